From an optimization exercise on the open Yosys and OpenROAD flow, aimed at small area; shortcuts taken in it are not production practice.
At most, simulation tests tie the RTL to the original design; equivalence was not proved.
The runs stand in the order in which they began. Some may have run side by side, so a run need not build on the results above it, and the first need not be the original design.
Not every run is shown, and edits may drop behaviour that the tests do not exercise.
Function not checked in runs 2 and 3: the RTL went through the layout flow alone.
Power figures rest on the tool's default switching activity, not on a simulated workload.

===== design/flow/config.mk =====
export PLATFORM = sky130hd
export DESIGN_NAME = id_stage
export DESIGN_NICKNAME = id_stage
export VERILOG_FILES = /design/flow/design.v
export SDC_FILE = /design/flow/constraint.sdc
export NUM_CORES = 4
export LEC_CHECK = 0
export CAP_MARGIN = 20
export CORE_MARGIN = 2
export CORE_UTILIZATION = 35
export PLACE_DENSITY = 0.55
export SLEW_MARGIN = 20

===== design/flow/constraint.sdc =====
create_clock -name core_clock -period 3.5 [get_ports {clk}]
set_input_delay 0.7000 -clock core_clock [delete_from_list [all_inputs] [get_ports {clk}]]
set_output_delay 0.7000 -clock core_clock [all_outputs]
set_load 0.01 [all_outputs]

===== design/flow/design.v =====
`timescale 1ns/100ps
`default_nettype none
package rv_isa_pkg;
    localparam logic [6:0] op_lui    = 7'b0110111;
    localparam logic [6:0] op_auipc  = 7'b0010111;
    localparam logic [6:0] op_jal    = 7'b1101111;
    localparam logic [6:0] op_jalr   = 7'b1100111;
    localparam logic [6:0] op_branch = 7'b1100011;
    localparam logic [6:0] op_load   = 7'b0000011;
    localparam logic [6:0] op_store  = 7'b0100011;
    localparam logic [6:0] op_imm    = 7'b0010011;
    localparam logic [6:0] op_r_type = 7'b0110011;
    localparam logic [2:0] f3_lb  = 3'b000;
    localparam logic [2:0] f3_lh  = 3'b001;
    localparam logic [2:0] f3_lw  = 3'b010;
    localparam logic [2:0] f3_lbu = 3'b100;
    localparam logic [2:0] f3_lhu = 3'b101;
    localparam logic [2:0] f3_sb = 3'b000;
    localparam logic [2:0] f3_sh = 3'b001;
    localparam logic [2:0] f3_sw = 3'b010;
    localparam logic [2:0] f3_beq  = 3'b000;
    localparam logic [2:0] f3_bne  = 3'b001;
    localparam logic [2:0] f3_blt  = 3'b100;
    localparam logic [2:0] f3_bge  = 3'b101;
    localparam logic [2:0] f3_bltu = 3'b110;
    localparam logic [2:0] f3_bgeu = 3'b111;
    localparam logic [2:0] f3_add_sub = 3'b000;
    localparam logic [2:0] f3_sll     = 3'b001;
    localparam logic [2:0] f3_slt     = 3'b010;
    localparam logic [2:0] f3_sltu    = 3'b011;
    localparam logic [2:0] f3_xor     = 3'b100;
    localparam logic [2:0] f3_srl_sra = 3'b101;  
    localparam logic [2:0] f3_or      = 3'b110;
    localparam logic [2:0] f3_and     = 3'b111;
    typedef struct packed {
        logic [6:0] funct7;
        logic [4:0] rs2;
        logic [4:0] rs1;
        logic [2:0] funct3;
        logic [4:0] rd;
        logic [6:0] opcode;
    } r_fmt_t;
    typedef struct packed {
        logic [11:0] imm_11_0;
        logic [4:0]  rs1;
        logic [2:0]  funct3;
        logic [4:0]  rd;
        logic [6:0]  opcode;
    } i_fmt_t;
    typedef struct packed {
        logic [6:0] imm_11_5;
        logic [4:0] rs2;
        logic [4:0] rs1;
        logic [2:0] funct3;
        logic [4:0] imm_4_0;
        logic [6:0] opcode;
    } s_fmt_t;
    typedef struct packed {
        logic       imm_12;
        logic [5:0] imm_10_5;
        logic [4:0] rs2;
        logic [4:0] rs1;
        logic [2:0] funct3;
        logic [3:0] imm_4_1;
        logic       imm_11;
        logic [6:0] opcode;
    } b_fmt_t;
    typedef struct packed {
        logic [19:0] imm_31_12;
        logic [4:0]  rd;
        logic [6:0]  opcode;
    } u_fmt_t;
    typedef struct packed {
        logic       imm_20;
        logic [9:0] imm_10_1;
        logic       imm_11;
        logic [7:0] imm_19_12;
        logic [4:0] rd;
        logic [6:0] opcode;
    } j_fmt_t;
    typedef union packed {
        r_fmt_t      r;
        i_fmt_t      i;
        s_fmt_t      s;
        b_fmt_t      b;
        u_fmt_t      u;
        j_fmt_t      j;
        logic [31:0] raw;
    } rv_inst_t;
endpackage
`default_nettype wire
`timescale 1ns/100ps
`default_nettype none
package id_ctrl_pkg;
    typedef enum logic [3:0] {
        alu_add = 4'd0,  
        alu_sub = 4'd1,
        alu_and = 4'd2,
        alu_or  = 4'd3,
        alu_xor = 4'd4,
        alu_slt = 4'd5,
        alu_sll = 4'd6,
        alu_srl = 4'd7,
        alu_sra = 4'd8,
        alu_beq = 4'd9,
        alu_bne = 4'd10,
        alu_bge = 4'd11,
        alu_blt = 4'd12,
        alu_lui = 4'd13
    } alu_op_t;
    typedef enum logic [1:0] {
        size_byte = 2'd0,
        size_half = 2'd1,
        size_word = 2'd2
    } mem_size_t;
    typedef enum logic [1:0] {
        wb_pc4 = 2'd0,
        wb_mem = 2'd1,
        wb_alu = 2'd2
    } wb_sel_t;
    typedef enum logic [1:0] {
        jmp_none = 2'b00,
        jmp_jump = 2'b10
    } jump_t;
    typedef struct packed {
        logic      mem_read;
        logic      mem_write;
        logic      reg_write;
        logic      alu_src_a;   
        logic      alu_src_b;   
        wb_sel_t   mem_to_reg;
        jump_t     jump;
        alu_op_t   alu_op;
        mem_size_t inst_size;
        logic      is_signed;
    } id_ctrl_t;
    typedef struct packed {
        logic        we;
        logic [4:0]  rd;
        logic [31:0] data;
    } wb_req_t;
    typedef struct packed {
        logic        valid;
        id_ctrl_t    ctrl;
        logic [31:0] pc;
        logic [31:0] rs1_data;
        logic [31:0] rs2_data;
        logic [31:0] imm;
        logic [4:0]  rd;
    } id_ex_t;
endpackage
`default_nettype wire
`timescale 1ns/100ps
`default_nettype none
import rv_isa_pkg::*;
import id_ctrl_pkg::*;
module id_control (
    input  rv_isa_pkg::rv_inst_t  inst,
    output id_ctrl_pkg::id_ctrl_t ctrl
);
    wire [6:0] opcode = inst.r.opcode;
    wire [2:0] funct3 = inst.r.funct3;
    wire       bit30  = inst.r.funct7[5];
    wire lui   = (opcode == op_lui);
    wire auipc = (opcode == op_auipc);
    wire jal   = (opcode == op_jal);
    wire jalr  = (opcode == op_jalr);
    wire lb  = (opcode == op_load) && (funct3 == f3_lb);
    wire lh  = (opcode == op_load) && (funct3 == f3_lh);
    wire lw  = (opcode == op_load) && (funct3 == f3_lw);
    wire lbu = (opcode == op_load) && (funct3 == f3_lbu);
    wire lhu = (opcode == op_load) && (funct3 == f3_lhu);
    wire sb = (opcode == op_store) && (funct3 == f3_sb);
    wire sh = (opcode == op_store) && (funct3 == f3_sh);
    wire sw = (opcode == op_store) && (funct3 == f3_sw);
    wire beq  = (opcode == op_branch) && (funct3 == f3_beq);
    wire bne  = (opcode == op_branch) && (funct3 == f3_bne);
    wire blt  = (opcode == op_branch) && (funct3 == f3_blt);
    wire bge  = (opcode == op_branch) && (funct3 == f3_bge);
    wire bltu = (opcode == op_branch) && (funct3 == f3_bltu);
    wire bgeu = (opcode == op_branch) && (funct3 == f3_bgeu);
    wire addi  = (opcode == op_imm) && (funct3 == f3_add_sub);
    wire slti  = (opcode == op_imm) && (funct3 == f3_slt);
    wire sltiu = (opcode == op_imm) && (funct3 == f3_sltu);
    wire xori  = (opcode == op_imm) && (funct3 == f3_xor);
    wire ori   = (opcode == op_imm) && (funct3 == f3_or);
    wire andi  = (opcode == op_imm) && (funct3 == f3_and);
    wire slli  = (opcode == op_imm) && (funct3 == f3_sll);
    wire srli  = (opcode == op_imm) && (funct3 == f3_srl_sra) && !bit30;
    wire srai  = (opcode == op_imm) && (funct3 == f3_srl_sra) && bit30;
    wire add   = (opcode == op_r_type) && (funct3 == f3_add_sub) && !bit30;
    wire sub   = (opcode == op_r_type) && (funct3 == f3_add_sub) && bit30;
    wire slt   = (opcode == op_r_type) && (funct3 == f3_slt);
    wire sltu  = (opcode == op_r_type) && (funct3 == f3_sltu);
    wire xor_r = (opcode == op_r_type) && (funct3 == f3_xor);
    wire or_r  = (opcode == op_r_type) && (funct3 == f3_or);
    wire and_r = (opcode == op_r_type) && (funct3 == f3_and);
    wire sll   = (opcode == op_r_type) && (funct3 == f3_sll);
    wire srl   = (opcode == op_r_type) && (funct3 == f3_srl_sra) && !bit30;
    wire sra   = (opcode == op_r_type) && (funct3 == f3_srl_sra) && bit30;
    wire load   = lb || lh || lw || lbu || lhu;
    wire store  = sb || sh || sw;
    wire branch = beq || bne || blt || bge || bltu || bgeu;
    wire op_i   = addi || slti || sltiu || xori || ori || andi || slli || srli || srai;
    wire op_r   = add || sub || slt || sltu || xor_r || or_r || and_r || sll || srl || sra;
    wire known  = load || store || branch || op_i || op_r || lui || auipc || jal || jalr;
    always_comb begin
        ctrl = '0;  
        if (load) begin
            ctrl.mem_read   = 1'b1;
            ctrl.reg_write  = 1'b1;
            ctrl.alu_src_a  = 1'b1;
            ctrl.alu_src_b  = 1'b1;
            ctrl.mem_to_reg = wb_mem;
        end else if (store) begin
            ctrl.mem_write = 1'b1;
            ctrl.alu_src_a = 1'b1;
            ctrl.alu_src_b = 1'b1;
        end else if (branch) begin
            ctrl.alu_src_a = 1'b1;  
        end else if (lui || auipc) begin
            ctrl.reg_write  = 1'b1;
            ctrl.alu_src_b  = 1'b1;  
            ctrl.mem_to_reg = wb_alu;
        end else if (jal || jalr) begin
            ctrl.reg_write  = 1'b1;
            ctrl.alu_src_a  = jalr;
            ctrl.alu_src_b  = 1'b1;
            ctrl.mem_to_reg = wb_pc4;
            ctrl.jump       = jmp_jump;
        end else if (op_i || op_r) begin
            ctrl.reg_write  = 1'b1;
            ctrl.alu_src_a  = 1'b1;
            ctrl.alu_src_b  = op_i;
            ctrl.mem_to_reg = wb_alu;
        end
        if (sub)                                   ctrl.alu_op = alu_sub;
        else if (andi || and_r)                    ctrl.alu_op = alu_and;
        else if (ori || or_r)                      ctrl.alu_op = alu_or;
        else if (xori || xor_r)                    ctrl.alu_op = alu_xor;
        else if (slti || sltiu || slt || sltu)     ctrl.alu_op = alu_slt;
        else if (slli || sll)                      ctrl.alu_op = alu_sll;
        else if (srli || srl)                      ctrl.alu_op = alu_srl;
        else if (srai || sra)                      ctrl.alu_op = alu_sra;
        else if (beq)                              ctrl.alu_op = alu_beq;
        else if (bne)                              ctrl.alu_op = alu_bne;
        else if (bge || bgeu)                      ctrl.alu_op = alu_bge;
        else if (blt || bltu)                      ctrl.alu_op = alu_blt;
        else if (lui)                              ctrl.alu_op = alu_lui;
        else                                       ctrl.alu_op = alu_add;  
        if (known) begin
            if (lb || lbu || sb)      ctrl.inst_size = size_byte;
            else if (lh || lhu || sh) ctrl.inst_size = size_half;
            else                      ctrl.inst_size = size_word;
            ctrl.is_signed = !(lbu || lhu || sltu || sltiu || bltu || bgeu);
        end
    end
endmodule
`default_nettype wire
`timescale 1ns/100ps
`default_nettype none
import rv_isa_pkg::*;
module id_imm_gen (
    input  rv_isa_pkg::rv_inst_t inst,
    output logic [31:0]          imm
);
    logic sign;  
    assign sign = inst.raw[31];
    always_comb begin
        imm = 32'd0;  
        case (inst.i.opcode)
            op_load, op_jalr: begin
                imm = {{20{sign}}, inst.i.imm_11_0};
            end
            op_imm: begin
                if (inst.i.funct3 == f3_sll || inst.i.funct3 == f3_srl_sra) begin
                    imm = {27'd0, inst.r.rs2};  
                end else begin
                    imm = {{20{sign}}, inst.i.imm_11_0};
                end
            end
            op_store: begin
                imm = {{20{sign}}, inst.s.imm_11_5, inst.s.imm_4_0};
            end
            op_branch: begin
                imm = {{19{sign}}, inst.b.imm_12, inst.b.imm_11,
                       inst.b.imm_10_5, inst.b.imm_4_1, 1'b0};
            end
            op_lui, op_auipc: begin
                imm = {inst.u.imm_31_12, 12'd0};
            end
            op_jal: begin
                imm = {{11{sign}}, inst.j.imm_20, inst.j.imm_19_12,
                       inst.j.imm_11, inst.j.imm_10_1, 1'b0};
            end
            default: begin
                imm = 32'd0;
            end
        endcase
    end
endmodule
`default_nettype wire
`timescale 1ns/100ps
`default_nettype none
module id_reg_file (
    input  logic                 clk,
    input  logic                 reset,
    input  logic [4:0]           rs1,
    input  logic [4:0]           rs2,
    input  id_ctrl_pkg::wb_req_t wb,
    output logic [31:0]          rs1_data,
    output logic [31:0]          rs2_data
);
    logic [31:0] regs [1:31];  
    function automatic logic [31:0] read_port(input logic [4:0] addr);
        logic [31:0] data;
        if (addr == 5'd0) begin
            data = 32'd0;
        end else if (wb.we && wb.rd == addr) begin
            data = wb.data;
        end else begin
            data = regs[addr];
        end
        read_port = data;
    endfunction
    always_ff @(posedge clk) begin
        if (!reset) begin
            for (integer i = 1; i < 32; i = i + 1) begin
                regs[i] <= 32'd0;
            end
        end else if (wb.we && wb.rd != 5'd0) begin
            regs[wb.rd] <= wb.data;
        end
    end
    always_comb begin
        rs1_data = read_port(rs1);
        rs2_data = read_port(rs2);
    end
endmodule
`default_nettype wire
`timescale 1ns/100ps
`default_nettype none
import id_ctrl_pkg::*;
module id_ex_reg (
    input  logic                  clk,
    input  logic                  reset,
    input  logic                  stall,
    input  logic                  flush,
    input  logic                  inst_valid,
    input  id_ctrl_pkg::id_ctrl_t ctrl,
    input  logic [31:0]           pc,
    input  logic [31:0]           rs1_data,
    input  logic [31:0]           rs2_data,
    input  logic [31:0]           imm,
    input  logic [4:0]            rd,
    output id_ctrl_pkg::id_ex_t   id_ex
);
    id_ctrl_pkg::id_ex_t next_entry;
    always_comb begin
        next_entry = '0;  
        if (flush) begin
            next_entry = '0;  
        end else if (stall) begin
            next_entry = id_ex;
        end else if (inst_valid) begin
            next_entry.valid    = 1'b1;
            next_entry.ctrl     = ctrl;
            next_entry.pc       = pc;
            next_entry.rs1_data = rs1_data;
            next_entry.rs2_data = rs2_data;
            next_entry.imm      = imm;
            next_entry.rd       = rd;
        end
    end
    always_ff @(posedge clk) begin
        if (!reset) begin
            id_ex <= '0;
        end else begin
            id_ex <= next_entry;
        end
    end
endmodule
`default_nettype wire
`timescale 1ns/100ps
`default_nettype none
import id_ctrl_pkg::*;
module id_stage (
    input  logic                 clk,
    input  logic                 reset,
    input  rv_isa_pkg::rv_inst_t inst,
    input  logic [31:0]          pc,
    input  logic                 inst_valid,
    input  logic                 stall,
    input  logic                 flush,
    input  id_ctrl_pkg::wb_req_t wb,
    output id_ctrl_pkg::id_ex_t  id_ex
);
    id_ctrl_pkg::id_ctrl_t ctrl;
    logic [31:0] imm;
    logic [31:0] rs1_data;
    logic [31:0] rs2_data;
    id_control u_control (
        .inst (inst),
        .ctrl (ctrl)
    );
    id_imm_gen u_imm_gen (
        .inst (inst),
        .imm  (imm)
    );
    id_reg_file u_reg_file (
        .clk      (clk),
        .reset    (reset),
        .rs1      (inst.r.rs1),
        .rs2      (inst.r.rs2),
        .wb       (wb),
        .rs1_data (rs1_data),
        .rs2_data (rs2_data)
    );
    id_ex_reg u_id_ex_reg (
        .clk        (clk),
        .reset      (reset),
        .stall      (stall),
        .flush      (flush),
        .inst_valid (inst_valid),
        .ctrl       (ctrl),
        .pc         (pc),
        .rs1_data   (rs1_data),
        .rs2_data   (rs2_data),
        .imm        (imm),
        .rd         (inst.r.rd),
        .id_ex      (id_ex)
    );
endmodule
`default_nettype wire

===== design/flow/run.sh =====
#!/bin/bash
# synth_recipe.tcl (not shown) runs the flow's synth.tcl, then flattens the netlist and writes it again
# the make line also repeats each setting of config.mk as NAME=value (left out here)
make -C /OpenROAD-flow-scripts/flow DESIGN_CONFIG=/design/flow/config.mk WORK_HOME=/design/flow/orfs CLKGATE_MAP_FILE= SYNTH_SCRIPT=/design/flow/synth_recipe.tcl finish

==> reports/results.ini, run 1 <==
[pwr]
power.density_cell_area_mw_per_mm2 = 483
power.static_leakage_uw = 0.0248
vdd_ir_drop_max_v = 0.000557

[layout]
nNetsFinal = 4633
layout-drive-gt1-share_pct = 25.9
syn2layout_area_growth_pct = 20.3
largest_reg_flops = 1024
most_frequent_standard_cell_in_the_layout_excluding_fill_and_tap_cells = edfxtp_1
most_used_cells_in_the_layout_excluding_fill_and_tap_cells = 1,024 x edfxtp_1, 1,000 x and2_1, 497 x mux4_2

[floorplan]
floorplan.die.height_um = 419
i_o_pin_cnt = 257
die_area_mm2 = 0.175
die_w_um = 419
initial_utilization_pct = 35.2
core-area_mm2 = 0.171
placement_rows = 152

[clock_tree]
cts.path.max_buffers = 3
worst_skew_pair.late_latency_ns = 0.79
cts_hold_buf = 0
cts.sinks = 1172
clk_transition_reported_paths_ns = 0.06
cts_resized = 0
total_cts_buffers = 138
cts-htree-levels = 4
cts-root-buf = clkbuf_16
post-cts-setup-buffers = 0
cts_tree = built

[yosys]
synth_enable_flop_cells = 1024
postSynthCellCount = 4180
largest_family_of_logic_cells_by_synthesized_area = multiplexers
async_flop_share_pct = 0
syn_avg_cell_area_um2 = 14.4
yosys_most_used_dff = edfxtp_1
ys_ff_latch = 1172
synth_xor_xnor_area_share_pct = 0.146
yosys.area_share.adder_pct = 0
post_synth_num_cell_types = 72
mux_share_of_post_synthesis_cell_area_pct = 21.3
compound_gate_portion_of_the_synthesized_area_pct = 5.41
netlist_area_pre_place_mm2 = 0.0602
yosysSeqAreaShare_pct = 56.0
number_of_warnings_reported_in_the_yosys_synthesis_log = 4
synth_simple_gate_area_share_pct = 13.7

[hold_path]
hold_path_end = u_id_ex_reg.id_ex[36]
min-delay-start = u_id_ex_reg.id_ex[36]
worstHoldPathType = flop to flop
worst_hold_path.num_cells = 2

[sta]
hold_viol = 0
fmaxAchievable_mhz = 364
grt_setup_unrepaired = false
final_min_period_over_clock_period_pct = 78.5
slew-limit-headroom_pct = 21.6
report.final.setup_viol = 0
final.setup.tns_ns = 0
final_clock_skew_ns = 0.0225
layout_setup_ws_ns = 0.754
final_max_slew_viol_count = 0
worstMarginPinSlew_ns = 1.17
finalCriticalPeriod_ns = 2.75

[global_routing]
grt_max_degree = 60
grt_antenna_before_repair = 9
grt_pass1_wl_mm = 316
grtUsageTotal_pct = 25.7
grt-ovfl-total = 0
via_count_of_the_first_global_routing_pass = 40600

[worst_setup_path]
critPathTopFamily = buffers and inverters
timing.setup.critical_path_class = flop to primary output
critPathCaptureType = primary output
critical_path.startpoint_type = flop
arrival_time_of_data_at_the_critical_path_endpoint_ns = 2.05
critical_path.max_stage_delay_ns = 0.64
path_depth = 1
timing.critical_path.cells = clkdlybuf4s50_1
critical_path.reg2reg.startpoint = u_reg_file.regs[9][21]
slowest_stage = clkdlybuf4s50_1
worst-endpoint-required_ns = 2.80
r2r.worst_path.cells = 6
path_max_fanout = 2
timing.critical_path.buf_inv = 1
ff2ff_setup_slack_ns = 1.07
rr_endpoint = u_id_ex_reg.id_ex[58]

[detailed_routing]
wl_met1_mm = 86.8
met2_length_mm = 111
drt_first_pass_iters = 6
num_vias = 40300
wl_met3_mm = 17.4
routed.top_layer = met5
totalWireLength_mm = 228
viasPerCell = 5.87
detail_route.drc_violations = 0
drt-wirelength-per-cell_um = 33.1
drtAntennaViolNets = 0
iteration_0_drc_markers = 4881

[placement]
place_congestion = 0.897
dpl_worst_slack_ns = 0.0174
dp.final_hpwl_mm = 154
port_buffers = 255

[job]
count_of_maximum_capacitance_violations = 0

[status]
status = complete, no violations

-- kinds of logic after synthesis --
kind of cell,Yosys count
compound gates,463
xor+xnor,10
buf+inv,453
flops,1172
mux,655
other cells,1
simple gates,1426
-- per-layer routing --
| metal | vias up | track usage (%) |
|---|---|---|
| met1 | 21100 | 32.3 |
| met4 | 8 | 12.7 |
| met5 | - | 0 |
| li1 | 16700 | - |
| met2 | 2122 | 42.9 |
| met3 | 425 | 4.37 |
-- stage by stage --
stage | hold slack [ns] | area [µm²] | instances | total power (µW) | util (%)
2_1_floorplan | 0.470 | 60300 | 4212 | 18700 | -
3_3_place_gp | 0.434 | 67900 | 6616 | 20600 | 39.6
3_5_place_dp | 0.438 | 67900 | 6618 | 20700 | 39.7
4_1_cts | 0.412 | 72400 | 6870 | 35200 | 42.3
5_1_grt | 0.467 | 72400 | 6871 | 35800 | 42.3
6_report | 0.444 | 72400 | 6872 | 35000 | 42.3
-- Yosys cell counts, drive strengths merged, types with 11 or more instances --
master / instances / share of area, %
mux2i: 99 / 1.6
nor4: 27 / 0.28
nand4: 23 / 0.24
buf: 141 / 1.4
a21oi: 28 / 0.24
nand2: 145 / 0.90
a211oi: 14 / 0.17
nor2b: 21 / 0.22
o21ai: 86 / 0.72
edfxtp: 1024 / 51
clkbuf: 300 / 1.9
o221ai: 12 / 0.17
nor3: 12 / 0.10
a221o: 30 / 0.50
nor2: 116 / 0.72
mux4: 497 / 19
mux2: 59 / 1.1
o22ai: 86 / 0.89
nand3: 31 / 0.26
inv: 11 / 0.069
a22oi: 126 / 1.6
dfxtp: 148 / 4.9
and2: 1002 / 10
-- area by class of cell --
type,instances,area [µm²]
Fill cell,15400,98700
Inverter,12,45.0
Multi-Input combinational cell,2587,25200
Tap cell,2233,2790
Clock buffer,202,3930
Clock inverter,50,558
Sequential cell,1172,33700
Antenna cell,1,2.50
Timing Repair Buffer,615,6170
-- worst max path at each step --
stage,startpoint,to,slack (ns)
after floorplan,wb[34],u_reg_file.regs[12][0],-0.77
after global placement,inst[20],u_id_ex_reg.id_ex[58],-0.008
after detailed placement,inst[20],u_id_ex_reg.id_ex[58],0.02
after CTS,u_id_ex_reg.id_ex[65],id_ex[65],0.65
after global routing,u_id_ex_reg.id_ex[65],id_ex[65],0.71
final,u_id_ex_reg.id_ex[65],id_ex[65],0.75
-- power by group --
| group | switching [µW] | leakage, µW | internal, µW |
|---|---|---|---|
| sequential | 399 | 0.0109 | 15900 |
| clock | 5950 | 0.00218 | 8610 |
| combinational | 2340 | 0.0117 | 1800 |
-- worst register-to-register path, stage by stage (launching register included) --
cell and delay, ns:
edfxtp_1 0.49, mux4_2 0.48, mux2i_1 0.28, nor2_1 0.08
a2111oi_0 0.71, buf_4 0.23, o21ai_1 0.05
==> inputs of run 2 (changes only) <==
--- a/design/flow/design.v
+++ b/design/flow/design.v
@@ -302,87 +302,154 @@
 `default_nettype wire
 `timescale 1ns/100ps
 `default_nettype none
+module id_hold_reg #(
+    parameter int W = 32
+) (
+    input  logic         clk,
+    input  logic         hold,
+    input  logic         load,
+    input  logic [W-1:0] d,
+    output logic [W-1:0] q
+);
+    always_ff @(posedge clk) begin
+        q <= (q & {W{hold}}) | (d & {W{load}});
+    end
+endmodule
+module id_rd_bit #(
+    parameter int N = 33
+) (
+    input  logic [N-1:0] s,
+    input  logic [N-1:0] d,
+    output logic         y
+);
+    assign y = |(s & d);
+endmodule
 module id_reg_file (
     input  logic                 clk,
     input  logic                 reset,
     input  logic [4:0]           rs1,
     input  logic [4:0]           rs2,
     input  id_ctrl_pkg::wb_req_t wb,
-    output logic [31:0]          rs1_data,
-    output logic [31:0]          rs2_data
+    input  logic                 load,      
+    input  logic                 hold,      
+    input  logic [31:0]          q1,        
+    input  logic [31:0]          q2,        
+    output logic [31:0]          n1,        
+    output logic [31:0]          n2         
 );
-    logic [31:0] regs [1:31];  
-    function automatic logic [31:0] read_port(input logic [4:0] addr);
-        logic [31:0] data;
-        if (addr == 5'd0) begin
-            data = 32'd0;
-        end else if (wb.we && wb.rd == addr) begin
-            data = wb.data;
-        end else begin
-            data = regs[addr];
+    logic [31:1][31:0] rf;
+    logic [31:1]       wdec;    
+    logic [31:1]       wsel;    
+    logic [31:1]       hsel;    
+    logic [32:0]       sel1;    
+    logic [32:0]       sel2;
+    always_comb begin
+        for (integer i = 1; i < 32; i = i + 1) begin
+            wdec[i]    = wb.we && (wb.rd == i[4:0]);
+            wsel[i]    = reset && wdec[i];
+            hsel[i]    = reset && !wdec[i];
+            sel1[i-1]  = load && (rs1 == i[4:0]) && !wdec[i];
+            sel2[i-1]  = load && (rs2 == i[4:0]) && !wdec[i];
         end
-        read_port = data;
-    endfunction
-    always_ff @(posedge clk) begin
-        if (!reset) begin
+        sel1[31] = load && wb.we && (wb.rd == rs1) && (rs1 != 5'd0);
+        sel2[31] = load && wb.we && (wb.rd == rs2) && (rs2 != 5'd0);
+        sel1[32] = hold;
+        sel2[32] = hold;
+    end
+    for (genvar i = 1; i < 32; i = i + 1) begin : g_reg
+        id_hold_reg #(.W(32)) u_x (
+            .clk  (clk),
+            .hold (hsel[i]),
+            .load (wsel[i]),
+            .d    (wb.data),
+            .q    (rf[i])
+        );
+    end
+    for (genvar b = 0; b < 32; b = b + 1) begin : g_rd
+        logic [32:0] d1, d2;
+        always_comb begin
             for (integer i = 1; i < 32; i = i + 1) begin
-                regs[i] <= 32'd0;
+                d1[i-1] = rf[i][b];
             end
-        end else if (wb.we && wb.rd != 5'd0) begin
-            regs[wb.rd] <= wb.data;
+            d1[31] = wb.data[b];
+            d1[32] = q1[b];
+            d2 = {q2[b], d1[31:0]};
         end
-    end
-    always_comb begin
-        rs1_data = read_port(rs1);
-        rs2_data = read_port(rs2);
+        id_rd_bit #(.N(33)) u_p1 (.s(sel1), .d(d1), .y(n1[b]));
+        id_rd_bit #(.N(33)) u_p2 (.s(sel2), .d(d2), .y(n2[b]));
     end
 endmodule
 `default_nettype wire
 `timescale 1ns/100ps
 `default_nettype none
+import rv_isa_pkg::*;
 import id_ctrl_pkg::*;
 module id_ex_reg (
     input  logic                  clk,
-    input  logic                  reset,
-    input  logic                  stall,
-    input  logic                  flush,
-    input  logic                  inst_valid,
-    input  id_ctrl_pkg::id_ctrl_t ctrl,
+    input  logic                  load,      
+    input  logic                  hold,      
+    input  logic [3:0]            cls,       
+    input  logic [31:7]           ibits,     
     input  logic [31:0]           pc,
-    input  logic [31:0]           rs1_data,
-    input  logic [31:0]           rs2_data,
-    input  logic [31:0]           imm,
-    input  logic [4:0]            rd,
+    input  logic [31:0]           n1,        
+    input  logic [31:0]           n2,        
+    output logic [31:0]           q1,
+    output logic [31:0]           q2,
     output id_ctrl_pkg::id_ex_t   id_ex
 );
-    id_ctrl_pkg::id_ex_t next_entry;
+    logic        v_q;
+    logic [3:0]  cls_q;
+    logic [31:7] ib_q;
+    logic [31:0] pc_q;
+    id_hold_reg #(.W(1))  u_v   (.clk(clk), .hold(hold), .load(load), .d(1'b1),  .q(v_q));
+    id_hold_reg #(.W(4))  u_cls (.clk(clk), .hold(hold), .load(load), .d(cls),   .q(cls_q));
+    id_hold_reg #(.W(25)) u_ib  (.clk(clk), .hold(hold), .load(load), .d(ibits), .q(ib_q));
+    id_hold_reg #(.W(32)) u_pc  (.clk(clk), .hold(hold), .load(load), .d(pc),    .q(pc_q));
+    always_ff @(posedge clk) begin
+        q1 <= n1;
+        q2 <= n2;
+    end
+    logic [6:0] opc;
     always_comb begin
-        next_entry = '0;  
-        if (flush) begin
-            next_entry = '0;  
-        end else if (stall) begin
-            next_entry = id_ex;
-        end else if (inst_valid) begin
-            next_entry.valid    = 1'b1;
-            next_entry.ctrl     = ctrl;
-            next_entry.pc       = pc;
-            next_entry.rs1_data = rs1_data;
-            next_entry.rs2_data = rs2_data;
-            next_entry.imm      = imm;
-            next_entry.rd       = rd;
-        end
+        case (cls_q)
+            4'd1:    opc = op_load;
+            4'd2:    opc = op_store;
+            4'd3:    opc = op_branch;
+            4'd4:    opc = op_jalr;
+            4'd5:    opc = op_jal;
+            4'd6:    opc = op_imm;
+            4'd7:    opc = op_r_type;
+            4'd8:    opc = op_lui;
+            4'd9:    opc = op_auipc;
+            default: opc = 7'd0;
+        endcase
     end
-    always_ff @(posedge clk) begin
-        if (!reset) begin
-            id_ex <= '0;
-        end else begin
-            id_ex <= next_entry;
-        end
+    rv_isa_pkg::rv_inst_t  inst_q;
+    id_ctrl_pkg::id_ctrl_t ctrl_q;
+    logic [31:0]           imm_q;
+    assign inst_q = {ib_q, opc};
+    id_control u_control (
+        .inst (inst_q),
+        .ctrl (ctrl_q)
+    );
+    id_imm_gen u_imm_gen (
+        .inst (inst_q),
+        .imm  (imm_q)
+    );
+    always_comb begin
+        id_ex.valid    = v_q;
+        id_ex.ctrl     = ctrl_q;
+        id_ex.pc       = pc_q;
+        id_ex.rs1_data = q1;
+        id_ex.rs2_data = q2;
+        id_ex.imm      = imm_q;
+        id_ex.rd       = ib_q[11:7];
     end
 endmodule
 `default_nettype wire
 `timescale 1ns/100ps
 `default_nettype none
+import rv_isa_pkg::*;
 import id_ctrl_pkg::*;
 module id_stage (
     input  logic                 clk,
@@ -395,40 +462,51 @@
     input  id_ctrl_pkg::wb_req_t wb,
     output id_ctrl_pkg::id_ex_t  id_ex
 );
-    id_ctrl_pkg::id_ctrl_t ctrl;
-    logic [31:0] imm;
-    logic [31:0] rs1_data;
-    logic [31:0] rs2_data;
-    id_control u_control (
-        .inst (inst),
-        .ctrl (ctrl)
-    );
-    id_imm_gen u_imm_gen (
-        .inst (inst),
-        .imm  (imm)
-    );
+    logic load;
+    logic hold;
+    assign hold = reset && !flush && stall;
+    assign load = reset && !flush && !stall && inst_valid;
+    logic [3:0] cls;
+    always_comb begin
+        case (inst.r.opcode)
+            op_load:   cls = 4'd1;
+            op_store:  cls = 4'd2;
+            op_branch: cls = 4'd3;
+            op_jalr:   cls = 4'd4;
+            op_jal:    cls = 4'd5;
+            op_imm:    cls = 4'd6;
+            op_r_type: cls = 4'd7;
+            op_lui:    cls = 4'd8;
+            op_auipc:  cls = 4'd9;
+            default:   cls = 4'd0;
+        endcase
+    end
+    logic [31:0] q1, q2, n1, n2;
     id_reg_file u_reg_file (
-        .clk      (clk),
-        .reset    (reset),
-        .rs1      (inst.r.rs1),
-        .rs2      (inst.r.rs2),
-        .wb       (wb),
-        .rs1_data (rs1_data),
-        .rs2_data (rs2_data)
+        .clk  (clk),
+        .reset(reset),
+        .rs1  (inst.r.rs1),
+        .rs2  (inst.r.rs2),
+        .wb   (wb),
+        .load (load),
+        .hold (hold),
+        .q1   (q1),
+        .q2   (q2),
+        .n1   (n1),
+        .n2   (n2)
     );
     id_ex_reg u_id_ex_reg (
-        .clk        (clk),
-        .reset      (reset),
-        .stall      (stall),
-        .flush      (flush),
-        .inst_valid (inst_valid),
-        .ctrl       (ctrl),
-        .pc         (pc),
-        .rs1_data   (rs1_data),
-        .rs2_data   (rs2_data),
-        .imm        (imm),
-        .rd         (inst.r.rd),
-        .id_ex      (id_ex)
+        .clk   (clk),
+        .load  (load),
+        .hold  (hold),
+        .cls   (cls),
+        .ibits (inst.raw[31:7]),
+        .pc    (pc),
+        .n1    (n1),
+        .n2    (n2),
+        .q1    (q1),
+        .q2    (q2),
+        .id_ex (id_ex)
     );
 endmodule
 `default_nettype wire
--- a/design/flow/config.mk
+++ b/design/flow/config.mk
@@ -10,3 +10,4 @@
 export CORE_UTILIZATION = 35
 export PLACE_DENSITY = 0.55
 export SLEW_MARGIN = 20
+export SYNTH_HIERARCHICAL = 1
==> run 2 against run 1 <==
Compared with the run above: now fails the layout checks on negative setup slack; first-iteration DRC count is 43% higher; critical path depth is 10 higher; count of clock-buffer cells in the layout is 33 lower; area after synthesis is 21% lower; wire length is 0.79% lower; register-to-register slack better by 0.76 ns; synthesized cell count is 1.9% higher; final cell count is 1.0% lower; setup slack worse by 1.0 ns; clock skew is 0.0065 ns higher; largest cell class is now multi-input combinational cells.
==> reports/results.ini, run 2 <==
[hold_path]
worst_hold_path.num_cells = 1  ; was 2
min-delay-start = u_id_ex_reg.u_pc.q[29]  ; was u_id_ex_reg.id_ex[36]
worstHoldPathType = flop to flop  ; unchanged
hold_path_end = u_id_ex_reg.u_pc.q[29]  ; was u_id_ex_reg.id_ex[36]

[worst_setup_path]
ff2ff_setup_slack_ns = 1.83  ; was 1.07 ns
rr_endpoint = u_id_ex_reg.q1[27]  ; was u_id_ex_reg.id_ex[58]
path_max_fanout = 5  ; was 2
critical_path.startpoint_type = flop  ; unchanged
worst-endpoint-required_ns = 2.80  ; about the same
timing.setup.critical_path_class = flop to primary output  ; unchanged
critPathCaptureType = primary output  ; unchanged
arrival_time_of_data_at_the_critical_path_endpoint_ns = 3.05  ; was 2.05 ns
r2r.worst_path.cells = 4  ; was 6
critical_path.reg2reg.startpoint = u_id_ex_reg.q1[27]  ; was u_reg_file.regs[9][21]

[sta]
slew-limit-headroom_pct = 12.9  ; was 21.6%
layout_setup_ws_ns = -0.251  ; was 0.754 ns
report.final.setup_viol = 33  ; was 0
hold_viol = 0  ; unchanged
finalCriticalPeriod_ns = 3.75  ; was 2.75 ns
final_clock_skew_ns = 0.0290  ; was 0.0225 ns
final_max_slew_viol_count = 0  ; unchanged
worstMarginPinSlew_ns = 1.30  ; was 1.17 ns
grt_setup_unrepaired = true  ; was false
final_min_period_over_clock_period_pct = 107  ; was 78.5%
fmaxAchievable_mhz = 267  ; was 364 MHz

[clock_tree]
total_cts_buffers = 116  ; was 138
cts.path.max_buffers = 3  ; unchanged
cts-root-buf = clkbuf_16  ; unchanged
cts-htree-levels = 3  ; was 4
cts_hold_buf = 0  ; unchanged
worst_skew_pair.late_latency_ns = 0.75  ; was 0.79 ns
cts_tree = built  ; unchanged
clk_transition_reported_paths_ns = 0.06  ; about the same
cts.sinks = 1118  ; was 1,172

[placement]
dp.final_hpwl_mm = 156  ; was 154 mm
detailed_place.area_mm2 = 0.0561  ; was 0.0679 mm²
dpl_worst_slack_ns = -0.380  ; was 0.0174 ns
place_congestion = 0.945  ; was 0.897
port_buffers = 255  ; unchanged

[pwr]
power.internal_uw = 20700  ; was 26,300 µW
net_load_switching_power_uw = 6460  ; was 8690 µW
share_of_total_power_in_the_clock_network_pct = 47.3  ; was 41.6%
totalPowerFinal_uw = 27100  ; was 35,000 µW
vdd_ir_drop_max_v = 0.000380  ; was 0.000557 V
power.static_leakage_uw = 0.0227  ; was 0.0248 µW
pwr-share-comb_pct = 5.1  ; was 11.8%
power.density_cell_area_mw_per_mm2 = 450  ; was 483 mW/mm²
p_seq_share_pct = 47.6  ; was 46.6%
sw_frac_of_total_pct = 23.8  ; was 24.8%

[yosys]
synth_enable_flop_cells = 0  ; was 1,024
yosys_top_cell_area_share_pct = 47.3  ; was 51.1%
ys_ff_latch = 1118  ; was 1,172
syn_avg_cell_area_um2 = 11.1  ; was 14.4 µm²
async_flop_share_pct = 0  ; unchanged
yosysSeqAreaShare_pct = 47.3  ; was 56.0%
post_synth_num_cell_types = 67  ; was 72
yosys_most_used_dff = dfxtp_1  ; was edfxtp_1
netlist_top_cells_area = dfxtp_1 47%, a22o_1 18%, a22oi_1 14%  ; was edfxtp_1 51%, mux4_2 19%, and2_1 10%
netlist_area_pre_place_mm2 = 0.0473  ; was 0.0602 mm²
synth_common_cells = 1,118 x dfxtp_1, 991 x a22o_1, 897 x a22oi_1, 199 x buf_6, 195 x nand4_1  ; was 1,024 x edfxtp_1, 1,001 x and2_1, 497 x mux4_2, 299 x clkbuf_1, 148 x dfxtp_1
postSynthCellCount = 4260  ; was 4,180
synth_largest_area_cell = dfxtp_1  ; was edfxtp_1
number_of_warnings_reported_in_the_yosys_synthesis_log = 15  ; was 4
most_frequent_cell_after_synthesis = dfxtp_1  ; was edfxtp_1

[layout]
top_register = u_reg_file.g.u_x.q
finished_core_util_pct = 45.0  ; was 42.3%
largest_reg_flops = 992  ; was 1,024
nNetsFinal = 5046  ; was 4,633
syn2layout_area_growth_pct = 27.4  ; was 20.3%
most_frequent_standard_cell_in_the_layout_excluding_fill_and_tap_cells = dfxtp_1  ; was edfxtp_1
final.fill_count = 12500  ; was 15,400
layout-drive-gt1-share_pct = 22.1  ; was 25.9%
most_used_cells_in_the_layout_excluding_fill_and_tap_cells = 1,114 x dfxtp_1, 991 x a22o_1, 897 x a22oi_1  ; was 1,024 x edfxtp_1, 1,000 x and2_1, 497 x mux4_2
design_area_mm2 = 0.0602  ; was 0.0724 mm²

[global_routing]
grtUsageTotal_pct = 31.4  ; was 25.7%
grt-ovfl-total = 0  ; unchanged
grt_antenna_before_repair = 13  ; was 9
via_count_of_the_first_global_routing_pass = 43100  ; was 40,600
grt_max_degree = 64  ; was 60
grt_pass1_wl_mm = 318  ; was 316 mm

[detailed_routing]
iteration_0_drc_markers = 6985  ; was 4,881
num_vias = 45900  ; was 40,300
drt-wirelength-per-cell_um = 33.2  ; was 33.1 µm
detail_route.drc_violations = 0  ; unchanged
totalWireLength_mm = 226  ; was 228 mm
drt_first_pass_iters = 12  ; was 6
viasPerCell = 6.74  ; was 5.87
drtAntennaViolNets = 0  ; unchanged

[floorplan]
floorplan.die.height_um = 372  ; was 419 µm
core-area_mm2 = 0.134  ; was 0.171 mm²
i_o_pin_cnt = 257  ; unchanged
die_area_mm2 = 0.138  ; was 0.175 mm²
die_w_um = 372  ; was 419 µm
placement_rows = 134  ; was 152
initial_utilization_pct = 35.4  ; was 35.2%

[status]
violatedChecks = negative setup slack
status = failed layout checks  ; was complete, no violations

[job]
count_of_maximum_capacitance_violations = 0  ; unchanged

==> run 2: cell count changes in the layout (fill, tap and decap cells not counted), sizes merged, moves of 172 or more <==
cell	delta
buf	+271
edfxtp	-1024
nand4	+172
and2	-962
mux4	-497
dfxtp	+970
a22oi	+835
a22o	+1055
==> run 2: power groups by stage <==
stage,clock network [µW],registers (µW),logic [µW]
6_report,12800,12900,1390
3_5_place_dp,0,13200,1360
4_1_cts,12900,12900,1360
3_3_place_gp,0,13200,1360
5_1_grt,13400,12900,1430
2_1_floorplan,0,13200,543
==> run 2: area by class of cell <==
| cell class | count | area (µm²) | area share [%] |
|---|---|---|---|
| multi-input combinational | 2842 | 23200 | 38.5 |
| sequential | 1118 | 22400 | 37.2 |
| timing repair buffer | 857 | 8550 | 14.2 |
| clock buffer | 169 | 3440 | 5.72 |
| tap | 1768 | 2210 | 3.67 |
| clock inverter | 41 | 452 | 0.750 |
| inverter | 4 | 15.0 | 0.0249 |
| antenna | 2 | 5.00 | 0.00831 |
==> run 2: how the worst max path moves through the flow <==
| stage | start | to | slack, ns | cells past startpoint |
|---|---|---|---|---|
| 6_report | u_id_ex_reg.u_cls.q[2] | id_ex[32] | -0.25 | 11 |
| 5_1_grt | u_id_ex_reg.u_cls.q[2] | id_ex[32] | -0.32 | 11 |
| 4_1_cts | u_id_ex_reg.u_cls.q[2] | id_ex[32] | -0.34 | 11 |
| 3_5_place_dp | flush | u_id_ex_reg.q1[18] | -0.38 | 12 |
| 3_3_place_gp | flush | u_id_ex_reg.q2[25] | -0.38 | 12 |
| 2_1_floorplan | reset | u_id_ex_reg.q1[0] | -0.08 | 9 |
==> run 2: Yosys stat by module (local to each module, per instance), excerpt <==
module,cell area (µm²),cells
id_control,536,83
id_ex_reg,1870,144
id_imm_gen,433,59
id_reg_file,1360,243
id_stage,118,17
==> run 2: logic make-up (layout without fill, tap and decap cells) <==
group,Yosys count,after routing,synth area share (%)
XOR/XNOR,9,9,0.167
multiplexers,4,4,0.0873
flip-flops,1118,1118,47.3
buffers and inverters,300,1071,6.11
AND/OR/NAND/NOR,676,676,8.26
AO/OA/AOI/OAI,2151,2151,38.0
other,2,4,0.0159
==> run 2: worst max-delay path: stages, from the launching register on <==
cell      delay (ns)
dfxtp_4         0.36
or4b_4          0.55
o31ai_4         0.10
buf_6           0.15
mux2i_2         0.21
nand4b_1        0.17
a21boi_2        0.26
buf_4           0.16
buf_6           0.09
buf_6           0.08
a21o_1          0.07
buf_2           0.12
==> run 2: metrics by stage <==
stage               TNS, ns  hold WS, ns  instances
floorplan             -2.67        0.456       4260
global placement     -16.85        0.465       6554
detailed placement   -15.95        0.470       6560
CTS                   -6.64        0.488       6794
global route          -6.50        0.499       6800
finish                -3.99        0.482       6801
==> run 2: what timing repair did <==
action | in CTS | in global routing
cloned | 1 | 0
setup buffers | 23 | 6
setup endpoints to repair | 47 | 44
resized for setup | 207 | 34
pin swaps | 13 | 8
==> run 2: routing by layer <==
| layer | wire (µm) | share of wire, % | track usage, % | vias up |
|---|---|---|---|---|
| li1 | - | - | - | 19200 |
| met1 | 90200 | 40 | 40.9 | 22700 |
| met2 | 96500 | 43 | 47.2 | 3242 |
| met3 | 27500 | 12 | 9.58 | 682 |
| met4 | 11500 | 5.1 | 14.7 | 16 |
| met5 | 94 | 0.042 | 0 | - |
==> inputs of run 3 (changes only) <==
--- a/design/flow/config.mk
+++ b/design/flow/config.mk
@@ -7,7 +7,7 @@
 export LEC_CHECK = 0
 export CAP_MARGIN = 20
 export CORE_MARGIN = 2
-export CORE_UTILIZATION = 35
-export PLACE_DENSITY = 0.55
+export CORE_UTILIZATION = 65
+export PLACE_DENSITY = 0.75
 export SLEW_MARGIN = 20
 export SYNTH_HIERARCHICAL = 1
==> run 3 against run 2 <==
Compared with the run above: the layout still fails its checks (negative setup slack); sequential share of layout area grew 2.0 points; first-iteration DRC count grew 47%; die area shrank 46%; final cell count shrank 15%; highest routed layer unchanged; critical endpoint is now id_ex[145]; clock power shrank 3%.
==> reports/results.ini, run 3 <==
[layout]
most_frequent_standard_cell_in_the_layout_excluding_fill_and_tap_cells = dfxtp_1  ; unchanged
nNetsFinal = 4828  ; was 5,046
top_register = u_reg_file.g.u_x.q  ; unchanged
final.fill_count = 4691  ; was 12,500
largest_reg_flops = 992  ; unchanged
design_area_mm2 = 0.0572  ; was 0.0602 mm²
layout-drive-gt1-share_pct = 18.5  ; was 22.1%
syn2layout_area_growth_pct = 20.9  ; was 27.4%
most_used_cells_in_the_layout_excluding_fill_and_tap_cells = 1,115 x dfxtp_1, 991 x a22o_1, 897 x a22oi_1  ; was 1,114 x dfxtp_1, 991 x a22o_1, 897 x a22oi_1

[worst_setup_path]
critical_path.startpoint_type = flop  ; unchanged
critical_path.max_stage_delay_ns = 0.57  ; was 0.55 ns
critPathCaptureType = primary output  ; unchanged
worst-endpoint-required_ns = 2.80  ; about the same
timing.setup.critical_path_class = flop to primary output  ; unchanged
timing.critical_path.buf_inv = 3  ; was 5
arrival_time_of_data_at_the_critical_path_endpoint_ns = 3.07  ; was 3.05 ns
slowest_stage = or4b_4  ; unchanged
path_max_fanout = 14  ; was 5
critPathTopFamily = compound AO/OA/AOI/OAI gates  ; was simple AND/OR/NAND/NOR gates
timing.critical_path.cells = or4b_4 -> o31ai_4 -> buf_6 -> buf_4 -> nor3_1 -> a31o_2 -> o21ai_0 -> a21oi_1 -> clkdlybuf4s15_2  ; was or4b_4 -> o31ai_4 -> buf_6 -> mux2i_2 -> nand4b_1 -> a21boi_2 -> buf_4 -> buf_6 -> buf_6 -> a21o_1 -> buf_2

[pwr]
p_seq_share_pct = 48.5  ; was 47.6%
power.static_leakage_uw = 0.0212  ; was 0.0227 µW
net_load_switching_power_uw = 6200  ; was 6460 µW
pwr-share-comb_pct = 4.9  ; was 5.1%
sw_frac_of_total_pct = 23.3  ; was 23.8%
vdd_ir_drop_max_v = 0.000528  ; was 0.000380 V
share_of_total_power_in_the_clock_network_pct = 46.6  ; was 47.3%
power.internal_uw = 20400  ; was 20,700 µW
power.density_cell_area_mw_per_mm2 = 466  ; was 450 mW/mm²

[sta]
report.final.setup_viol = 38  ; was 33
final.setup.tns_ns = -4.47  ; was -3.99 ns
worstMarginPinSlew_ns = 1.30  ; about the same
slew-limit-headroom_pct = 13.2  ; was 12.9%
fmaxAchievable_mhz = 265  ; was 267 MHz
hold_viol = 0  ; unchanged
final_min_period_over_clock_period_pct = 108  ; was 107%
layout_setup_ws_ns = -0.269  ; was -0.251 ns
final_max_slew_viol_count = 0  ; unchanged
final_clock_skew_ns = 0.0462  ; was 0.0290 ns
finalCriticalPeriod_ns = 3.77  ; was 3.75 ns
grt_setup_unrepaired = true  ; unchanged

[clock_tree]
total_cts_buffers = 108  ; was 116
clk_transition_reported_paths_ns = 0.06  ; about the same
cts_tree = built  ; unchanged
cts-root-buf = clkbuf_16  ; unchanged
worst_skew_pair.late_latency_ns = 0.70  ; was 0.75 ns
cts.sinks = 1118  ; unchanged
cts-htree-levels = 3  ; unchanged
cts.path.max_buffers = 3  ; unchanged

[yosys]
post_synth_num_cell_types = 67  ; unchanged
netlist_area_pre_place_mm2 = 0.0473  ; unchanged
synth_common_cells = 1,118 x dfxtp_1, 991 x a22o_1, 897 x a22oi_1, 199 x buf_6, 195 x nand4_1  ; unchanged
number_of_warnings_reported_in_the_yosys_synthesis_log = 15  ; unchanged
synth_enable_flop_cells = 0  ; unchanged
most_frequent_cell_after_synthesis = dfxtp_1  ; unchanged
syn_avg_cell_area_um2 = 11.1  ; unchanged
yosysSeqAreaShare_pct = 47.3  ; unchanged
postSynthCellCount = 4260  ; unchanged
netlist_top_cells_area = dfxtp_1 47%, a22o_1 18%, a22oi_1 14%  ; unchanged
ys_ff_latch = 1118  ; unchanged
async_flop_share_pct = 0  ; unchanged
yosys_top_cell_area_share_pct = 47.3  ; unchanged
yosys_most_used_dff = dfxtp_1  ; unchanged
synth_largest_area_cell = dfxtp_1  ; unchanged

[detailed_routing]
num_vias = 47300  ; was 45,900
drt-wirelength-per-cell_um = 35.5  ; was 33.2 µm
totalWireLength_mm = 205  ; was 226 mm
iteration_0_drc_markers = 10300  ; was 6,985
drtAntennaViolNets = 0  ; unchanged
detail_route.drc_violations = 0  ; unchanged
drt_first_pass_iters = 12  ; unchanged
viasPerCell = 8.21  ; was 6.74

[placement]
dp.final_hpwl_mm = 128  ; was 156 mm
port_buffers = 255  ; unchanged
detailed_place.area_mm2 = 0.0530  ; was 0.0561 mm²
place_congestion = 0.993  ; was 0.945

[status]
status = failed layout checks  ; unchanged
violatedChecks = negative setup slack  ; unchanged

[floorplan]
die_area_mm2 = 0.0749  ; was 0.138 mm²
i_o_pin_cnt = 257  ; unchanged
die_w_um = 274  ; was 372 µm
floorplan.die.height_um = 274  ; was 372 µm
placement_rows = 98  ; was 134
core-area_mm2 = 0.0717  ; was 0.134 mm²
initial_utilization_pct = 65.9  ; was 35.4%

[global_routing]
grt_max_degree = 69  ; was 64
grt_pass1_wl_mm = 294  ; was 318 mm
grtUsageTotal_pct = 52.3  ; was 31.4%
grt_antenna_before_repair = 15  ; was 13
via_count_of_the_first_global_routing_pass = 43900  ; was 43,100
grt-ovfl-total = 0  ; unchanged

[hold_path]
worstHoldPathType = flop to flop  ; unchanged

[job]
count_of_maximum_capacitance_violations = 0  ; unchanged

run 3: cell count changes in the layout (fill, tap and decap cells not counted), sizes merged:
cell           before  now
dlymetal6s2s        5    0
clkinv             28   21
clkinvlp            2    8
diode               2    7
bufbuf              0    1
inv                 7    8
buf               641  419
dlygate4sd2         2    5
clkbuf            170  163
clkdlybuf4s50     207  209
clkdlybuf4s15       1    3
bufinv              8   13
run 3: logic make-up (layout without fill, tap and decap cells):
family / count (synthesis) / count (layout) / share of synthesized area [%]
simple gates: 676 / 676 / 8.26
other cells: 2 / 9 / 0.0159
flops: 1118 / 1118 / 47.3
mux: 4 / 4 / 0.0873
compound gates: 2151 / 2151 / 38.0
xor+xnor: 9 / 9 / 0.167
buf+inv: 300 / 850 / 6.11
run 3: path summary, 6_finish.rpt:
kind	slack (ns)	from	to	depth (start not counted)
min	0.48	u_id_ex_reg.u_pc.q[23]	u_id_ex_reg.u_pc.q[23]	1
max	-0.27	u_id_ex_reg.u_cls.q[2]	id_ex[145]	9
max reg2reg	1.69	u_reg_file.g_reg[8].u_x.q[0]	u_id_ex_reg.q1[0]	4
min reg2reg	0.48	u_id_ex_reg.u_pc.q[23]	u_id_ex_reg.u_pc.q[23]	1
run 3: power by group through the flow:
stage	logic, µW	registers, µW	clock network (µW)
global route	1300	12900	12900
detailed placement	1220	13200	0
finish	1310	12900	12400
global placement	1200	13200	0
CTS	1230	12900	12300
floorplan	543	13200	0
run 3: Yosys stat by module (local to each module, per instance), excerpt:
| module | times used | flops+latches | area (µm²) |
|---|---|---|---|
| id_control | 1 | 0 | 536 |
| id_reg_file | 1 | 0 | 1360 |
| id_imm_gen | 1 | 0 | 433 |
| id_stage | 1 | 0 | 118 |
| id_ex_reg | 1 | 64 | 1870 |
run 3: final cells by class:
type	instances	area, µm²	area share, %
sequential	1118	22400	39.2
timing repair buffer	647	6670	11.7
multi-input combinational	2842	23100	40.5
tap	950	1190	2.08
clock inverter	46	633	1.11
clock buffer	153	3130	5.48
inverter	4	15.0	0.0263
antenna	7	17.5	0.0306
run 3: worst reg2reg max path, delay by kind of cell (launching register included):
family           cells  cell delay (ns)
AND/OR/NAND/NOR      3             1.14
flip-flops           1             0.33
AO/OA/AOI/OAI        1             0.20
run 3: per-stage QoR:
stage | power (µW) | hold slack [ns] | instances | setup slack, ns | util [%]
global route | 27100 | 0.501 | 5760 | -0.294 | 79.7
floorplan | 13700 | 0.456 | 4260 | -0.0835 | -
global placement | 14400 | 0.463 | 5525 | -0.586 | 73.8
finish | 26600 | 0.485 | 5767 | -0.269 | 79.7
detailed placement | 14400 | 0.471 | 5528 | -0.356 | 73.9
CTS | 26500 | 0.488 | 5751 | -0.164 | 79.4
run 3: per-layer routing:
metal | share of wire [%] | routed length (µm) | track usage, % | up-vias
li1 | - | - | - | 18800
met1 | 35 | 72400 | 66.9 | 22400
met2 | 39 | 79700 | 71.1 | 4883
met3 | 19 | 38700 | 27.3 | 1209
met4 | 6.7 | 13800 | 27.4 | 20
met5 | 0.072 | 147 | 0.321 | -
run 3: timing repair:
item	4_1_cts	5_1_grt
setup buffers	23	7
hold buffers	0	0
endpoints found under the setup margin	46	45
cloned	1	1
pin swaps	14	10
gates resized for setup	171	64
==> inputs of run 4 (changes only) <==
--- a/design/flow/design.v
+++ b/design/flow/design.v
@@ -122,6 +122,20 @@
         jmp_none = 2'b00,
         jmp_jump = 2'b10
     } jump_t;
+    localparam logic [3:0] cls_unk   = 4'd0;
+    localparam logic [3:0] cls_r     = 4'd1;
+    localparam logic [3:0] cls_opi   = 4'd2;
+    localparam logic [3:0] cls_opish = 4'd3;   
+    localparam logic [3:0] cls_ld    = 4'd4;
+    localparam logic [3:0] cls_ld_x  = 4'd5;
+    localparam logic [3:0] cls_jalr  = 4'd6;
+    localparam logic [3:0] cls_jal   = 4'd7;
+    localparam logic [3:0] cls_st    = 4'd8;
+    localparam logic [3:0] cls_st_x  = 4'd9;
+    localparam logic [3:0] cls_br    = 4'd10;
+    localparam logic [3:0] cls_br_x  = 4'd11;
+    localparam logic [3:0] cls_lui   = 4'd12;
+    localparam logic [3:0] cls_auipc = 4'd13;
     typedef struct packed {
         logic      mem_read;
         logic      mem_write;
@@ -154,149 +168,109 @@
 `default_nettype none
 import rv_isa_pkg::*;
 import id_ctrl_pkg::*;
+module id_class (
+    input  rv_isa_pkg::rv_inst_t inst,
+    output logic [3:0]           cls
+);
+    wire [2:0] f3 = inst.r.funct3;
+    always_comb begin
+        case (inst.r.opcode)
+            op_load:   cls = (f3 == 3'd3 || f3[2:1] == 2'b11) ? cls_ld_x : cls_ld;
+            op_store:  cls = (f3 == 3'd3 || f3[2])            ? cls_st_x : cls_st;
+            op_branch: cls = (f3[2:1] == 2'b01)               ? cls_br_x : cls_br;
+            op_jalr:   cls = cls_jalr;
+            op_jal:    cls = cls_jal;
+            op_imm:    cls = (f3[1:0] == 2'b01)               ? cls_opish : cls_opi;
+            op_r_type: cls = cls_r;
+            op_lui:    cls = cls_lui;
+            op_auipc:  cls = cls_auipc;
+            default:   cls = cls_unk;
+        endcase
+    end
+endmodule
 module id_control (
-    input  rv_isa_pkg::rv_inst_t  inst,
+    input  logic [3:0]            cls,
+    input  logic [2:0]            funct3,
+    input  logic                  bit30,
     output id_ctrl_pkg::id_ctrl_t ctrl
 );
-    wire [6:0] opcode = inst.r.opcode;
-    wire [2:0] funct3 = inst.r.funct3;
-    wire       bit30  = inst.r.funct7[5];
-    wire lui   = (opcode == op_lui);
-    wire auipc = (opcode == op_auipc);
-    wire jal   = (opcode == op_jal);
-    wire jalr  = (opcode == op_jalr);
-    wire lb  = (opcode == op_load) && (funct3 == f3_lb);
-    wire lh  = (opcode == op_load) && (funct3 == f3_lh);
-    wire lw  = (opcode == op_load) && (funct3 == f3_lw);
-    wire lbu = (opcode == op_load) && (funct3 == f3_lbu);
-    wire lhu = (opcode == op_load) && (funct3 == f3_lhu);
-    wire sb = (opcode == op_store) && (funct3 == f3_sb);
-    wire sh = (opcode == op_store) && (funct3 == f3_sh);
-    wire sw = (opcode == op_store) && (funct3 == f3_sw);
-    wire beq  = (opcode == op_branch) && (funct3 == f3_beq);
-    wire bne  = (opcode == op_branch) && (funct3 == f3_bne);
-    wire blt  = (opcode == op_branch) && (funct3 == f3_blt);
-    wire bge  = (opcode == op_branch) && (funct3 == f3_bge);
-    wire bltu = (opcode == op_branch) && (funct3 == f3_bltu);
-    wire bgeu = (opcode == op_branch) && (funct3 == f3_bgeu);
-    wire addi  = (opcode == op_imm) && (funct3 == f3_add_sub);
-    wire slti  = (opcode == op_imm) && (funct3 == f3_slt);
-    wire sltiu = (opcode == op_imm) && (funct3 == f3_sltu);
-    wire xori  = (opcode == op_imm) && (funct3 == f3_xor);
-    wire ori   = (opcode == op_imm) && (funct3 == f3_or);
-    wire andi  = (opcode == op_imm) && (funct3 == f3_and);
-    wire slli  = (opcode == op_imm) && (funct3 == f3_sll);
-    wire srli  = (opcode == op_imm) && (funct3 == f3_srl_sra) && !bit30;
-    wire srai  = (opcode == op_imm) && (funct3 == f3_srl_sra) && bit30;
-    wire add   = (opcode == op_r_type) && (funct3 == f3_add_sub) && !bit30;
-    wire sub   = (opcode == op_r_type) && (funct3 == f3_add_sub) && bit30;
-    wire slt   = (opcode == op_r_type) && (funct3 == f3_slt);
-    wire sltu  = (opcode == op_r_type) && (funct3 == f3_sltu);
-    wire xor_r = (opcode == op_r_type) && (funct3 == f3_xor);
-    wire or_r  = (opcode == op_r_type) && (funct3 == f3_or);
-    wire and_r = (opcode == op_r_type) && (funct3 == f3_and);
-    wire sll   = (opcode == op_r_type) && (funct3 == f3_sll);
-    wire srl   = (opcode == op_r_type) && (funct3 == f3_srl_sra) && !bit30;
-    wire sra   = (opcode == op_r_type) && (funct3 == f3_srl_sra) && bit30;
-    wire load   = lb || lh || lw || lbu || lhu;
-    wire store  = sb || sh || sw;
-    wire branch = beq || bne || blt || bge || bltu || bgeu;
-    wire op_i   = addi || slti || sltiu || xori || ori || andi || slli || srli || srai;
-    wire op_r   = add || sub || slt || sltu || xor_r || or_r || and_r || sll || srl || sra;
-    wire known  = load || store || branch || op_i || op_r || lui || auipc || jal || jalr;
+    wire ld    = (cls == cls_ld);
+    wire st    = (cls == cls_st);
+    wire br    = (cls == cls_br);
+    wire jalr  = (cls == cls_jalr);
+    wire jal   = (cls == cls_jal);
+    wire lui   = (cls == cls_lui);
+    wire auipc = (cls == cls_auipc);
+    wire opi   = (cls == cls_opi) || (cls == cls_opish);
+    wire r     = (cls == cls_r);
+    wire alu   = opi || r;
+    wire f3_3  = (funct3 == 3'd3);
+    logic [3:0] alu_op;
+    logic [1:0] inst_size;
+    logic       is_signed;
+    assign ctrl = {ld, st, ld || lui || auipc || jal || jalr || alu,
+                   ld || st || br || jalr || alu,
+                   ld || st || lui || auipc || jal || jalr || opi,
+                   lui || auipc || alu, ld,
+                   jal || jalr, 1'b0,
+                   alu_op, inst_size, is_signed};
     always_comb begin
-        ctrl = '0;  
-        if (load) begin
-            ctrl.mem_read   = 1'b1;
-            ctrl.reg_write  = 1'b1;
-            ctrl.alu_src_a  = 1'b1;
-            ctrl.alu_src_b  = 1'b1;
-            ctrl.mem_to_reg = wb_mem;
-        end else if (store) begin
-            ctrl.mem_write = 1'b1;
-            ctrl.alu_src_a = 1'b1;
-            ctrl.alu_src_b = 1'b1;
-        end else if (branch) begin
-            ctrl.alu_src_a = 1'b1;  
-        end else if (lui || auipc) begin
-            ctrl.reg_write  = 1'b1;
-            ctrl.alu_src_b  = 1'b1;  
-            ctrl.mem_to_reg = wb_alu;
-        end else if (jal || jalr) begin
-            ctrl.reg_write  = 1'b1;
-            ctrl.alu_src_a  = jalr;
-            ctrl.alu_src_b  = 1'b1;
-            ctrl.mem_to_reg = wb_pc4;
-            ctrl.jump       = jmp_jump;
-        end else if (op_i || op_r) begin
-            ctrl.reg_write  = 1'b1;
-            ctrl.alu_src_a  = 1'b1;
-            ctrl.alu_src_b  = op_i;
-            ctrl.mem_to_reg = wb_alu;
-        end
-        if (sub)                                   ctrl.alu_op = alu_sub;
-        else if (andi || and_r)                    ctrl.alu_op = alu_and;
-        else if (ori || or_r)                      ctrl.alu_op = alu_or;
-        else if (xori || xor_r)                    ctrl.alu_op = alu_xor;
-        else if (slti || sltiu || slt || sltu)     ctrl.alu_op = alu_slt;
-        else if (slli || sll)                      ctrl.alu_op = alu_sll;
-        else if (srli || srl)                      ctrl.alu_op = alu_srl;
-        else if (srai || sra)                      ctrl.alu_op = alu_sra;
-        else if (beq)                              ctrl.alu_op = alu_beq;
-        else if (bne)                              ctrl.alu_op = alu_bne;
-        else if (bge || bgeu)                      ctrl.alu_op = alu_bge;
-        else if (blt || bltu)                      ctrl.alu_op = alu_blt;
-        else if (lui)                              ctrl.alu_op = alu_lui;
-        else                                       ctrl.alu_op = alu_add;  
-        if (known) begin
-            if (lb || lbu || sb)      ctrl.inst_size = size_byte;
-            else if (lh || lhu || sh) ctrl.inst_size = size_half;
-            else                      ctrl.inst_size = size_word;
-            ctrl.is_signed = !(lbu || lhu || sltu || sltiu || bltu || bgeu);
+        if (br) begin
+            case (funct3)
+                3'd0:        alu_op = alu_beq;
+                3'd1:        alu_op = alu_bne;
+                3'd5, 3'd7:  alu_op = alu_bge;
+                default:     alu_op = alu_blt;
+            endcase
+        end else if (lui) begin
+            alu_op = alu_lui;
+        end else if (alu) begin
+            case (funct3)
+                3'd0:       alu_op = (r && bit30) ? alu_sub : alu_add;
+                3'd1:       alu_op = alu_sll;
+                3'd2, 3'd3: alu_op = alu_slt;
+                3'd4:       alu_op = alu_xor;
+                3'd5:       alu_op = bit30 ? alu_sra : alu_srl;
+                3'd6:       alu_op = alu_or;
+                default:    alu_op = alu_and;
+            endcase
+        end else begin
+            alu_op = alu_add;
         end
+        if (ld || st)
+            inst_size = funct3[1:0];
+        else if (br || jal || jalr || lui || auipc || alu)
+            inst_size = size_word;
+        else
+            inst_size = size_byte;
+        is_signed = (ld && !funct3[2]) || st || (br && !funct3[1]) ||
+                    (alu && !f3_3) || jal || jalr || lui || auipc;
     end
 endmodule
 `default_nettype wire
 `timescale 1ns/100ps
 `default_nettype none
-import rv_isa_pkg::*;
+import id_ctrl_pkg::*;
 module id_imm_gen (
-    input  rv_isa_pkg::rv_inst_t inst,
-    output logic [31:0]          imm
+    input  logic [3:0]  cls,
+    input  logic [31:7] i,
+    output logic [31:0] imm
 );
-    logic sign;  
-    assign sign = inst.raw[31];
+    wire fi = (cls == cls_ld) || (cls == cls_ld_x) || (cls == cls_jalr) ||
+              (cls == cls_opi);
+    wire fh = (cls == cls_opish);
+    wire fs = (cls == cls_st) || (cls == cls_st_x);
+    wire fb = (cls == cls_br) || (cls == cls_br_x);
+    wire fu = (cls == cls_lui) || (cls == cls_auipc);
+    wire fj = (cls == cls_jal);
+    wire s  = i[31];
     always_comb begin
-        imm = 32'd0;  
-        case (inst.i.opcode)
-            op_load, op_jalr: begin
-                imm = {{20{sign}}, inst.i.imm_11_0};
-            end
-            op_imm: begin
-                if (inst.i.funct3 == f3_sll || inst.i.funct3 == f3_srl_sra) begin
-                    imm = {27'd0, inst.r.rs2};  
-                end else begin
-                    imm = {{20{sign}}, inst.i.imm_11_0};
-                end
-            end
-            op_store: begin
-                imm = {{20{sign}}, inst.s.imm_11_5, inst.s.imm_4_0};
-            end
-            op_branch: begin
-                imm = {{19{sign}}, inst.b.imm_12, inst.b.imm_11,
-                       inst.b.imm_10_5, inst.b.imm_4_1, 1'b0};
-            end
-            op_lui, op_auipc: begin
-                imm = {inst.u.imm_31_12, 12'd0};
-            end
-            op_jal: begin
-                imm = {{11{sign}}, inst.j.imm_20, inst.j.imm_19_12,
-                       inst.j.imm_11, inst.j.imm_10_1, 1'b0};
-            end
-            default: begin
-                imm = 32'd0;
-            end
-        endcase
+        imm = ({32{fi}} & {{20{s}}, i[31:20]})
+            | ({32{fh}} & {27'd0, i[24:20]})
+            | ({32{fs}} & {{20{s}}, i[31:25], i[11:7]})
+            | ({32{fb}} & {{19{s}}, s, i[7], i[30:25], i[11:8], 1'b0})
+            | ({32{fu}} & {i[31:12], 12'd0})
+            | ({32{fj}} & {{11{s}}, s, i[19:12], i[20], i[30:21], 1'b0});
     end
 endmodule
 `default_nettype wire
@@ -315,14 +289,23 @@
         q <= (q & {W{hold}}) | (d & {W{load}});
     end
 endmodule
-module id_rd_bit #(
-    parameter int N = 33
-) (
-    input  logic [N-1:0] s,
-    input  logic [N-1:0] d,
-    output logic         y
+module id_aoi3 (
+    input  logic [2:0] s,
+    input  logic [2:0] d,
+    output logic       y_n
 );
-    assign y = |(s & d);
+    assign y_n = !(|(s & d));
+endmodule
+module id_rd_bit (
+    input  logic [32:0] s,
+    input  logic [32:0] d,
+    output logic        y
+);
+    logic [10:0] g_n;
+    for (genvar k = 0; k < 11; k = k + 1) begin : g_grp
+        id_aoi3 u_aoi (.s(s[3*k+2:3*k]), .d(d[3*k+2:3*k]), .y_n(g_n[k]));
+    end
+    assign y = !(&g_n);
 endmodule
 module id_reg_file (
     input  logic                 clk,
@@ -375,14 +358,13 @@
             d1[32] = q1[b];
             d2 = {q2[b], d1[31:0]};
         end
-        id_rd_bit #(.N(33)) u_p1 (.s(sel1), .d(d1), .y(n1[b]));
-        id_rd_bit #(.N(33)) u_p2 (.s(sel2), .d(d2), .y(n2[b]));
+        id_rd_bit u_p1 (.s(sel1), .d(d1), .y(n1[b]));
+        id_rd_bit u_p2 (.s(sel2), .d(d2), .y(n2[b]));
     end
 endmodule
 `default_nettype wire
 `timescale 1ns/100ps
 `default_nettype none
-import rv_isa_pkg::*;
 import id_ctrl_pkg::*;
 module id_ex_reg (
     input  logic                  clk,
@@ -409,32 +391,18 @@
         q1 <= n1;
         q2 <= n2;
     end
-    logic [6:0] opc;
-    always_comb begin
-        case (cls_q)
-            4'd1:    opc = op_load;
-            4'd2:    opc = op_store;
-            4'd3:    opc = op_branch;
-            4'd4:    opc = op_jalr;
-            4'd5:    opc = op_jal;
-            4'd6:    opc = op_imm;
-            4'd7:    opc = op_r_type;
-            4'd8:    opc = op_lui;
-            4'd9:    opc = op_auipc;
-            default: opc = 7'd0;
-        endcase
-    end
-    rv_isa_pkg::rv_inst_t  inst_q;
     id_ctrl_pkg::id_ctrl_t ctrl_q;
     logic [31:0]           imm_q;
-    assign inst_q = {ib_q, opc};
     id_control u_control (
-        .inst (inst_q),
-        .ctrl (ctrl_q)
+        .cls    (cls_q),
+        .funct3 (ib_q[14:12]),
+        .bit30  (ib_q[30]),
+        .ctrl   (ctrl_q)
     );
     id_imm_gen u_imm_gen (
-        .inst (inst_q),
-        .imm  (imm_q)
+        .cls (cls_q),
+        .i   (ib_q),
+        .imm (imm_q)
     );
     always_comb begin
         id_ex.valid    = v_q;
@@ -467,20 +435,10 @@
     assign hold = reset && !flush && stall;
     assign load = reset && !flush && !stall && inst_valid;
     logic [3:0] cls;
-    always_comb begin
-        case (inst.r.opcode)
-            op_load:   cls = 4'd1;
-            op_store:  cls = 4'd2;
-            op_branch: cls = 4'd3;
-            op_jalr:   cls = 4'd4;
-            op_jal:    cls = 4'd5;
-            op_imm:    cls = 4'd6;
-            op_r_type: cls = 4'd7;
-            op_lui:    cls = 4'd8;
-            op_auipc:  cls = 4'd9;
-            default:   cls = 4'd0;
-        endcase
-    end
+    id_class u_class (
+        .inst (inst),
+        .cls  (cls)
+    );
     logic [31:0] q1, q2, n1, n2;
     id_reg_file u_reg_file (
         .clk  (clk),
--- a/design/flow/config.mk
+++ b/design/flow/config.mk
@@ -7,7 +7,7 @@
 export LEC_CHECK = 0
 export CAP_MARGIN = 20
 export CORE_MARGIN = 2
-export CORE_UTILIZATION = 65
-export PLACE_DENSITY = 0.75
+export CORE_UTILIZATION = 35
+export PLACE_DENSITY = 0.55
 export SLEW_MARGIN = 20
 export SYNTH_HIERARCHICAL = 1
==> run 4 against run 3 <==
Compared with the run above: now clean on timing, DRC and antenna; non-clock buffer count is 278 higher; register-to-register slack hardly changed; sequential share of layout area is 1.4 points lower; die area is 77% higher; first-iteration DRC count is 8.3% higher; via count is 6.6% lower; critical path type unchanged.
==> reports/results.ini, run 4 <==
[pwr]
power.static_leakage_uw = 0.0222  ; was 0.0212 µW
totalPowerFinal_uw = 27600  ; was 26,600 µW
power.density_cell_area_mw_per_mm2 = 466  ; about the same
vdd_ir_drop_max_v = 0.000397  ; was 0.000528 V

[sta]
report.final.setup_viol = 0  ; was 38
slew-limit-headroom_pct = 14.3  ; was 13.2%
grt_setup_unrepaired = false  ; was true
final_min_period_over_clock_period_pct = 96.3  ; was 108%
final_max_slew_viol_count = 0  ; unchanged
hold_viol = 0  ; unchanged
fmaxAchievable_mhz = 297  ; was 265 MHz
finalCriticalPeriod_ns = 3.37  ; was 3.77 ns
worstMarginPinSlew_ns = 1.28  ; was 1.30 ns
final_clock_skew_ns = 0.0585  ; was 0.0462 ns

[floorplan]
i_o_pin_cnt = 257  ; unchanged
floorplan.die.height_um = 365  ; was 274 µm
core-area_mm2 = 0.129  ; was 0.0717 mm²
placement_rows = 132  ; was 98
initial_utilization_pct = 35.2  ; was 65.9%
die_area_mm2 = 0.133  ; was 0.0749 mm²
die_w_um = 365  ; was 274 µm

[job]
count_of_maximum_capacitance_violations = 0  ; unchanged

[worst_setup_path]
worst-endpoint-required_ns = 2.80  ; about the same
arrival_time_of_data_at_the_critical_path_endpoint_ns = 2.67  ; was 3.07 ns
r2r.worst_path.cells = 4  ; unchanged
critical_path.startpoint_type = flop  ; unchanged
timing.setup.critical_path_class = flop to primary output  ; unchanged
ff2ff_setup_slack_ns = 1.68  ; was 1.69 ns
critPathCaptureType = primary output  ; unchanged
path_max_fanout = 16  ; was 14

[clock_tree]
cts_hold_buf = 0  ; unchanged
clk_transition_reported_paths_ns = 0.06  ; about the same
cts.sinks = 1118  ; unchanged
total_cts_buffers = 117  ; was 108
cts-htree-levels = 3  ; unchanged
cts-root-buf = clkbuf_16  ; unchanged
worst_skew_pair.late_latency_ns = 0.76  ; was 0.70 ns
cts_tree = built  ; unchanged
cts.path.max_buffers = 3  ; unchanged

[layout]
final_cells = 6386  ; was 5,767
final.fill_count = 11900  ; was 4,691
syn2layout_area_growth_pct = 30.3  ; was 20.9%
most_frequent_standard_cell_in_the_layout_excluding_fill_and_tap_cells = dfxtp_1  ; unchanged
largest_reg_flops = 992  ; unchanged
most_used_cells_in_the_layout_excluding_fill_and_tap_cells = 1,115 x dfxtp_1, 986 x a22o_1, 704 x a222oi_1  ; was 1,115 x dfxtp_1, 991 x a22o_1, 897 x a22oi_1
nNetsFinal = 4652  ; was 4,828
top_register = u_reg_file.g.u_x.q  ; unchanged
layout-drive-gt1-share_pct = 23.3  ; was 18.5%

[yosys]
most_frequent_cell_after_synthesis = dfxtp_1  ; unchanged
synth_enable_flop_cells = 0  ; unchanged
ys_ff_latch = 1118  ; unchanged
yosys_most_used_dff = dfxtp_1  ; unchanged
netlist_top_cells_area = dfxtp_1 49%, a22o_1 19%, a222oi_1 15%  ; was dfxtp_1 47%, a22o_1 18%, a22oi_1 14%
synth_common_cells = 1,118 x dfxtp_1, 986 x a22o_1, 704 x a222oi_1, 202 x buf_6, 132 x nand4_1  ; was 1,118 x dfxtp_1, 991 x a22o_1, 897 x a22oi_1, 199 x buf_6, 195 x nand4_1
syn_avg_cell_area_um2 = 12.0  ; was 11.1 µm²
synth_largest_area_cell = dfxtp_1  ; unchanged
yosys_top_cell_area_share_pct = 49.2  ; was 47.3%
number_of_warnings_reported_in_the_yosys_synthesis_log = 15  ; unchanged
post_synth_num_cell_types = 64  ; was 67
postSynthCellCount = 3806  ; was 4,260
netlist_area_pre_place_mm2 = 0.0455  ; was 0.0473 mm²
yosysSeqAreaShare_pct = 49.2  ; was 47.3%
async_flop_share_pct = 0  ; unchanged

[global_routing]
grt_antenna_before_repair = 7  ; was 15
grt_max_degree = 65  ; was 69
via_count_of_the_first_global_routing_pass = 41100  ; was 43,900
grtUsageTotal_pct = 29.4  ; was 52.3%
grt_pass1_wl_mm = 292  ; was 294 mm
grt-ovfl-total = 0  ; unchanged

[detailed_routing]
drtAntennaViolNets = 0  ; unchanged
viasPerCell = 6.92  ; was 8.21
totalWireLength_mm = 205  ; about the same
drt-wirelength-per-cell_um = 32.1  ; was 35.5 µm
iteration_0_drc_markers = 11100  ; was 10,300
detail_route.drc_violations = 0  ; unchanged
num_vias = 44200  ; was 47,300
drt_first_pass_iters = 14  ; was 12

[hold_path]
worst_hold_path.num_cells = 1  ; unchanged
worstHoldPathType = flop to flop  ; unchanged

[placement]
dp.final_hpwl_mm = 139  ; was 128 mm
placed_cells = 6159  ; was 5,528
place_congestion = 0.935  ; was 0.993
port_buffers = 255  ; unchanged

[status]
status = complete, no violations  ; was failed layout checks

## run 4: layout make-up
class | count | area, µm² | area share [%]
sequential | 1118 | 22400 | 37.8
tap | 1742 | 2180 | 3.68
multi-input combinational | 2373 | 21200 | 35.7
inverter | 10 | 37.5 | 0.0633
timing repair buffer | 925 | 9380 | 15.8
clock buffer | 159 | 3360 | 5.66
antenna | 3 | 7.51 | 0.0127
clock inverter | 56 | 749 | 1.26
## run 4: per-stage QoR
step	setup slack, ns	hold slack (ns)	cell area, µm²	utilization, %	setup TNS [ns]
after floorplan	0.00423	0.456	46000	-	0
after global placement	-0.573	0.465	55000	42.5	-17.32
after detailed placement	-0.586	0.469	55000	42.6	-16.28
after CTS	0.0345	0.485	59100	45.7	0
after global routing	0.0105	0.494	59300	45.8	0
final	0.129	0.480	59300	45.8	0
## run 4: critical path: stages (launching register included)
cell,delay (ns)
dfxtp_1,0.46
nand2b_2,0.31
a311oi_4,0.29
buf_4,0.20
a21o_1,0.10
clkdlybuf4s50_1,0.57
## run 4: final timing paths
path,from,end
worst min register to register,u_id_ex_reg.u_pc.q[8],u_id_ex_reg.u_pc.q[8]
worst min-delay path,u_id_ex_reg.u_pc.q[8],u_id_ex_reg.u_pc.q[8]
worst max register to register,u_reg_file.g_reg[19].u_x.q[17],u_id_ex_reg.q1[17]
worst max-delay path,u_id_ex_reg.u_cls.q[0],id_ex[20]
## run 4: repair_timing
item	4_1_cts	5_1_grt
setup buffers	0	1
pin swaps	0	1
gates resized for setup	2	3
setup endpoints to repair	32	15
hold endpoints to repair	0	0
## run 4: logic make-up (layout without fill, tap and decap cells)
group                     after synthesis  count (layout)  share of synthesized area, %
other                                   2               5                        0.0165
and+or+nand+nor                       530             530                          6.85
DFF                                  1118            1118                          49.2
xor gates and xnor gates               11              11                         0.212
AOI/OAI and AO/OA                    1830            1830                          37.2
buffers and inverters                 315            1150                          6.57
## run 4: Yosys stat by module, one instance, submodules excluded, excerpt
module	copies in the design	flops+latches
id_ex_reg	1	64
id_reg_file	1	0
id_imm_gen	1	0
id_control	1	0
id_class	1	0
id_rd_bit	64	0
id_stage	1	0
id_aoi3	704	0
## run 4: power by group
part | total (µW) | switching, µW | internal, µW
sequential | 12900 | 83.9 | 12800
clock | 13300 | 5580 | 7750
combinational | 1370 | 895 | 472
## run 4: routing by layer
metal	track usage, %	vias up	share of wire (%)	routed length (µm)
met5	0.363	-	0.038	77
met4	15.5	8	5.8	11900
met3	7.34	527	13	26100
met2	43.2	3463	42	86700
met1	39.5	21800	39	80500
li1	-	18400	-	-
==> inputs of run 5 (changes only) <==
==> design/flow/flow/run.sh (new file) <==
#!/bin/bash
set -euo pipefail
export BUFFER_PORTS_ARGS="-buffer_cell sky130_fd_sc_hd__buf_1"
export CTS_ARGS="-sink_clustering_enable -repair_clock_nets -dont_use_dummy_load -sink_clustering_size 30 -sink_clustering_max_diameter 100 -buf_list sky130_fd_sc_hd__clkbuf_16"
bash standard.sh "BUFFER_PORTS_ARGS=$BUFFER_PORTS_ARGS" "CTS_ARGS=$CTS_ARGS" finish > flow_make.log 2>&1
==> design/flow/standard.sh (new file) <==
#!/bin/bash
# synth_recipe.tcl (not shown) runs the flow's synth.tcl, then flattens the netlist and writes it again
# the make line also repeats each setting of config.mk as NAME=value (left out here)
make -C /OpenROAD-flow-scripts/flow DESIGN_CONFIG=/design/flow/config.mk WORK_HOME=/design/flow/orfs CLKGATE_MAP_FILE= SYNTH_SCRIPT=/design/flow/synth_recipe.tcl "${@:-finish}"
--- a/design/flow/config.mk
+++ b/design/flow/config.mk
@@ -7,7 +7,7 @@
 export LEC_CHECK = 0
 export CAP_MARGIN = 20
 export CORE_MARGIN = 2
-export CORE_UTILIZATION = 35
-export PLACE_DENSITY = 0.55
+export CORE_UTILIZATION = 50
+export PLACE_DENSITY = 0.65
 export SLEW_MARGIN = 20
 export SYNTH_HIERARCHICAL = 1
removed: design/flow/run.sh
==> run 5 against run 4 <==
Compared with the run above: area after synthesis is the same; final cell count is 16% lower; via count is 2.6% lower; die area down 30%; setup slack gained 0.21 ns; critical path type is now input pin to flop; critical endpoint is now u_id_ex_reg.q2[9]; largest cell class unchanged; largest power group is now registers.
==> reports/results.ini, run 5 <==
[status]
status = complete, no violations  ; unchanged

[sta]
slew-limit-headroom_pct = 13.4  ; was 14.3%
report.final.setup_viol = 0  ; unchanged
final_max_slew_viol_count = 0  ; unchanged
finalCriticalPeriod_ns = 3.16  ; was 3.37 ns
grt_setup_unrepaired = false  ; unchanged
fmaxAchievable_mhz = 316  ; was 297 MHz
final_clock_skew_ns = 0.0642  ; was 0.0585 ns
hold_viol = 0  ; unchanged
final_min_period_over_clock_period_pct = 90.4  ; was 96.3%
final.hold.worst_slack_ns = 0.239  ; was 0.480 ns
worstMarginPinSlew_ns = 1.29  ; was 1.28 ns

[clock_tree]
cts.sinks = 1118  ; unchanged
cts.path.max_buffers = 3  ; unchanged
cts_tree = built  ; unchanged
clk_transition_reported_paths_ns = 0.12  ; was 0.06 ns
total_cts_buffers = 46  ; was 117
cts-root-buf = clkbuf_16  ; unchanged
post-cts-setup-buffers = 0  ; unchanged
cts_hold_buf = 0  ; unchanged
worst_skew_pair.late_latency_ns = 0.67  ; was 0.76 ns
cts_resized = 0  ; was 2
cts-htree-levels = 2  ; was 3

[detailed_routing]
viasPerCell = 8.03  ; was 6.92
num_vias = 43100  ; was 44,200
drt_first_pass_iters = 13  ; was 14
drtAntennaViolNets = 0  ; unchanged
drt-wirelength-per-cell_um = 35.9  ; was 32.1 µm
iteration_0_drc_markers = 10700  ; was 11,100
detail_route.drc_violations = 0  ; unchanged
totalWireLength_mm = 193  ; was 205 mm

[layout]
layout-drive-gt1-share_pct = 15.7  ; was 23.3%
most_frequent_standard_cell_in_the_layout_excluding_fill_and_tap_cells = dfxtp_1  ; unchanged
nNetsFinal = 4291  ; was 4,652
syn2layout_area_growth_pct = 11.8  ; was 30.3%
finished_core_util_pct = 56.4  ; was 45.8%
most_used_cells_in_the_layout_excluding_fill_and_tap_cells = 1,118 x dfxtp_1, 986 x a22o_1, 704 x a222oi_1  ; was 1,115 x dfxtp_1, 986 x a22o_1, 704 x a222oi_1
largest_reg_flops = 992  ; unchanged
top_register = u_reg_file.g.u_x.q  ; unchanged

[yosys]
yosys_most_used_dff = dfxtp_1  ; unchanged
netlist_top_cells_area = dfxtp_1 49%, a22o_1 19%, a222oi_1 15%  ; unchanged
syn_avg_cell_area_um2 = 12.0  ; unchanged
synth_largest_area_cell = dfxtp_1  ; unchanged
compound_gate_portion_of_the_synthesized_area_pct = 37.2  ; unchanged
ys_ff_latch = 1118  ; unchanged
yosys.area_share.adder_pct = 0  ; unchanged
mux_share_of_post_synthesis_cell_area_pct = 0  ; unchanged
synth_simple_gate_area_share_pct = 6.85  ; unchanged
synth_enable_flop_cells = 0  ; unchanged
yosys_top_cell_area_share_pct = 49.2  ; unchanged
post_synth_num_cell_types = 64  ; unchanged
yosysSeqAreaShare_pct = 49.2  ; unchanged
synth_common_cells = 1,118 x dfxtp_1, 986 x a22o_1, 704 x a222oi_1, 202 x buf_6, 132 x nand4_1  ; unchanged
largest_family_of_logic_cells_by_synthesized_area = compound AO/OA/AOI/OAI gates  ; unchanged
most_frequent_cell_after_synthesis = dfxtp_1  ; unchanged
postSynthCellCount = 3806  ; unchanged
number_of_warnings_reported_in_the_yosys_synthesis_log = 15  ; unchanged
netlist_area_pre_place_mm2 = 0.0455  ; unchanged
synth_xor_xnor_area_share_pct = 0.212  ; unchanged
async_flop_share_pct = 0  ; unchanged

[hold_path]
worstHoldPathType = input pin to flop  ; was flop to flop

[global_routing]
grtUsageTotal_pct = 39.2  ; was 29.4%
grt-ovfl-total = 0  ; unchanged
via_count_of_the_first_global_routing_pass = 39900  ; was 41,100
grt_pass1_wl_mm = 276  ; was 292 mm
grt_max_degree = 64  ; was 65
grt_antenna_before_repair = 4  ; was 7

[worst_setup_path]
critical_path.max_stage_delay_ns = 0.61  ; was 0.57 ns
critPathTopFamily = simple AND/OR/NAND/NOR gates  ; was buffers and inverters
critical_path.startpoint_type = input pin  ; was flop
path_max_fanout = 15  ; was 16
timing.critical_path.cells = buf_1 -> or4b_4 -> nor2_2 -> nor3_4 -> buf_8 -> buf_4 -> a222oi_1 -> nand4_1 -> or3_1  ; was nand2b_2 -> a311oi_4 -> buf_4 -> a21o_1 -> clkdlybuf4s50_1
critPathCaptureType = flop  ; was primary output
arrival_time_of_data_at_the_critical_path_endpoint_ns = 3.72  ; was 2.67 ns
timing.critical_path.buf_inv = 3  ; was 2
timing.setup.critical_path_class = input pin to flop  ; was flop to primary output
slowest_stage = or4b_4  ; was clkdlybuf4s50_1
worst-endpoint-required_ns = 4.05  ; was 2.80 ns

[pwr]
power.density_cell_area_mw_per_mm2 = 403  ; was 466 mW/mm²
power.static_leakage_uw = 0.0185  ; was 0.0222 µW
vdd_ir_drop_max_v = 0.000434  ; was 0.000397 V

[floorplan]
initial_utilization_pct = 50.5  ; was 35.2%
floorplan.die.height_um = 306  ; was 365 µm
die_area_mm2 = 0.0934  ; was 0.133 mm²
die_w_um = 306  ; was 365 µm
placement_rows = 110  ; was 132
core-area_mm2 = 0.0901  ; was 0.129 mm²
i_o_pin_cnt = 257  ; unchanged

[placement]
dp.final_hpwl_mm = 128  ; was 139 mm
place_congestion = 1.04  ; was 0.935
port_buffers = 255  ; unchanged

[job]
count_of_maximum_capacitance_violations = 0  ; unchanged

[run 5: layer usage]
metal	up-vias	routed length [µm]	track usage (%)
li1	17600	-	-
met1	21000	72400	52.6
met2	3819	77600	55.4
met3	736	27100	9.49
met4	2	15400	26.7
met5	-	46	0.465
[run 5: power by group]
group	total [µW]	switching, µW	internal, µW
clock network	6410	4040	2370
registers	12900	84.6	12800
logic	1190	875	317
[run 5: cells by family after synthesis]
kind of cell | count (synthesis)
xor gates and xnor gates | 11
and+or+nand+nor | 530
buffers and inverters | 315
DFF | 1118
AOI/OAI and AO/OA | 1830
other | 2
[run 5: layout make-up]
cell class / instances / area (µm²)
fill: 7756 / 39300
inverter: 10 / 37.5
clock buffer: 46 / 1150
sequential: 1118 / 22400
antenna: 3 / 7.51
multi-input combinational: 2373 / 21200
tap: 1176 / 1470
timing repair buffer: 635 / 4650
[run 5: path summary, 6_finish.rpt]
path                                 start                      to  slack, ns  cells after the start
max                                 wb[35]       u_id_ex_reg.q2[9]       0.34                      9
min                                 pc[18]  u_id_ex_reg.u_pc.q[18]       0.24                      2
max reg2reg  u_reg_file.g_reg[1].u_x.q[26]      u_id_ex_reg.q2[26]       1.65                      3
min reg2reg         u_id_ex_reg.u_pc.q[23]  u_id_ex_reg.u_pc.q[23]       0.49                      1
[run 5: per-stage QoR]
step	TNS, ns	total power, µW	area [µm²]	worst slack [ns]	instances
after floorplan	0	13700	46000	0.00423	3806
after global placement	-2.70	14300	49500	-0.208	5298
after detailed placement	-2.53	14300	49500	-0.173	5302
after CTS	0	20400	50700	0.394	5348
after global routing	0	21000	50900	0.246	5358
final	0	20500	50900	0.337	5361
[run 5: per-module statistics from Yosys, one instance, submodules excluded, excerpt]
module	area, µm²	times used	cells	flip-flops and latches
id_aoi3	10.0	704	1	0
id_ex_reg	1770	1	130	64
id_imm_gen	475	1	66	0
id_class	201	1	33	0
id_control	443	1	66	0
id_rd_bit	23.8	64	4	0
id_stage	22.5	1	2	0
id_reg_file	1360	1	243	0
==> inputs of run 6 (changes only) <==
==> design/flow/flow/run.sh (replaced) <==
#!/bin/bash
set -euo pipefail
export BUFFER_PORTS_ARGS="-buffer_cell sky130_fd_sc_hd__buf_1"
export CTS_ARGS="-sink_clustering_enable -repair_clock_nets -dont_use_dummy_load -sink_clustering_size 24 -sink_clustering_max_diameter 80 -buf_list sky130_fd_sc_hd__clkbuf_16"
bash standard.sh "BUFFER_PORTS_ARGS=$BUFFER_PORTS_ARGS" "CTS_ARGS=$CTS_ARGS" finish > flow_make.log 2>&1
--- a/design/flow/config.mk
+++ b/design/flow/config.mk
@@ -7,7 +7,7 @@
 export LEC_CHECK = 0
 export CAP_MARGIN = 20
 export CORE_MARGIN = 2
-export CORE_UTILIZATION = 50
-export PLACE_DENSITY = 0.65
+export CORE_UTILIZATION = 55
+export PLACE_DENSITY = 0.7
 export SLEW_MARGIN = 20
 export SYNTH_HIERARCHICAL = 1
==> run 6 against run 5 <==
Compared with the run above: critical path type is now flop to primary output; final cell count decreased by 2.2%; sequential power about the same; synthesized cell count unchanged; first-iteration DRC count increased by 8.2%; setup slack got worse by 0.093 ns; maximum frequency decreased by 2.8%; hold slack got worse by 0.0047 ns; still clean; final area decreased by 0.44%; global-route usage increased by 2.6 points; area after synthesis unchanged; via count about the same.
==> reports/results.ini, run 6 <==
[detailed_routing]
drtAntennaViolNets = 0  ; unchanged
totalWireLength_mm = 187  ; was 193 mm
num_vias = 43100  ; about the same
drt_first_pass_iters = 15  ; was 13
drt-wirelength-per-cell_um = 35.7  ; was 35.9 µm
viasPerCell = 8.21  ; was 8.03
detail_route.drc_violations = 0  ; unchanged
iteration_0_drc_markers = 11600  ; was 10,700

[global_routing]
grt_antenna_before_repair = 5  ; was 4
grt_pass1_wl_mm = 269  ; was 276 mm
grtUsageTotal_pct = 41.7  ; was 39.2%
grt-ovfl-total = 0  ; unchanged
via_count_of_the_first_global_routing_pass = 39800  ; was 39,900
grt_max_degree = 66  ; was 64

[job]
count_of_maximum_capacitance_violations = 0  ; unchanged

[layout]
most_frequent_standard_cell_in_the_layout_excluding_fill_and_tap_cells = dfxtp_1  ; unchanged
finished_core_util_pct = 61.8  ; was 56.4%
multi_input_area_mm2 = 0.0212  ; about the same
layout-drive-gt1-share_pct = 15.2  ; was 15.7%
nNetsFinal = 4284  ; was 4,291
final_cells = 5245  ; was 5,361
antennaDiodeCount = 0  ; was 3
seq_area_mm2 = 0.0224  ; unchanged
top_register = u_reg_file.g.u_x.q  ; unchanged
syn2layout_area_growth_pct = 11.3  ; was 11.8%
final.fill_count = 6730  ; was 7,756
most_used_cells_in_the_layout_excluding_fill_and_tap_cells = 1,118 x dfxtp_1, 986 x a22o_1, 704 x a222oi_1  ; unchanged
largest_reg_flops = 992  ; unchanged

[clock_tree]
clk_transition_reported_paths_ns = 0.10  ; was 0.12 ns
cts_hold_buf = 0  ; unchanged
cts.path.max_buffers = 3  ; unchanged
cts.sinks = 1118  ; unchanged
total_cts_buffers = 55  ; was 46
cts_tree = built  ; unchanged
post-cts-setup-buffers = 0  ; unchanged
worst_skew_pair.late_latency_ns = 0.69  ; was 0.67 ns
cts-root-buf = clkbuf_16  ; unchanged
cts_resized = 0  ; unchanged
cts-htree-levels = 2  ; unchanged

[yosys]
netlist_area_pre_place_mm2 = 0.0455  ; unchanged
syn_avg_cell_area_um2 = 12.0  ; unchanged
most_frequent_cell_after_synthesis = dfxtp_1  ; unchanged
yosys_most_used_dff = dfxtp_1  ; unchanged
synth_common_cells = 1,118 x dfxtp_1, 986 x a22o_1, 704 x a222oi_1, 202 x buf_6, 132 x nand4_1  ; unchanged
postSynthCellCount = 3806  ; unchanged
number_of_warnings_reported_in_the_yosys_synthesis_log = 15  ; unchanged
synth_largest_area_cell = dfxtp_1  ; unchanged
yosys_top_cell_area_share_pct = 49.2  ; unchanged
async_flop_share_pct = 0  ; unchanged
post_synth_num_cell_types = 64  ; unchanged
yosysSeqAreaShare_pct = 49.2  ; unchanged
synth_enable_flop_cells = 0  ; unchanged
netlist_top_cells_area = dfxtp_1 49%, a22o_1 19%, a222oi_1 15%  ; unchanged
ys_ff_latch = 1118  ; unchanged

[worst_setup_path]
r2r.worst_path.cells = 3  ; unchanged
timing.setup.critical_path_class = flop to primary output  ; was input pin to flop
timing.critical_path.cells = nor2_1 -> a211oi_2 -> a21o_1 -> buf_1  ; was buf_1 -> or4b_4 -> nor2_2 -> nor3_4 -> buf_8 -> buf_4 -> a222oi_1 -> nand4_1 -> or3_1
critPathTopFamily = compound AO/OA/AOI/OAI gates  ; was simple AND/OR/NAND/NOR gates
critical_path.startpoint_type = flop  ; was input pin
critical_path.max_stage_delay_ns = 0.71  ; was 0.61 ns
slowest_stage = dfxtp_1  ; was or4b_4
worst-endpoint-required_ns = 2.80  ; was 4.05 ns
timing.critical_path.buf_inv = 1  ; was 3
ff2ff_setup_slack_ns = 1.66  ; was 1.65 ns
path_max_fanout = 18  ; was 15
path_depth = 4  ; was 9
arrival_time_of_data_at_the_critical_path_endpoint_ns = 2.56  ; was 3.72 ns
critPathCaptureType = primary output  ; was flop

[sta]
final_min_period_over_clock_period_pct = 93.0  ; was 90.4%
worstMarginPinSlew_ns = 1.38  ; was 1.29 ns
fmaxAchievable_mhz = 307  ; was 316 MHz
final.setup.tns_ns = 0  ; unchanged
report.final.setup_viol = 0  ; unchanged
final_max_slew_viol_count = 0  ; unchanged
final_clock_skew_ns = 0.0530  ; was 0.0642 ns
grt_setup_unrepaired = false  ; unchanged
slew-limit-headroom_pct = 7.98  ; was 13.4%
finalCriticalPeriod_ns = 3.26  ; was 3.16 ns
hold_viol = 0  ; unchanged

[pwr]
power.static_leakage_uw = 0.0185  ; about the same
pwr-share-comb_pct = 5.5  ; was 5.8%
net_load_switching_power_uw = 5060  ; was 5000 µW
vdd_ir_drop_max_v = 0.000353  ; was 0.000434 V
power.density_cell_area_mw_per_mm2 = 414  ; was 403 mW/mm²
power.internal_uw = 15900  ; was 15,500 µW
share_of_total_power_in_the_clock_network_pct = 33.0  ; was 31.3%
p_seq_share_pct = 61.5  ; was 62.9%
sw_frac_of_total_pct = 24.1  ; was 24.4%

[placement]
placed_cells = 5186  ; was 5,302
dp.final_hpwl_mm = 123  ; was 128 mm
place_congestion = 1.02  ; was 1.04
port_buffers = 255  ; unchanged

[hold_path]
worstHoldPathType = input pin to flop  ; unchanged
worst_hold_path.num_cells = 2  ; unchanged

[floorplan]
initial_utilization_pct = 55.5  ; was 50.5%
floorplan.die.height_um = 292  ; was 306 µm
die_w_um = 292  ; was 306 µm
core-area_mm2 = 0.0820  ; was 0.0901 mm²
i_o_pin_cnt = 257  ; unchanged
placement_rows = 105  ; was 110
die_area_mm2 = 0.0850  ; was 0.0934 mm²

[status]
status = complete, no violations  ; unchanged

-- run 6: final cells by class --
type,count,area share [%]
clock buffers,55,2.72
inverters,10,0.0741
multi-input cells,2373,41.8
flip-flops and latches,1118,44.2
well taps,1070,2.64
repair buffers,619,8.61
-- run 6: path summary, 6_finish.rpt --
path	start	end
setup / recovery	u_id_ex_reg.u_cls.q[3]	id_ex[30]
hold / removal	inst[10]	u_id_ex_reg.u_ib.q[3]
setup reg to reg	u_reg_file.g_reg[1].u_x.q[10]	u_id_ex_reg.q2[10]
hold reg to reg	u_id_ex_reg.u_pc.q[7]	u_id_ex_reg.u_pc.q[7]
-- run 6: modules after synthesis, one instance, submodules excluded, excerpt --
module       cells  times used  area [µm²]
id_stage         2           1        22.5
id_control      66           1         443
id_reg_file    243           1        1360
id_aoi3          1         704        10.0
id_class        33           1         201
id_rd_bit        4          64        23.8
id_imm_gen      66           1         475
id_ex_reg      130           1        1770
-- run 6: kinds of logic after synthesis --
kind of cell           share of synthesized area [%]
XOR/XNOR                                       0.212
buffers and inverters                           6.57
AND/OR/NAND/NOR                                 6.85
flip-flops                                      49.2
AO/OA/AOI/OAI                                   37.2
other                                         0.0165
-- run 6: power by group through the flow --
stage	clock network, µW	logic (µW)	registers [µW]
finish	6920	1160	12900
global route	7320	1180	12900
CTS	6900	1110	12900
detailed placement	0	1110	13200
global placement	0	1100	13200
floorplan	0	545	13200
-- run 6: per-stage QoR --
| stage | hold WS, ns | setup WS, ns | power (µW) | instance area, µm² |
|---|---|---|---|---|
| after detailed placement | 0.468 | -0.239 | 14300 | 49200 |
| final | 0.235 | 0.244 | 21000 | 50600 |
| after floorplan | 0.456 | 0.00423 | 13700 | 46000 |
| after global placement | 0.465 | -0.194 | 14300 | 49100 |
| after global routing | 0.243 | 0.0633 | 21400 | 50600 |
| after CTS | 0.228 | 0.273 | 20900 | 50600 |
-- run 6: metal layers --
metal | up-vias | share of wire (%) | global-route usage [%]
met3 | 743 | 15 | 11.0
met1 | 20800 | 36 | 56.3
met4 | 8 | 7.9 | 27.1
met5 | - | 0.031 | 0
li1 | 17600 | - | -
met2 | 3993 | 41 | 58.8
-- run 6: worst register-to-register path, cell delays in order, from the launching register on --
cell,delay [ns]
dfxtp_1,0.35
a222oi_1,0.53
nand4_1,0.41
or3_1,0.46
==> inputs of run 7 (changes only) <==
--- a/design/flow/design.v
+++ b/design/flow/design.v
@@ -283,10 +283,12 @@
     input  logic         hold,
     input  logic         load,
     input  logic [W-1:0] d,
+    output logic [W-1:0] n,
     output logic [W-1:0] q
 );
+    assign n = (q & {W{hold}}) | (d & {W{load}});
     always_ff @(posedge clk) begin
-        q <= (q & {W{hold}}) | (d & {W{load}});
+        q <= n;
     end
 endmodule
 module id_aoi3 (
@@ -296,15 +298,23 @@
 );
     assign y_n = !(|(s & d));
 endmodule
+module id_aoi2 (
+    input  logic [1:0] s,
+    input  logic [1:0] d,
+    output logic       y_n
+);
+    assign y_n = !(|(s & d));
+endmodule
 module id_rd_bit (
-    input  logic [32:0] s,
-    input  logic [32:0] d,
+    input  logic [31:0] s,
+    input  logic [31:0] d,
     output logic        y
 );
     logic [10:0] g_n;
-    for (genvar k = 0; k < 11; k = k + 1) begin : g_grp
+    for (genvar k = 0; k < 10; k = k + 1) begin : g_grp
         id_aoi3 u_aoi (.s(s[3*k+2:3*k]), .d(d[3*k+2:3*k]), .y_n(g_n[k]));
     end
+    id_aoi2 u_aoi2 (.s(s[31:30]), .d(d[31:30]), .y_n(g_n[10]));
     assign y = !(&g_n);
 endmodule
 module id_reg_file (
@@ -320,24 +330,23 @@
     output logic [31:0]          n1,        
     output logic [31:0]          n2         
 );
-    logic [31:1][31:0] rf;
+    logic [31:1][31:0] rf;      
+    logic [31:1][31:0] rn;      
     logic [31:1]       wdec;    
     logic [31:1]       wsel;    
     logic [31:1]       hsel;    
-    logic [32:0]       sel1;    
-    logic [32:0]       sel2;
+    logic [31:0]       sel1;    
+    logic [31:0]       sel2;
     always_comb begin
         for (integer i = 1; i < 32; i = i + 1) begin
             wdec[i]    = wb.we && (wb.rd == i[4:0]);
             wsel[i]    = reset && wdec[i];
             hsel[i]    = reset && !wdec[i];
-            sel1[i-1]  = load && (rs1 == i[4:0]) && !wdec[i];
-            sel2[i-1]  = load && (rs2 == i[4:0]) && !wdec[i];
+            sel1[i-1]  = load && (rs1 == i[4:0]);
+            sel2[i-1]  = load && (rs2 == i[4:0]);
         end
-        sel1[31] = load && wb.we && (wb.rd == rs1) && (rs1 != 5'd0);
-        sel2[31] = load && wb.we && (wb.rd == rs2) && (rs2 != 5'd0);
-        sel1[32] = hold;
-        sel2[32] = hold;
+        sel1[31] = hold;
+        sel2[31] = hold;
     end
     for (genvar i = 1; i < 32; i = i + 1) begin : g_reg
         id_hold_reg #(.W(32)) u_x (
@@ -345,18 +354,18 @@
             .hold (hsel[i]),
             .load (wsel[i]),
             .d    (wb.data),
+            .n    (rn[i]),
             .q    (rf[i])
         );
     end
     for (genvar b = 0; b < 32; b = b + 1) begin : g_rd
-        logic [32:0] d1, d2;
+        logic [31:0] d1, d2;
         always_comb begin
             for (integer i = 1; i < 32; i = i + 1) begin
-                d1[i-1] = rf[i][b];
+                d1[i-1] = rn[i][b];
             end
-            d1[31] = wb.data[b];
-            d1[32] = q1[b];
-            d2 = {q2[b], d1[31:0]};
+            d1[31] = q1[b];
+            d2 = {q2[b], d1[30:0]};
         end
         id_rd_bit u_p1 (.s(sel1), .d(d1), .y(n1[b]));
         id_rd_bit u_p2 (.s(sel2), .d(d2), .y(n2[b]));
@@ -383,10 +392,10 @@
     logic [3:0]  cls_q;
     logic [31:7] ib_q;
     logic [31:0] pc_q;
-    id_hold_reg #(.W(1))  u_v   (.clk(clk), .hold(hold), .load(load), .d(1'b1),  .q(v_q));
-    id_hold_reg #(.W(4))  u_cls (.clk(clk), .hold(hold), .load(load), .d(cls),   .q(cls_q));
-    id_hold_reg #(.W(25)) u_ib  (.clk(clk), .hold(hold), .load(load), .d(ibits), .q(ib_q));
-    id_hold_reg #(.W(32)) u_pc  (.clk(clk), .hold(hold), .load(load), .d(pc),    .q(pc_q));
+    id_hold_reg #(.W(1))  u_v   (.clk(clk), .hold(hold), .load(load), .d(1'b1),  .n(), .q(v_q));
+    id_hold_reg #(.W(4))  u_cls (.clk(clk), .hold(hold), .load(load), .d(cls),   .n(), .q(cls_q));
+    id_hold_reg #(.W(25)) u_ib  (.clk(clk), .hold(hold), .load(load), .d(ibits), .n(), .q(ib_q));
+    id_hold_reg #(.W(32)) u_pc  (.clk(clk), .hold(hold), .load(load), .d(pc),    .n(), .q(pc_q));
     always_ff @(posedge clk) begin
         q1 <= n1;
         q2 <= n2;
==> run 7 against run 6 <==
Compared with the run above: still clean; first-iteration DRC count fell by 12%; maximum frequency fell by 1.9%; clock power barely moved; final area fell by 0.48%; final cell count fell by 1.5%; count of clock-buffer cells in the layout did not move; area after synthesis fell by 0.28%; largest power group unchanged.
==> reports/results.ini, run 7 <==
[status]
status = complete, no violations  ; unchanged

[placement]
detailed_place.area_mm2 = 0.0484  ; was 0.0492 mm²
placed_cells = 5080  ; was 5,186
port_buffers = 255  ; unchanged
place_congestion = 0.954  ; was 1.02
dp.final_hpwl_mm = 113  ; was 123 mm

[detailed_routing]
totalWireLength_mm = 188  ; was 187 mm
drt_first_pass_iters = 14  ; was 15
drtAntennaViolNets = 0  ; unchanged
viasPerCell = 8.25  ; was 8.21
drt-wirelength-per-cell_um = 36.4  ; was 35.7 µm
num_vias = 42600  ; was 43,100
detail_route.drc_violations = 0  ; unchanged
iteration_0_drc_markers = 10200  ; was 11,600

[clock_tree]
post-cts-setup-buffers = 0  ; unchanged
clk_transition_reported_paths_ns = 0.10  ; about the same
total_cts_buffers = 55  ; unchanged
cts-htree-levels = 2  ; unchanged
cts_hold_buf = 0  ; unchanged
cts_resized = 0  ; unchanged
cts.path.max_buffers = 3  ; unchanged
cts_tree = built  ; unchanged
cts-root-buf = clkbuf_16  ; unchanged
cts.sinks = 1118  ; unchanged
worst_skew_pair.late_latency_ns = 0.67  ; was 0.69 ns

[yosys]
mux_share_of_post_synthesis_cell_area_pct = 0  ; unchanged
netlist_top_cells_area = dfxtp_1 49%, a22o_1 19%, a222oi_1 14%  ; was dfxtp_1 49%, a22o_1 19%, a222oi_1 15%
largest_family_of_logic_cells_by_synthesized_area = compound AO/OA/AOI/OAI gates  ; unchanged
yosys_most_used_dff = dfxtp_1  ; unchanged
post_synth_num_cell_types = 68  ; was 64
compound_gate_portion_of_the_synthesized_area_pct = 38.1  ; was 37.2%
synth_enable_flop_cells = 0  ; unchanged
netlist_area_pre_place_mm2 = 0.0454  ; was 0.0455 mm²
synth_common_cells = 1,118 x dfxtp_1, 986 x a22o_1, 640 x a222oi_1, 203 x buf_6, 132 x nand4_1  ; was 1,118 x dfxtp_1, 986 x a22o_1, 704 x a222oi_1, 202 x buf_6, 132 x nand4_1
ys_ff_latch = 1118  ; unchanged
syn_avg_cell_area_um2 = 12.1  ; was 12.0 µm²
synth_simple_gate_area_share_pct = 5.82  ; was 6.85%
async_flop_share_pct = 0  ; unchanged
number_of_warnings_reported_in_the_yosys_synthesis_log = 15  ; unchanged
synth_largest_area_cell = dfxtp_1  ; unchanged
postSynthCellCount = 3755  ; was 3,806
synth_xor_xnor_area_share_pct = 0.0579  ; was 0.212%
most_frequent_cell_after_synthesis = dfxtp_1  ; unchanged
yosys_top_cell_area_share_pct = 49.3  ; was 49.2%
yosysSeqAreaShare_pct = 49.3  ; was 49.2%
yosys.area_share.adder_pct = 0  ; unchanged

[sta]
fmaxAchievable_mhz = 301  ; was 307 MHz
slew-limit-headroom_pct = 10.1  ; was 7.98%
grt_setup_unrepaired = false  ; unchanged
finalCriticalPeriod_ns = 3.32  ; was 3.26 ns
final_max_slew_viol_count = 0  ; unchanged
final_min_period_over_clock_period_pct = 94.8  ; was 93.0%
final_clock_skew_ns = 0.0331  ; was 0.0530 ns
final.hold.worst_slack_ns = 0.231  ; was 0.235 ns
report.final.setup_viol = 0  ; unchanged
hold_viol = 0  ; unchanged
worstMarginPinSlew_ns = 1.35  ; was 1.38 ns

[floorplan]
i_o_pin_cnt = 257  ; unchanged
floorplan.die.height_um = 291  ; was 292 µm
die_w_um = 291  ; was 292 µm
die_area_mm2 = 0.0848  ; was 0.0850 mm²
initial_utilization_pct = 55.4  ; was 55.5%
core-area_mm2 = 0.0818  ; was 0.0820 mm²
placement_rows = 105  ; unchanged

[layout]
design_area_mm2 = 0.0504  ; was 0.0506 mm²
final.fill_count = 6701  ; was 6,730
layout-drive-gt1-share_pct = 15.9  ; was 15.2%
nNetsFinal = 4200  ; was 4,284
syn2layout_area_growth_pct = 11.1  ; was 11.3%
largest_reg_flops = 992  ; unchanged
final_cells = 5165  ; was 5,245
most_used_cells_in_the_layout_excluding_fill_and_tap_cells = 1,118 x dfxtp_1, 986 x a22o_1, 640 x a222oi_1  ; was 1,118 x dfxtp_1, 986 x a22o_1, 704 x a222oi_1
top_register = u_reg_file.g.u_x.q  ; unchanged
most_frequent_standard_cell_in_the_layout_excluding_fill_and_tap_cells = dfxtp_1  ; unchanged

[worst_setup_path]
worst-endpoint-required_ns = 2.80  ; about the same
path_max_fanout = 18  ; unchanged
timing.setup.critical_path_class = flop to primary output  ; unchanged
critPathCaptureType = primary output  ; unchanged
critical_path.startpoint_type = flop  ; unchanged
arrival_time_of_data_at_the_critical_path_endpoint_ns = 2.62  ; was 2.56 ns

[job]
count_of_maximum_capacitance_violations = 0  ; unchanged

[pwr]
p_seq_share_pct = 61.1  ; was 61.5%
power.static_leakage_uw = 0.0181  ; was 0.0185 µW
net_load_switching_power_uw = 5080  ; was 5060 µW
share_of_total_power_in_the_clock_network_pct = 33.0  ; about the same
pwr-share-comb_pct = 5.9  ; was 5.5%
power.density_cell_area_mw_per_mm2 = 417  ; was 414 mW/mm²
power.internal_uw = 15900  ; about the same
vdd_ir_drop_max_v = 0.000362  ; was 0.000353 V
sw_frac_of_total_pct = 24.1  ; about the same

[hold_path]
worstHoldPathType = input pin to flop  ; unchanged

[global_routing]
via_count_of_the_first_global_routing_pass = 40000  ; was 39,800
grt_max_degree = 63  ; was 66
grt_antenna_before_repair = 6  ; was 5
grt-ovfl-total = 0  ; unchanged
grt_pass1_wl_mm = 268  ; was 269 mm
grtUsageTotal_pct = 41.9  ; was 41.7%

## run 7: changes by cell type in the layout (fill, tap and decap cells not counted), moves of 14 or more
cell and change:
nor2_4 +78, a222oi_1 -64, a22oi_2 +64, buf_4 -55, nor3_4 -48, nor2_1 -34, nor2b_4 -31, and2_1 -19
buf_16 +18, o21a_1 +18, nor4_4 -16, and2_2 -14, clkbuf_2 -14
## run 7: critical path, cell delays in order, from the launching register on
cell      delay [ns]
dfxtp_1         0.71
buf_4           0.30
nand2b_2        0.10
a311oi_4        0.52
a21o_1          0.14
buf_1           0.17
## run 7: routing by layer
metal  routed length [µm]  vias to the layer above  share of wire (%)  track usage (%)
met5                   36                        -              0.019                0
met4                15500                        6                8.2             30.1
met3                28900                      815                 15             11.6
met2                76700                     4098                 41             60.0
met1                67100                    20400                 36             54.3
li1                     -                    17200                  -                -
## run 7: final cells by class
cell class	instances	area, µm²	share of cell area (%)
Inverter	13	48.8	0.0968
Clock buffer	55	1380	2.73
Antenna cell	4	10.0	0.0199
Tap cell	1070	1340	2.66
Multi-Input combinational cell	2318	20700	41.1
Sequential cell	1118	22400	44.4
Timing Repair Buffer	587	4550	9.02
## run 7: power by group through the flow
stage          Sequential, µW  Combinational [µW]  Clock [µW]
2_1_floorplan           13100                 557           0
3_3_place_gp            13100                1170           0
3_5_place_dp            13100                1180           0
4_1_cts                 12800                1180        6920
5_1_grt                 12900                1260        7340
6_report                12800                1240        6940
## run 7: final timing paths
check | cells past startpoint | endpoint | slack [ns] | startpoint
min reg2reg | 1 | u_id_ex_reg.u_pc.q[16] | 0.48 | u_id_ex_reg.u_pc.q[16]
max reg2reg | 5 | u_id_ex_reg.q2[11] | 1.27 | u_reg_file.g_reg[22].u_x.q[11]
max | 5 | id_ex[23] | 0.18 | u_id_ex_reg.u_cls.q[2]
min | 2 | u_id_ex_reg.u_pc.q[13] | 0.23 | pc[13]
## run 7: stage by stage
stage | total power, µW | setup slack (ns) | setup TNS [ns] | utilization [%]
detailed placement | 14300 | -0.207 | -3.42 | 59.1
global placement | 14300 | -0.191 | -2.22 | 59.0
finish | 21000 | 0.183 | 0 | 61.6
global route | 21500 | 0.0581 | 0 | 61.6
CTS | 20900 | 0.193 | 0 | 60.8
floorplan | 13700 | 0.252 | 0 | -
## run 7: cell families after synthesis
family	after synthesis
compound gates	1859
xor+xnor	3
buf+inv	319
flops	1118
other cells	2
simple gates	454
## run 7: modules after synthesis (local to each module, per instance), a selection
| module | flip-flops and latches | times used | cells | area (µm²) |
|---|---|---|---|---|
| id_ex_reg | 64 | 1 | 130 | 1770 |
| id_aoi2 | 0 | 64 | 1 | 12.5 |
| id_imm_gen | 0 | 1 | 66 | 475 |
| id_class | 0 | 1 | 33 | 201 |
| id_rd_bit | 0 | 64 | 4 | 23.8 |
| id_aoi3 | 0 | 640 | 1 | 10.0 |
| id_control | 0 | 1 | 66 | 443 |
| id_reg_file | 0 | 1 | 192 | 1070 |
| id_stage | 0 | 1 | 2 | 22.5 |
==> inputs of run 8 (changes only) <==
==> design/flow/flow/run.sh (replaced) <==
#!/bin/bash
set -euo pipefail
export BUFFER_PORTS_ARGS="-buffer_cell sky130_fd_sc_hd__buf_1"
export CTS_ARGS="-sink_clustering_enable -repair_clock_nets -dont_use_dummy_load -sink_clustering_size 16 -sink_clustering_max_diameter 60 -buf_list sky130_fd_sc_hd__clkbuf_8"
bash standard.sh "BUFFER_PORTS_ARGS=$BUFFER_PORTS_ARGS" "CTS_ARGS=$CTS_ARGS" finish > flow_make.log 2>&1
==> run 8 against run 7 <==
Compared with the run above: total power decreased by 2.4%; sequential share of layout area is 0.15 points higher; register-to-register slack got worse by 0.02 ns; hold slack lost 0.065 ns; wire length about the same; sequential cell count stayed put; final cell count up 0.64%; die area is the same; via count increased by 0.18%; largest power group unchanged.
==> reports/results.ini, run 8 <==
[clock_tree]
cts-root-buf = clkbuf_8  ; was clkbuf_16
cts.path.max_buffers = 3  ; unchanged
total_cts_buffers = 87  ; was 55
post-cts-setup-buffers = 0  ; unchanged
cts_resized = 0  ; unchanged
cts_hold_buf = 0  ; unchanged
cts_tree = built  ; unchanged
clk_transition_reported_paths_ns = 0.10  ; about the same
cts.sinks = 1118  ; unchanged
cts-htree-levels = 3  ; was 2
worst_skew_pair.late_latency_ns = 0.75  ; was 0.67 ns

[yosys]
yosys_most_used_dff = dfxtp_1  ; unchanged
mux_share_of_post_synthesis_cell_area_pct = 0  ; unchanged
yosysSeqAreaShare_pct = 49.3  ; unchanged
ys_ff_latch = 1118  ; unchanged
netlist_area_pre_place_mm2 = 0.0454  ; unchanged
synth_simple_gate_area_share_pct = 5.82  ; unchanged
async_flop_share_pct = 0  ; unchanged
postSynthCellCount = 3755  ; unchanged
post_synth_num_cell_types = 68  ; unchanged
syn_avg_cell_area_um2 = 12.1  ; unchanged
yosys.area_share.adder_pct = 0  ; unchanged
synth_xor_xnor_area_share_pct = 0.0579  ; unchanged
synth_enable_flop_cells = 0  ; unchanged
most_frequent_cell_after_synthesis = dfxtp_1  ; unchanged
number_of_warnings_reported_in_the_yosys_synthesis_log = 15  ; unchanged
largest_family_of_logic_cells_by_synthesized_area = compound AO/OA/AOI/OAI gates  ; unchanged
synth_largest_area_cell = dfxtp_1  ; unchanged
netlist_top_cells_area = dfxtp_1 49%, a22o_1 19%, a222oi_1 14%  ; unchanged
compound_gate_portion_of_the_synthesized_area_pct = 38.1  ; unchanged
yosys_top_cell_area_share_pct = 49.3  ; unchanged
synth_common_cells = 1,118 x dfxtp_1, 986 x a22o_1, 640 x a222oi_1, 203 x buf_6, 132 x nand4_1  ; unchanged

[placement]
dp.final_hpwl_mm = 113  ; unchanged
dpl_worst_slack_ns = -0.207  ; unchanged
place_congestion = 0.954  ; unchanged
placed_cells = 5080  ; unchanged
port_buffers = 255  ; unchanged

[detailed_routing]
num_vias = 42700  ; was 42,600
detail_route.drc_violations = 0  ; unchanged
viasPerCell = 8.21  ; was 8.25
drtAntennaViolNets = 0  ; unchanged
iteration_0_drc_markers = 10300  ; was 10,200
drt_first_pass_iters = 13  ; was 14
drt-wirelength-per-cell_um = 36.2  ; was 36.4 µm
totalWireLength_mm = 188  ; about the same

[layout]
final_cells = 5198  ; was 5,165
seq_area_mm2 = 0.0224  ; unchanged
layout-drive-gt1-share_pct = 16.5  ; was 15.9%
largest_reg_flops = 992  ; unchanged
top_register = u_reg_file.g.u_x.q  ; unchanged
most_used_cells_in_the_layout_excluding_fill_and_tap_cells = 1,118 x dfxtp_1, 986 x a22o_1, 640 x a222oi_1  ; unchanged
multi_input_area_mm2 = 0.0207  ; about the same
syn2layout_area_growth_pct = 10.7  ; was 11.1%
nNetsFinal = 4232  ; was 4,200
most_frequent_standard_cell_in_the_layout_excluding_fill_and_tap_cells = dfxtp_1  ; unchanged
final.fill_count = 6712  ; was 6,701

[job]
count_of_maximum_capacitance_violations = 0  ; unchanged

[floorplan]
initial_utilization_pct = 55.4  ; unchanged
floorplan.die.height_um = 291  ; unchanged
die_w_um = 291  ; unchanged
placement_rows = 105  ; unchanged
i_o_pin_cnt = 257  ; unchanged
core-area_mm2 = 0.0818  ; unchanged
die_area_mm2 = 0.0848  ; unchanged

[sta]
slew-limit-headroom_pct = 9.11  ; was 10.1%
final_clock_skew_ns = 0.0523  ; was 0.0331 ns
worstMarginPinSlew_ns = 1.36  ; was 1.35 ns
final_max_slew_viol_count = 0  ; unchanged
report.final.setup_viol = 0  ; unchanged
final.hold.worst_slack_ns = 0.166  ; was 0.231 ns
grt_setup_unrepaired = false  ; unchanged
final.setup.tns_ns = 0  ; unchanged
fmaxAchievable_mhz = 299  ; was 301 MHz
final_min_period_over_clock_period_pct = 95.7  ; was 94.8%
finalCriticalPeriod_ns = 3.35  ; was 3.32 ns
hold_viol = 0  ; unchanged
layout_setup_ws_ns = 0.150  ; was 0.183 ns

[pwr]
totalPowerFinal_uw = 20500  ; was 21,000 µW
power.density_cell_area_mw_per_mm2 = 408  ; was 417 mW/mm²
vdd_ir_drop_max_v = 0.000315  ; was 0.000362 V
power.static_leakage_uw = 0.0180  ; was 0.0181 µW

[worst_setup_path]
critPathTopFamily = flip-flops  ; unchanged
critPathCaptureType = primary output  ; unchanged
timing.critical_path.buf_inv = 2  ; unchanged
critical_path.max_stage_delay_ns = 0.71  ; about the same
slowest_stage = dfxtp_1  ; unchanged
timing.critical_path.cells = buf_4 -> nand2b_2 -> a311oi_4 -> a21o_1 -> buf_1  ; unchanged
timing.setup.critical_path_class = flop to primary output  ; unchanged
arrival_time_of_data_at_the_critical_path_endpoint_ns = 2.65  ; was 2.62 ns
critical_path.startpoint_type = flop  ; unchanged
path_max_fanout = 18  ; unchanged
worst-endpoint-required_ns = 2.80  ; about the same

[hold_path]
worstHoldPathType = input pin to flop  ; unchanged

[global_routing]
via_count_of_the_first_global_routing_pass = 40300  ; was 40,000
grt_antenna_before_repair = 7  ; was 6
grt_max_degree = 63  ; unchanged
grt-ovfl-total = 0  ; unchanged
grtUsageTotal_pct = 42.0  ; was 41.9%
grt_pass1_wl_mm = 268  ; about the same

[status]
status = complete, no violations  ; unchanged

==> run 8: metal layers <==
| layer | vias to the layer above | GRT usage (%) | share of wire, % |
|---|---|---|---|
| met5 | - | 0 | 0.024 |
| met4 | 8 | 30.7 | 8.5 |
| met3 | 832 | 12.2 | 15 |
| met2 | 4024 | 59.5 | 40 |
| met1 | 20500 | 54.3 | 36 |
| li1 | 17300 | - | - |
==> run 8: worst reg2reg max path, cell delays in order, from the launching register on <==
cell and delay [ns]:
dfxtp_1 0.32, a22o_1 0.26, a222oi_1 0.59, nand4_1 0.49, or3_1 0.48
==> run 8: kinds of logic (layout without fill, tap and decap cells) <==
logic type	count (synthesis)	in the layout
XOR/XNOR	3	3
flip-flops	1118	1118
other	2	7
AO/OA/AOI/OAI	1859	1859
buffers and inverters	319	687
AND/OR/NAND/NOR	454	454
==> run 8: path summary, 6_finish.rpt <==
path | startpoint | endpoint | slack [ns] | cells after the start
worst max-delay path | u_id_ex_reg.u_cls.q[2] | id_ex[23] | 0.15 | 5
worst min-delay path | inst[10] | u_id_ex_reg.u_ib.q[3] | 0.17 | 2
worst max register to register | u_reg_file.g_reg[1].u_x.q[16] | u_id_ex_reg.q2[16] | 1.25 | 4
worst min register to register | u_id_ex_reg.u_pc.q[21] | u_id_ex_reg.u_pc.q[21] | 0.49 | 1
==> run 8: power breakdown <==
group          total (µW)  switching (µW)  internal, µW
Clock                6430            4210          2230
Combinational        1240             900           340
Sequential          12800            36.7         12800
==> run 8: through the flow <==
step	instance area, µm²	utilization [%]
after global placement	48300	59.0
final	50200	61.4
after global routing	50200	61.4
after floorplan	45400	-
after CTS	49600	60.6
after detailed placement	48400	59.1
==> run 8: layout make-up <==
class                           count  area share (%)
Sequential cell                  1118            44.6
Multi-Input combinational cell   2318            41.2
Timing Repair Buffer              587            9.04
Tap cell                         1070            2.67
Clock buffer                       87            2.38
Inverter                           13          0.0971
Antenna cell                        5          0.0249
==> run 8: per-module statistics from Yosys (local to each module, per instance), excerpt <==
module	area, µm²	copies in the design	flip-flops and latches	cells
id_class	201	1	0	33
id_reg_file	1070	1	0	192
id_aoi2	12.5	64	0	1
id_ex_reg	1770	1	64	130
id_rd_bit	23.8	64	0	4
id_aoi3	10.0	640	0	1
id_control	443	1	0	66
id_stage	22.5	1	0	2
id_imm_gen	475	1	0	66

## port drivers added, routing unchanged
The results above use ideal ports. As a check the final layouts listed here were re-extracted and re-timed, cells and wires unchanged.
Step 1: set_driving_cell puts a clkbuf_16 on clk and a buf_2 on each other input, an assumption about the parent block.
Step 2 also shifts input and output timing later by t, the mid clock arrival at the registers, as if the neighbouring blocks saw the same clock.
Slacks: ideal ports / drivers / drivers and shift; pairs: ideal ports / drivers.
run | t, ns | setup WS [ns] | worst hold slack (ns) | worst setup path after step 2 | slew at the worst register clock pin (ns)
run 1 | 0.869 | 0.754 / 0.663 / -0.004 | 0.444 / 0.388 / 0.444 | input to register | 0.06 / 0.06
run 2 | 0.811 | -0.251 / -0.328 / -0.491 | 0.482 / 0.482 / 0.482 | input to register | 0.07 / 0.07
run 3 | 0.744 | -0.269 / -0.342 / -0.605 | 0.485 / 0.485 / 0.485 | input to register | 0.07 / 0.07
run 4 | 0.817 | 0.129 / 0.054 / -0.626 | 0.480 / 0.480 / 0.480 | input to register | 0.07 / 0.07
run 5 | 0.706 | 0.337 / 0.316 / -0.321 | 0.239 / 0.192 / 0.491 | input to register | 0.12 / 0.12
run 6 | 0.732 | 0.244 / 0.173 / -0.312 | 0.235 / 0.186 / 0.487 | input to register | 0.10 / 0.10
run 7 | 0.730 | 0.183 / 0.113 / -0.455 | 0.231 / 0.195 / 0.484 | input to register | 0.10 / 0.10
run 8 | 0.791 | 0.150 / 0.082 / -0.470 | 0.166 / 0.130 / 0.491 | input to register | 0.11 / 0.11
Met with ideal ports but missed after step 2: setup timing in 6 of these runs. The setup slack of run 1, which loses most, moves by -0.091 ns with the drivers and by -0.758 ns with both steps.
